This is an optimization exercise on Yosys and OpenROAD, whose aim is small area and a short achievable clock period, not a production implementation. Function was checked by simulation only, so behaviour that the tests miss may differ from the original. Order is by start time. A run may have started before the one above it ended, and the first run may already hold edits. Not every run is shown, and edits may drop behaviour that the tests do not exercise. Power figures rest on the tool's default switching activity, not on a simulated workload.

`design/flow/design.v`:
```
module branch_predictor #(
    parameter int unsigned INDEX_W = 6,
    parameter int unsigned TAG_W   = 8
) (
    input  logic        clk_i,
    input  logic        rst_i,
    input  logic [31:0] pc_f_i,
    output logic        pred_taken_o,
    output logic [31:0] pred_pc_o,
    input  logic        ex_valid_i,
    input  logic        ex_is_br_i,
    input  logic [31:0] ex_pc_i,
    input  logic [31:0] ex_target_i,
    input  logic [2:0]  ex_funct3_i,
    input  logic        ex_pred_taken_i,
    input  logic [31:0] ex_pred_pc_i,
    input  logic        br_less_i,
    input  logic        br_equal_i,
    output logic        br_unsigned_o,
    output logic        br_taken_o,
    output logic        mispredict_o,
    output logic [31:0] redirect_pc_o,
    output logic [31:0] br_count_o,
    output logic [31:0] miss_count_o
);
    localparam int unsigned ENTRIES = 1 << INDEX_W;
    logic               valid_q  [ENTRIES];
    logic [TAG_W-1:0]   tag_q    [ENTRIES];
    logic [31:0]        target_q [ENTRIES];
    logic [1:0]         ctr_q    [ENTRIES];
    logic [31:0]        br_count_q;
    logic [31:0]        miss_count_q;
    logic [INDEX_W-1:0] f_idx;
    logic [TAG_W-1:0]   f_tag;
    logic               f_hit;
    logic [INDEX_W-1:0] ex_idx;
    logic [TAG_W-1:0]   ex_tag;
    logic               ex_hit;
    logic               legal;
    logic               outcome;
    logic               res;
    assign f_idx  = pc_f_i[INDEX_W+1:2];
    assign f_tag  = pc_f_i[INDEX_W+TAG_W+1:INDEX_W+2];
    assign ex_idx = ex_pc_i[INDEX_W+1:2];
    assign ex_tag = ex_pc_i[INDEX_W+TAG_W+1:INDEX_W+2];
    assign f_hit        = valid_q[f_idx] && (tag_q[f_idx] == f_tag);
    assign pred_taken_o = f_hit && ctr_q[f_idx][1];
    assign pred_pc_o    = pred_taken_o ? target_q[f_idx] : pc_f_i + 32'd4;
    assign br_unsigned_o = ex_funct3_i[1];
    always_comb begin
        legal   = 1'b1;
        outcome = 1'b0;
        case (ex_funct3_i)
            3'b000:         outcome = br_equal_i;
            3'b001:         outcome = ~br_equal_i;
            3'b100, 3'b110: outcome = br_less_i;
            3'b101, 3'b111: outcome = ~br_less_i;
            default:        legal   = 1'b0;
        endcase
    end
    assign res           = ex_valid_i && ex_is_br_i && legal;
    assign br_taken_o    = res && outcome;
    assign mispredict_o  = res && ((br_taken_o != ex_pred_taken_i) ||
                                   (br_taken_o && (ex_pred_pc_i != ex_target_i)));
    assign redirect_pc_o = br_taken_o ? ex_target_i : ex_pc_i + 32'd4;
    assign ex_hit = valid_q[ex_idx] && (tag_q[ex_idx] == ex_tag);
    always_ff @(posedge clk_i or posedge rst_i) begin
        if (rst_i) begin
            for (int i = 0; i < int'(ENTRIES); i++) begin
                valid_q[i]  <= 1'b0;
                tag_q[i]    <= '0;
                target_q[i] <= '0;
                ctr_q[i]    <= 2'b01;
            end
        end else if (res) begin
            if (ex_hit) begin
                if (br_taken_o) begin
                    if (ctr_q[ex_idx] != 2'b11) begin
                        ctr_q[ex_idx] <= ctr_q[ex_idx] + 2'd1;
                    end
                    target_q[ex_idx] <= ex_target_i;
                end else if (ctr_q[ex_idx] != 2'b00) begin
                    ctr_q[ex_idx] <= ctr_q[ex_idx] - 2'd1;
                end
            end else if (br_taken_o) begin
                valid_q[ex_idx]  <= 1'b1;
                tag_q[ex_idx]    <= ex_tag;
                target_q[ex_idx] <= ex_target_i;
                ctr_q[ex_idx]    <= 2'b10;
            end
        end
    end
    always_ff @(posedge clk_i or posedge rst_i) begin
        if (rst_i) begin
            br_count_q   <= '0;
            miss_count_q <= '0;
        end else begin
            if (res) begin
                br_count_q <= br_count_q + 32'd1;
            end
            if (mispredict_o) begin
                miss_count_q <= miss_count_q + 32'd1;
            end
        end
    end
    assign br_count_o   = br_count_q;
    assign miss_count_o = miss_count_q;
endmodule
```
`design/flow/run.sh`:
```
#!/bin/bash
# synth_recipe.tcl (not shown) runs the flow's synth.tcl, then flattens the netlist and writes it again
# the make line also repeats each setting of config.mk as NAME=value (left out here)
make -C /OpenROAD-flow-scripts/flow DESIGN_CONFIG=/design/flow/config.mk WORK_HOME=/design/flow/orfs CLKGATE_MAP_FILE= SYNTH_SCRIPT=/design/flow/synth_recipe.tcl finish
```
`design/flow/config.mk`:
```
export PLATFORM = sky130hd
export DESIGN_NAME = branch_predictor
export DESIGN_NICKNAME = branch_predictor
export VERILOG_FILES = /design/flow/design.v
export SDC_FILE = /design/flow/constraint.sdc
export NUM_CORES = 4
export LEC_CHECK = 0
export CAP_MARGIN = 20
export CORE_MARGIN = 2
export CORE_UTILIZATION = 30
export SETUP_SLACK_MARGIN = 0.2
export SLEW_MARGIN = 20
```
`design/flow/constraint.sdc`:
```
create_clock -name core_clock -period 10.0 [get_ports {clk_i}]
set_input_delay 2.0000 -clock core_clock [delete_from_list [all_inputs] [get_ports {clk_i}]]
set_output_delay 2.0000 -clock core_clock [all_outputs]
set_load 0.01 [all_outputs]
```
==> flow_summary.toml, run 1 <==
[setup_path]
timing.rr.start = "tag_q[36][6]$_DFFE_PP0P_"
rrSetupSlack_ns = 4.71
path_delay_family = "buffers and inverters"
r2r_end = "tag_q[2][7]$_DFFE_PP0P_"
crit_path_start_kind = "input port"
cp_max_fo = 28
critPathBufInv = 9
crit_type = "input port to output pin"
slowest_delay_ns = 0.65
cpMaxStageDelayCell = "clkdlybuf4s50_1"
worstPathRequired_ns = 8.00
cp.arrival_ns = 7.77
crit_chain = "clkdlybuf4s50_1 > buf_4 > ha_1 > buf_4 > nand3_2 > buf_4 > nor2_4 > buf_12 > buf_4 > a22oi_1 > nand4_1 > nor2_1 > nand3_1 > mux2i_1 > xor2_1 > nand4_1 > nor3_2 > buf_12 > buf_12 > mux2_2 > clkdlybuf4s50_1"
path_common_cell = "buf_4"
rr_worst_depth = 17
cp-end-kind = "output pin"

[logic_synthesis]
netlist_instances = 10370
synth-edff-count = 0
synthFlopType = "dfrtp_1"
synth_area_sq_um = 129400
synth_cell_types = 84
synth_nets = 10520
seq_area_frac_synth_pct = 54.51
ys_warn_count = 5
avgSynthCellArea_sq_um = 12.48
ys_ff_latch = 2816
async_flop_share_pct = 100.0

[placed_design]
place_congestion = 1.109
portBuffers = 269
dpl.hpwl_um = 551500
dpl-instance-area_sq_um = 145100

[floorplan]
placement_rows = 241
dieArea_sq_um = 436700
start_util_pct = 30.08
die_w_um = 660.8
io_pins = 270
core-area_sq_um = 430300
die_h_um = 660.8

[final_layout]
stdcell_area_sq_um = 156500
area_growth_pct = 20.97
finalNetCount = 11010
fillers = 41650
drive_above_1_share_pct = 39.48

[sta]
hold_viol_final = 0
fmax_mhz = 102.3
period_share_pct = 97.73
rsz0062_at_grt = "false"
hold_ws_ns = 0.4834
setup_viol = 0
skew_ns = 0.06639
worstMarginPinSlew_ns = 1.418
report.final.slew_viol_count = 0
setup_tns_ns = 0
maxSlewHeadroom_pct = 5.112
layout_min_cycle_time_ns = 9.773

[routing]
vias = 109300
drt_wl_total_um = 820000
drtIter0Drc = 18530
wl_per_cell_um = 48.45
drcViolationCount = 0
postRouteAntennaNets = 0
viasPerCell = 6.457
drt-pass1-iter-count = 9

[grt]
grt_pass1_vias = 101800
antenna_found_initial = 110
grt_max_degree = 178
grt_pass1_wl_um = 1056000
gr-total-overflow = 0
grt_usage_pct = 36.61

[clocking]
clock_sinks = 2816
cts_buffers = 323
clock_latency_ns = 0.98
cts_buffer_depth = 4
cts_tree = "done"
htreeDepth = 5
cts_hold_buf = 0
clk_pin_slew_ns = 0.05
cts-root-buf = "clkbuf_16"

[status]
status = "complete, no violations"

[pwr]
powerDensity_nw_per_um2 = 171.7
ir_drop_mv = 0.1501
leakage_nw = 72.21

[worst_hold_path]
hold_end = "br_count_q[31]$_DFFE_PP0P_"
worstHoldPathCells = 1
min_from = "br_count_q[31]$_DFFE_PP0P_"
holdCritPathClass = "flop to flop"

[job]
max_cap_violations = 0
-- metrics by stage --
stage,std cells,util [%],total power [mW],worst slack [ns]
after floorplan,10370,-,13.36,-31.13
after global placement,16240,33.71,14.37,0.1328
after detailed placement,16240,33.72,14.39,0.1531
after CTS,16830,36.28,26.81,0.2089
after global routing,16880,36.35,27.46,0.2269
final,16930,36.38,26.88,0.2267
-- kinds of logic after synthesis --
group           count (synthesis)  synth area share, %
flops                        2816                54.51
mux                          2641                22.92
compound gates               1987                11.39
simple gates                 1784                7.039
buf+inv                       963                2.904
xor+xnor                      168                1.137
fa+ha+maj                      10              0.09668
-- power breakdown --
group / leakage, nW / internal, mW / switching, mW
registers: 38.7 / 11.9 / 0.453
logic: 28.1 / 0.665 / 1.29
clock network: 5.43 / 7.33 / 5.28
-- per-layer routing --
metal  global-route usage (%)  part of all wire, %  vias to the layer above
met1                    45.90                   38                    58110
met2                    50.88                   41                     8742
met3                    11.84                   12                     2590
met5                        0                0.032                        -
met4                    30.68                  9.9                       32
li1                         -                    -                    39830
-- worst max-delay path by stage --
stage	startpoint	to	slack (ns)	cells after the start
floorplan	rst_i	br_count_q[0]$_DFFE_PP0P_	-31.13	1
global placement	pc_f_i[3]	pred_pc_o[0]	0.13	19
detailed placement	pc_f_i[3]	pred_pc_o[1]	0.15	19
CTS	pc_f_i[2]	pred_pc_o[1]	0.21	20
global route	pc_f_i[2]	pred_pc_o[27]	0.23	21
finish	pc_f_i[2]	pred_pc_o[1]	0.23	21
-- cells in the final DEF (no fill, tap or decap), drive strengths merged, types with 22 or more instances in the layout --
cell,netlist,routed
nand3b,23,23
a22o,81,81
nor4,71,71
nand2,521,521
nand4,274,274
a222oi,32,32
bufinv,0,22
xor2,85,85
a21o,58,58
nor3,156,156
mux2,2578,2578
dfstp,64,64
clkbuf,738,482
clkinv,1,57
a21oi,116,116
nand2b,24,24
clkdlybuf4s50,0,218
a22oi,1335,1335
and3,45,45
nand3,170,170
o21ai,113,113
xnor2,83,83
dfrtp,2752,2752
diode,0,87
mux2i,63,63
nor2,339,339
o21a,52,52
a221oi,94,94
buf,178,868
inv,46,63
or2,68,68
-- state kept, by name, summed over array words and instances, names as in the netlist --
register      flops
target_q       2048
tag_q           512
ctr_q           128
valid_q          64
br_count_q       32
miss_count_q     32
-- cell type report --
type,count,area [sq um],area share [%]
clock buffers,482,9743,6.224
well taps,5710,7144,4.564
flip-flops and latches,2816,70550,45.06
clock inverters,107,1279,0.8168
diodes,87,217.7,0.1391
multi-input cells,6590,56860,36.32
inverters,47,182.7,0.1167
repair buffers,1088,10580,6.756
-- cell usage after synthesis (20+ instances only) --
master    instances  area (sq um)
dfrtp_1        2752         68870
mux2_2         2577         29020
a22oi_1        1335         10020
clkbuf_1        737          2766
nand2_1         520          1952
nor2_1          337          1265
nand4_1         274          1714
nand3_1         168         840.8
buf_1           119         446.7
a21oi_1         116         580.6
o21ai_0         113         565.5
nor3_1          100         500.5
a221oi_1         94         823.3
xor2_1           85         744.5
xnor2_1          83         727.0
a22o_1           81         709.4
nor4_1           69         431.7
or2_2            67         419.2
dfstp_2          64          1682
mux2i_1          63         630.6
a21o_1           58         435.4
nor3_2           56         560.5
o21a_1           52         390.4
inv_1            46         172.7
and3_1           45         281.5
buf_2            45         225.2
a222oi_1         32         320.3
nand2b_1         24         150.1
nand3b_1         20         150.1
-- what timing repair did --
| item | in CTS | in global routing |
|---|---|---|
| gates resized for setup | 3 | 11 |
| endpoints found under the setup margin | 25 | 26 |
| setup buffers | 0 | 5 |
==> run 2: changes to the inputs <==
--- a/design/flow/design.v
+++ b/design/flow/design.v
@@ -25,16 +25,18 @@
 );
     localparam int unsigned ENTRIES = 1 << INDEX_W;
-    logic               valid_q  [ENTRIES];
-    logic [TAG_W-1:0]   tag_q    [ENTRIES];
-    logic [31:0]        target_q [ENTRIES];
-    logic [1:0]         ctr_q    [ENTRIES];
-    logic [31:0]        br_count_q;
-    logic [31:0]        miss_count_q;
+    logic [ENTRIES-1:0]            valid_q;
+    logic [ENTRIES-1:0]            ctr1_q;
+    logic [ENTRIES-1:0]            ctr0_q;
+    logic [ENTRIES-1:0][TAG_W-1:0] tag_q;
+    logic [ENTRIES-1:0][31:0]      target_q;
+    logic [31:0]                   br_count_q;
+    logic [31:0]                   miss_count_q;
     logic [INDEX_W-1:0] f_idx;
     logic [TAG_W-1:0]   f_tag;
-    logic               f_hit;
     logic [INDEX_W-1:0] ex_idx;
     logic [TAG_W-1:0]   ex_tag;
     logic               ex_hit;
+    logic [1:0]         ex_ctr;
+    logic [1:0]         ex_ctr_nx;
     logic               legal;
     logic               outcome;
@@ -44,7 +46,32 @@
     assign ex_idx = ex_pc_i[INDEX_W+1:2];
     assign ex_tag = ex_pc_i[INDEX_W+TAG_W+1:INDEX_W+2];
-    assign f_hit        = valid_q[f_idx] && (tag_q[f_idx] == f_tag);
-    assign pred_taken_o = f_hit && ctr_q[f_idx][1];
-    assign pred_pc_o    = pred_taken_o ? target_q[f_idx] : pc_f_i + 32'd4;
+    logic [ENTRIES-1:0] f_oh;
+    logic [ENTRIES-1:0] x_oh;
+    logic [31:0]        f_target;
+    logic [TAG_W-1:0]   f_tagr;
+    logic               f_ctr1;
+    logic [TAG_W-1:0]   x_tagr;
+    logic               x_valid;
+    logic [1:0]         x_ctr;
+    always_comb begin
+        f_target = '0;
+        f_tagr   = '0;
+        f_ctr1   = 1'b0;
+        x_tagr   = '0;
+        x_valid  = 1'b0;
+        x_ctr    = '0;
+        for (int i = 0; i < int'(ENTRIES); i++) begin
+            f_oh[i]  = (f_idx == INDEX_W'(i));
+            x_oh[i]  = (ex_idx == INDEX_W'(i));
+            f_target = f_target | (target_q[i] & {32{f_oh[i]}});
+            f_tagr   = f_tagr | (tag_q[i] & {TAG_W{f_oh[i]}});
+            f_ctr1   = f_ctr1 | (ctr1_q[i] & f_oh[i]);
+            x_tagr   = x_tagr | (tag_q[i] & {TAG_W{x_oh[i]}});
+            x_valid  = x_valid | (valid_q[i] & x_oh[i]);
+            x_ctr    = x_ctr | ({ctr1_q[i], ctr0_q[i]} & {2{x_oh[i]}});
+        end
+    end
+    assign pred_taken_o = f_ctr1 && (f_tagr == f_tag);
+    assign pred_pc_o    = pred_taken_o ? f_target : pc_f_i + 32'd4;
     assign br_unsigned_o = ex_funct3_i[1];
     always_comb begin
@@ -64,28 +91,30 @@
                                    (br_taken_o && (ex_pred_pc_i != ex_target_i)));
     assign redirect_pc_o = br_taken_o ? ex_target_i : ex_pc_i + 32'd4;
-    assign ex_hit = valid_q[ex_idx] && (tag_q[ex_idx] == ex_tag);
-    always_ff @(posedge clk_i or posedge rst_i) begin
-        if (rst_i) begin
-            for (int i = 0; i < int'(ENTRIES); i++) begin
-                valid_q[i]  <= 1'b0;
-                tag_q[i]    <= '0;
-                target_q[i] <= '0;
-                ctr_q[i]    <= 2'b01;
+    assign ex_hit = x_valid && (x_tagr == ex_tag);
+    assign ex_ctr = x_ctr;
+    always_comb begin
+        if (!ex_hit)              ex_ctr_nx = 2'b10;
+        else if (br_taken_o)      ex_ctr_nx = (ex_ctr == 2'b11) ? 2'b11 : ex_ctr + 2'd1;
+        else                      ex_ctr_nx = (ex_ctr == 2'b00) ? 2'b00 : ex_ctr - 2'd1;
+    end
+    for (genvar i = 0; i < int'(ENTRIES); i++) begin : g_ent
+        logic sel;
+        assign sel = res && x_oh[i];
+        always_ff @(posedge clk_i or posedge rst_i) begin
+            if (rst_i) begin
+                valid_q[i] <= 1'b0;
+                ctr1_q[i]  <= 1'b0;
+            end else if (sel && (br_taken_o || ex_hit)) begin
+                valid_q[i] <= 1'b1;
+                ctr1_q[i]  <= ex_ctr_nx[1];
             end
-        end else if (res) begin
-            if (ex_hit) begin
-                if (br_taken_o) begin
-                    if (ctr_q[ex_idx] != 2'b11) begin
-                        ctr_q[ex_idx] <= ctr_q[ex_idx] + 2'd1;
-                    end
-                    target_q[ex_idx] <= ex_target_i;
-                end else if (ctr_q[ex_idx] != 2'b00) begin
-                    ctr_q[ex_idx] <= ctr_q[ex_idx] - 2'd1;
-                end
-            end else if (br_taken_o) begin
-                valid_q[ex_idx]  <= 1'b1;
-                tag_q[ex_idx]    <= ex_tag;
-                target_q[ex_idx] <= ex_target_i;
-                ctr_q[ex_idx]    <= 2'b10;
+        end
+        always_ff @(posedge clk_i) begin
+            if (sel && (br_taken_o || ex_hit)) begin
+                ctr0_q[i] <= ex_ctr_nx[0];
+            end
+            if (sel && br_taken_o) begin
+                tag_q[i]    <= ex_tag;
+                target_q[i] <= ex_target_i;
             end
         end
--- a/design/flow/config.mk
+++ b/design/flow/config.mk
@@ -8,5 +8,5 @@
 export CAP_MARGIN = 20
 export CORE_MARGIN = 2
-export CORE_UTILIZATION = 30
-export SETUP_SLACK_MARGIN = 0.2
+export CORE_UTILIZATION = 45
+export SETUP_SLACK_MARGIN = 4.0
 export SLEW_MARGIN = 20
==> run 2 against run 1 <==
  * Flip-flop and latch count did not move
  * Area after synthesis fell by 14%
  * Non-clock buffer count rose by 50
  * Still clean on timing, DRC and antenna
  * Largest power group is now registers
  * Setup slack improved by 1.7 ns
  * Total power fell by 3.8%
  * Worst hold slack got worse by 0.017 ns
  * Routed wire length fell by 15%
==> flow_summary.toml, run 2 <==
[logic_synthesis]
synth-edff-count = 2624
avgSynthCellArea_sq_um = 15.73
netlist_instances = 7046
synthTopCellsByArea = "edfxtp_1, a22oi_1, dfrtp_1, nand2_1, nand4_1"
synthTopCellsByCount = "edfxtp_1, a22oi_1, nand2_1"
synth_cell_types = 79
seq_area_frac_synth_pct = 75.43
synth_nets = 7194
async_flop_share_pct = 6.818
synthFlopType = "edfxtp_1"
ys_ff_latch = 2816
ys_warn_count = 1
synth_most_common_cell = "edfxtp_1"
yosysTopAreaCell = "edfxtp_1"
synth_area_sq_um = 110800
yosysTopAreaCellShare_pct = 71.09

[floorplan]
die_h_um = 500.3
io_pins = 270
start_util_pct = 45.15
dieArea_sq_um = 250300
placement_rows = 182
core-area_sq_um = 245500
die_w_um = 500.3

[routing]
drcViolationCount = 0
viasPerCell = 7.788
drt_wl_total_um = 700700
vias = 90280
postRouteAntennaNets = 0
drt-pass1-iter-count = 9
wl_per_cell_um = 60.45
drtIter0Drc = 21530

[sta]
worstMarginPinSlew_ns = 1.253
layout_min_cycle_time_ns = 8.027
period_share_pct = 80.27
setup_tns_ns = 0
layout_setup_ws_ns = 1.973
skew_ns = 0.07637
rsz0062_at_grt = "true"
report.final.slew_viol_count = 0
maxSlewHeadroom_pct = 16.46
setup_viol = 0
hold_ws_ns = 0.4663
fmax_mhz = 124.6
hold_viol_final = 0

[final_layout]
finalNetCount = 8220
drive_above_1_share_pct = 23.47
largest_reg_flops = 2048
final_cell_mix = "edfxtp_1, a22oi_1, buf_4"
area_growth_pct = 23.54
regMostFlops = "target_q"
fillers = 19240
top_regs = "target_q: 2048 flops, tag_q: 512 flops"
layout_commonest_cell = "edfxtp_1"
stdcell_area_sq_um = 136900

[setup_path]
cp-end-kind = "output pin"
crit_chain = "buf_12 > inv_12 > ha_4 > or3b_4 > buf_4 > buf_12 > nor2_4 > buf_12 > a22oi_2 > nand2_1 > nor3_4 > nand4_1 > xor2_1 > nor4_2 > buf_4 > and4_4 > buf_12 > buf_12 > buf_12 > buf_16 > mux2_4 > buf_6"
crit_type = "input port to output pin"
cpMaxStageDelayCell = "or3b_4"
worstPathRequired_ns = 8.00
slowest_delay_ns = 0.37
path_common_cell = "buf_12"
cp_max_fo = 8
cp.arrival_ns = 6.03
crit_path_start_kind = "input port"

[grt]
gr-total-overflow = 0
grt_usage_pct = 54.91
grt_pass1_vias = 80080
antenna_found_initial = 98
grt_pass1_wl_um = 872300
grt_max_degree = 136

[clocking]
cts-root-buf = "clkbuf_16"
clock_sinks = 2816
cts_tree = "done"
cts_buffers = 312
cts_buffer_depth = 4
clk_pin_slew_ns = 0.06
clock_latency_ns = 0.95
htreeDepth = 5

[pwr]
leakage_nw = 47.12
powerDensity_nw_per_um2 = 188.8
ir_drop_mv = 0.2009

[placed_design]
portBuffers = 269
dpl-instance-area_sq_um = 122500
place_ws_ns = 0.4343
place_congestion = 1.140
dpl.hpwl_um = 441800

[job]
max_cap_violations = 0

[worst_hold_path]
holdCritPathClass = "flop to flop"

[status]
status = "complete, no violations"
==> run 2: cell count changes after synthesis, moves of 70 or more <==
cell      previous run  this run
mux2_2            2577        37
o21ai_0            113        43
dfrtp_1           2752       192
nor3_1             100       181
a21oi_1            116        23
clkbuf_1           737       248
nand2_1            520       606
edfxtp_1             0      2624
nor2_1             337       187
==> run 2: final cells by class <==
type	instances	area [sq um]	share of cell area (%)
clock buffer	391	8314	6.072
inverter	26	152.6	0.1115
tap	3220	4029	2.942
timing repair inverter	1	30.03	0.02193
multi-input combinational	3777	28140	20.55
sequential	2816	83600	61.05
timing repair buffer	1138	11140	8.137
clock inverter	147	1334	0.9741
antenna	76	190.2	0.1389
==> run 2: repair_timing <==
item,in CTS,in global routing
gates cloned,15,8
pin swaps,81,74
setup endpoints to repair,694,378
hold buffers,0,0
setup buffers,132,67
resized for setup,632,174
==> run 2: through the flow <==
step | utilization, % | power, mW | instances
after floorplan | - | 13.62 | 7046
after global placement | 49.83 | 14.54 | 10740
after detailed placement | 49.91 | 14.55 | 10750
after CTS | 55.11 | 25.61 | 11440
after global routing | 55.71 | 26.15 | 11530
final | 55.78 | 25.85 | 11590
==> run 2: worst max-delay path, delay by kind of cell <==
| kind | cells | cell delay, ns |
|---|---|---|
| simple gates | 7 | 1.59 |
| mux | 1 | 0.30 |
| fa+ha+maj | 1 | 0.21 |
| buf+inv | 11 | 1.37 |
| compound gates | 1 | 0.20 |
| xor+xnor | 1 | 0.27 |
==> run 2: power by group <==
part           total, mW  switching [mW]  internal (mW)  leakage, nW
clock network       11.3            4.85           6.46         4.69
logic               1.55            1.11          0.434         16.0
registers           13.0          0.0682           12.9         26.4
==> run 2: final timing paths <==
check | start | to | slack [ns] | depth (start not counted)
max reg2reg | tag_q[501]$_DFFE_PP_ | valid_q[59]$_DFFE_PP0P_ | 5.30 | 13
max in group asynchronous | rst_i | ctr1_q[49]$_DFFE_PP0P_ | 6.92 | 4
min | valid_q[63]$_DFFE_PP0P_ | valid_q[63]$_DFFE_PP0P_ | 0.47 | 1
min in group asynchronous | rst_i | miss_count_q[29]$_DFFE_PP0P_ | 1.70 | 3
min reg2reg | valid_q[63]$_DFFE_PP0P_ | valid_q[63]$_DFFE_PP0P_ | 0.47 | 1
max | pc_f_i[3] | pred_pc_o[5] | 1.97 | 22
==> run 2: cells by family (layout without fill, tap and decap cells) <==
| logic type | after synthesis | count (layout) | share of synthesized area [%] |
|---|---|---|---|
| flip-flops | 2816 | 2816 | 75.43 |
| AO/OA/AOI/OAI | 1801 | 1801 | 12.98 |
| buffers and inverters | 453 | 1703 | 1.709 |
| multiplexers | 68 | 68 | 0.6559 |
| adder cells (fa/ha/maj) | 11 | 11 | 0.1219 |
| AND/OR/NAND/NOR | 1737 | 1737 | 7.837 |
| other | 0 | 76 | 0 |
| XOR/XNOR | 160 | 160 | 1.264 |
==> run 2: per-layer routing <==
metal	up-vias	wire length (um)	global-route usage (%)	share of wire (%)
met5	-	324	0.2315	0.046
met4	44	75500	45.91	11
li1	30840	-	-	-
met3	3041	118000	24.77	17
met2	11120	278000	74.02	40
met1	45230	228900	67.01	33
==> run 3: changes to the inputs <==
--- a/design/flow/design.v
+++ b/design/flow/design.v
@@ -49,6 +49,5 @@
     logic [ENTRIES-1:0] x_oh;
     logic [31:0]        f_target;
-    logic [TAG_W-1:0]   f_tagr;
-    logic               f_ctr1;
+    logic               f_take;
     logic [TAG_W-1:0]   x_tagr;
     logic               x_valid;
@@ -56,6 +55,5 @@
     always_comb begin
         f_target = '0;
-        f_tagr   = '0;
-        f_ctr1   = 1'b0;
+        f_take   = 1'b0;
         x_tagr   = '0;
         x_valid  = 1'b0;
@@ -65,6 +63,5 @@
             x_oh[i]  = (ex_idx == INDEX_W'(i));
             f_target = f_target | (target_q[i] & {32{f_oh[i]}});
-            f_tagr   = f_tagr | (tag_q[i] & {TAG_W{f_oh[i]}});
-            f_ctr1   = f_ctr1 | (ctr1_q[i] & f_oh[i]);
+            f_take   = f_take | (f_oh[i] & ctr1_q[i] & (tag_q[i] == f_tag));
             x_tagr   = x_tagr | (tag_q[i] & {TAG_W{x_oh[i]}});
             x_valid  = x_valid | (valid_q[i] & x_oh[i]);
@@ -72,5 +69,5 @@
         end
     end
-    assign pred_taken_o = f_ctr1 && (f_tagr == f_tag);
+    assign pred_taken_o = f_take;
     assign pred_pc_o    = pred_taken_o ? f_target : pc_f_i + 32'd4;
     assign br_unsigned_o = ex_funct3_i[1];
--- a/design/flow/config.mk
+++ b/design/flow/config.mk
@@ -9,4 +9,6 @@
 export CORE_MARGIN = 2
 export CORE_UTILIZATION = 45
+export CTS_CLUSTER_DIAMETER = 80
+export CTS_CLUSTER_SIZE = 30
 export SETUP_SLACK_MARGIN = 4.0
 export SLEW_MARGIN = 20
==> run 3 against run 2 <==
  * Area after synthesis is 1.3% higher
  * First-iteration DRC count is 13% lower
  * Count of clock-buffer cells in the layout is 233 lower
  * Largest cell class unchanged
==> flow_summary.toml, run 3 <==
[status]
status = "complete, no violations"

[setup_path]
cp-end-kind = "output pin"
r2r_end = "ctr1_q[12]$_DFFE_PP0P_"
rr_worst_depth = 15
cp_max_fo = 9
crit_path_start_kind = "input port"
rrSetupSlack_ns = 5.03
crit_type = "input port to output pin"
cp.arrival_ns = 5.46
worstPathRequired_ns = 8.00
timing.rr.start = "tag_q[22]$_DFFE_PP_"

[grt]
grt_usage_pct = 51.84
grt_busiest_layer = "met2"
grt_pass1_vias = 76610
antenna_found_initial = 94
grt_use_met2_pct = 73.11
gr-total-overflow = 0
grt_max_degree = 67
grt_use_met3_pct = 19.67
grt_pass1_wl_um = 834000
use_met1_pct = 61.30

[logic_synthesis]
synthFlopType = "edfxtp_1"
ys_ff_latch = 2816
synth-edff-count = 2624
yosysTopAreaCell = "edfxtp_1"
synth_most_common_cell = "edfxtp_1"
avgSynthCellArea_sq_um = 16.35
synth_nets = 7015
synth_area_sq_um = 112300
synth_cell_types = 87
synthTopCellsByCount = "edfxtp_1, a22o_1, a221oi_1"
seq_area_frac_synth_pct = 74.45
async_flop_share_pct = 6.818
synthTopCellsByArea = "edfxtp_1, dfrtp_1, a22o_1, a221oi_1, xnor2_1"
ys_warn_count = 1
netlist_instances = 6867
yosysTopAreaCellShare_pct = 70.17

[clocking]
clock_sinks = 2816
cts_hold_buf = 0
cts-root-buf = "clkbuf_16"
cts_buffers = 150
cts_tree = "done"
clock_latency_ns = 0.91
clk_pin_slew_ns = 0.11
htreeDepth = 4
cts_buffer_depth = 3

[worst_hold_path]
hold_end = "valid_q[17]$_DFFE_PP0P_"
holdCritPathClass = "flop to flop"
min_from = "valid_q[17]$_DFFE_PP0P_"
worstHoldPathCells = 1

[routing]
drt_wl_total_um = 670000
wl_per_cell_um = 59.21
drt-pass1-iter-count = 7
drtIter0Drc = 18770
drcViolationCount = 0
viasPerCell = 7.637
vias = 86420
postRouteAntennaNets = 0

[final_layout]
area_growth_pct = 21.52
top_regs = "target_q: 2048 flops, tag_q: 512 flops"
drive_above_1_share_pct = 23.99
finalNetCount = 7987
layout_commonest_cell = "edfxtp_1"
largest_reg_flops = 2048
final_cell_mix = "edfxtp_1, buf_4, a22o_1"
regMostFlops = "target_q"
fillers = 19730

[pwr]
leakage_nw = 45.13
seq_power_share_pct = 58.6
power_switching_mw = 5.677
ir_drop_mv = 0.1902
power_mw = 22.33
p_sw_share_pct = 25.42
p_int_mw = 16.66
powerDensity_nw_per_um2 = 163.7
combPwrFrac_pct = 8.3
clock_power_share_pct = 33.1

[placed_design]
place_congestion = 1.121
dpl.hpwl_um = 425900
portBuffers = 269

[floorplan]
core-area_sq_um = 248400
start_util_pct = 45.20
placement_rows = 183
die_w_um = 503.5
dieArea_sq_um = 253600
die_h_um = 503.5
io_pins = 270

[sta]
report.final.slew_viol_count = 0
skew_ns = 0.04977
worstMarginPinSlew_ns = 1.293
layout_min_cycle_time_ns = 7.463
fmax_mhz = 134.0
period_share_pct = 74.63
hold_viol_final = 0
rsz0062_at_grt = "true"
maxSlewHeadroom_pct = 13.80
setup_viol = 0
setup_tns_ns = 0

[job]
max_cap_violations = 0
==> run 3: cell types whose count changed in the layout (fill, tap and decap cells not counted), moves of 168 or more <==
cell,change
nand2_1,-414
clkbuf_16,-168
a22o_1,+456
xor2_1,+243
a221oi_1,+425
xnor2_1,+254
a22oi_1,-1193
==> run 3: stage by stage <==
step	cell area, sq um	util (%)	hold WS (ns)	std cells	worst slack [ns]
3_3_place_gp	123800	49.82	0.4458	10650	0.1894
6_report	136500	54.93	0.4731	11320	2.537
3_5_place_dp	124000	49.90	0.4473	10660	0.7678
2_1_floorplan	113000	-	0.4275	6867	3.563
5_1_grt	136400	54.89	0.4810	11280	2.750
4_1_cts	134300	54.06	0.4704	11150	2.878
==> run 3: cells by family (layout without fill, tap and decap cells) <==
logic type / Yosys count / count (layout) / share of synthesized area [%]
AO/OA/AOI/OAI: 1443 / 1443 / 10.89
AND/OR/NAND/NOR: 1436 / 1438 / 7.183
other: 0 / 58 / 0
adder cells (fa/ha/maj): 11 / 11 / 0.1203
XOR/XNOR: 665 / 665 / 5.187
multiplexers: 65 / 65 / 0.5994
flip-flops: 2816 / 2816 / 74.45
buffers and inverters: 431 / 1490 / 1.572
==> run 3: worst max-delay path, stage by stage <==
cell and delay [ns]:
buf_16 0.15, buf_4 0.16, buf_6 0.15, xnor2_1 0.86
nand4_1 0.44, nand4_1 0.23, nor3_2 0.05, nand3_2 0.16
nor4_4 0.06, nand4_1 0.10, buf_6 0.14, buf_12 0.13
buf_8 0.13, mux2i_4 0.43, buf_2 0.21
==> run 3: worst max path at each step <==
stage               start             endpoint  slack [ns]  cells past startpoint
2_1_floorplan   br_less_i  tag_q[48]$_DFFE_PP_        3.56                      7
3_3_place_gp    pc_f_i[7]        pred_pc_o[17]        0.19                     12
3_5_place_dp    pc_f_i[7]        pred_pc_o[17]        0.77                     13
4_1_cts        pc_f_i[12]        pred_pc_o[17]        2.88                     16
5_1_grt        pc_f_i[12]        pred_pc_o[17]        2.75                     16
6_report        pc_f_i[9]        pred_pc_o[17]        2.54                     15
==> run 3: per-layer routing <==
metal	up-vias	wire length, um
met5	-	264
met2	9760	275700
li1	30050	-
met4	34	78860
met3	2836	100400
met1	43740	214700
==> run 3: repair_timing <==
action	in CTS	in global routing
cloned	24	8
resized for setup	783	219
pin swaps	123	55
setup buffers	217	99
setup endpoints to repair	371	307
==> run 3: power groups by stage <==
stage | clock network, mW | registers [mW] | logic [mW]
after floorplan | 0 | 13.3 | 0.526
after global placement | 0 | 13.3 | 1.47
after detailed placement | 0 | 13.3 | 1.48
after CTS | 7.32 | 13.1 | 1.66
after global routing | 7.70 | 13.1 | 1.83
final | 7.40 | 13.1 | 1.85
==> run 3: final cells by class <==
type	count	area [sq um]	share of cell area, %
sequential	2816	83600	61.26
multi-input combinational	3622	30870	22.62
timing repair buffer	1222	12640	9.262
tap	3330	4167	3.053
clock buffer	158	3869	2.835
clock inverter	83	1041	0.7628
antenna	58	145.1	0.1064
inverter	26	122.6	0.08985
timing repair inverter	1	11.26	0.008252
==> run 4: changes to the inputs <==
--- a/design/flow/design.v
+++ b/design/flow/design.v
@@ -48,4 +48,5 @@
     logic [ENTRIES-1:0] f_oh;
     logic [ENTRIES-1:0] x_oh;
+    logic [ENTRIES-1:0] f_hit;
     logic [31:0]        f_target;
     logic               f_take;
@@ -62,6 +63,7 @@
             f_oh[i]  = (f_idx == INDEX_W'(i));
             x_oh[i]  = (ex_idx == INDEX_W'(i));
-            f_target = f_target | (target_q[i] & {32{f_oh[i]}});
-            f_take   = f_take | (f_oh[i] & ctr1_q[i] & (tag_q[i] == f_tag));
+            f_hit[i] = f_oh[i] & ctr1_q[i] & (tag_q[i] == f_tag);
+            f_target = f_target | (target_q[i] & {32{f_hit[i]}});
+            f_take   = f_take | f_hit[i];
             x_tagr   = x_tagr | (tag_q[i] & {TAG_W{x_oh[i]}});
             x_valid  = x_valid | (valid_q[i] & x_oh[i]);
@@ -70,5 +72,5 @@
     end
     assign pred_taken_o = f_take;
-    assign pred_pc_o    = pred_taken_o ? f_target : pc_f_i + 32'd4;
+    assign pred_pc_o    = f_target | ((pc_f_i + 32'd4) & {32{~f_take}});
     assign br_unsigned_o = ex_funct3_i[1];
     always_comb begin
--- a/design/flow/config.mk
+++ b/design/flow/config.mk
@@ -8,5 +8,5 @@
 export CAP_MARGIN = 20
 export CORE_MARGIN = 2
-export CORE_UTILIZATION = 45
+export CORE_UTILIZATION = 65
 export CTS_CLUSTER_DIAMETER = 80
 export CTS_CLUSTER_SIZE = 30
==> run 4 against run 3 <==
  * The flow now stops in global routing
  * Area after synthesis shrank 0.41%
  * Synthesized cell count grew 1.0%
==> flow_summary.toml, run 4 <==
[status]
status = "did not finish"
last-stage-reached = "global routing"
error_line = "[ERROR GRT-0116] Global routing finished with congestion. Check the congestion regions in the DRC Viewer."

[logic_synthesis]
synth_area_sq_um = 111800
ys_ff_latch = 2816
synthTopCellsByCount = "edfxtp_1, xnor2_1, a22o_1"
synth_most_common_cell = "edfxtp_1"
synthTopCellsByArea = "edfxtp_1, xnor2_1, dfrtp_1, a22o_1, a221oi_1"
ys_warn_count = 1
avgSynthCellArea_sq_um = 16.12
async_flop_share_pct = 6.818
synth_nets = 7084
synth-edff-count = 2624
synth_cell_types = 66
synthFlopType = "edfxtp_1"
yosysTopAreaCell = "edfxtp_1"
netlist_instances = 6936
seq_area_frac_synth_pct = 74.75
yosysTopAreaCellShare_pct = 70.46

[placed_design]
dpl-instance-area_sq_um = 121100
place_ws_ns = 1.141
dpl.hpwl_um = 347900
place_congestion = 1.236
portBuffers = 269

[clocking]
cts_buffers = 134
clock_sinks = 2816
htreeDepth = 4
cts_hold_buf = 0
cts_buffer_depth = 3
cts-root-buf = "clkbuf_16"

[floorplan]
die_h_um = 418.8
placement_rows = 152
start_util_pct = 65.27
die_w_um = 418.8
io_pins = 270

[grt]
grt_pass1_vias = 87790
grt_usage_pct = 74.47
grt_max_degree = 128
gr-total-overflow = 4
grt_pass1_wl_um = 846200
[run 4: cell types whose count changed after synthesis, moves of 65 or more]
cell,previous run,this run
xor2_1,312,72
a22oi_1,189,300
inv_1,25,125
xnor2_1,353,592
nor4_1,131,64
o211ai_1,3,68
[run 4: cells by family after synthesis]
| kind of cell | share of synthesized area [%] |
|---|---|
| buffers and inverters | 1.871 |
| AO/OA/AOI/OAI | 11.55 |
| adder cells (fa/ha/maj) | 0.1298 |
| flip-flops | 74.75 |
| AND/OR/NAND/NOR | 6.286 |
| XOR/XNOR | 5.200 |
| multiplexers | 0.2137 |
[run 4: stage by stage]
stage / power (mW) / utilization, % / instances
global placement: 14.31 / 70.57 / 9528
CTS: 20.71 / 76.11 / 9922
floorplan: 13.63 / - / 6936
detailed placement: 14.32 / 70.65 / 9533
[run 4: power by group through the flow]
| stage | registers [mW] | clock network (mW) | logic, mW |
|---|---|---|---|
| 2_1_floorplan | 13.2 | 0 | 0.401 |
| 3_3_place_gp | 13.2 | 0 | 1.08 |
| 3_5_place_dp | 13.2 | 0 | 1.09 |
| 4_1_cts | 13.0 | 6.54 | 1.21 |
[run 4: layer usage]
metal / global-route usage, % / GRT overflow
met5: 37.87 / 0
met4: 72.72 / 4
met3: 62.29 / 0
met2: 88.05 / 0
met1: 74.67 / 0
[run 4: timing repair]
| item | CTS |
|---|---|
| resized for setup | 787 |
| pin swaps | 144 |
| endpoints found under the setup margin | 323 |
| setup buffers | 158 |
| cloned | 33 |
[run 4: worst max-delay path by stage]
stage	start	endpoint	slack, ns	depth (start not counted)
3_3_place_gp	pc_f_i[3]	pred_pc_o[9]	0.75	14
2_1_floorplan	pc_f_i[2]	pred_pc_o[12]	3.63	14
3_5_place_dp	pc_f_i[4]	pred_pc_o[9]	1.14	14
4_1_cts	pc_f_i[2]	pred_pc_o[17]	2.85	17
==> run 5: changes to the inputs <==
--- a/design/flow/config.mk
+++ b/design/flow/config.mk
@@ -8,5 +8,5 @@
 export CAP_MARGIN = 20
 export CORE_MARGIN = 2
-export CORE_UTILIZATION = 65
+export CORE_UTILIZATION = 55
 export CTS_CLUSTER_DIAMETER = 80
 export CTS_CLUSTER_SIZE = 30
==> run 5 against run 4 <==
  * The run again fails in global routing
  * Synthesized cell count unchanged
  * Area after synthesis unchanged
==> flow_summary.toml, run 5 <==
[logic_synthesis]
synthTopCellsByCount = "edfxtp_1, xnor2_1, a22o_1"
yosysTopAreaCell = "edfxtp_1"
ys_warn_count = 1
ys_ff_latch = 2816
synth_most_common_cell = "edfxtp_1"
netlist_instances = 6936
synth_nets = 7084
synthTopCellsByArea = "edfxtp_1, xnor2_1, dfrtp_1, a22o_1, a221oi_1"
yosysTopAreaCellShare_pct = 70.46
synth_cell_types = 66
synth-edff-count = 2624
avgSynthCellArea_sq_um = 16.12
synthFlopType = "edfxtp_1"
synth_area_sq_um = 111800
seq_area_frac_synth_pct = 74.75
async_flop_share_pct = 6.818

[floorplan]
die_h_um = 454.9
io_pins = 270
start_util_pct = 55.33
die_w_um = 454.9
placement_rows = 165

[grt]
grt_usage_pct = 76.35
gr-total-overflow = 10
grt_max_degree = 169
antenna_found_initial = 124

[clocking]
cts_buffers = 142
cts_buffer_depth = 3
htreeDepth = 4
cts_hold_buf = 0
clock_sinks = 2816
cts-root-buf = "clkbuf_16"

[sta]
worst-ep-kind = "top-level output"
postGrtWorstEndpoint = "pred_pc_o[9]"

[status]
status = "did not finish"
last-stage-reached = "global routing"
error_line = "[ERROR GRT-0232] Routing congestion too high. Check the congestion heatmap in the GUI."

[placed_design]
place_congestion = 1.137
dp.cells = 10010
dpl.hpwl_um = 389800
portBuffers = 269
run 5: per-stage QoR:
step	cell area [sq um]	setup WS, ns	hold WS, ns
after floorplan	112700	3.625	0.4253
after global placement	122500	0.7279	0.4438
after detailed placement	122600	0.8665	0.4467
after CTS	134800	2.760	0.4703
run 5: worst max path at each step:
stage,slack [ns],startpoint,to,depth (start not counted)
floorplan,3.63,pc_f_i[2],pred_pc_o[12],14
global placement,0.73,pc_f_i[6],pred_pc_o[30],11
detailed placement,0.87,pc_f_i[4],pred_pc_o[2],13
CTS,2.76,pc_f_i[14],pred_pc_o[8],14
run 5: metal layers:
layer | GRT overflow | track usage (%)
met5 | 0 | 43.89
met4 | 7 | 74.28
met3 | 0 | 65.07
met2 | 3 | 88.14
met1 | 0 | 77.35
run 5: cells by family after synthesis:
| family | synth area share [%] |
|---|---|
| and+or+nand+nor | 6.286 |
| xor gates and xnor gates | 5.200 |
| buffers and inverters | 1.871 |
| DFF | 74.75 |
| muxes | 0.2137 |
| adders and majority gates | 0.1298 |
| AOI/OAI and AO/OA | 11.55 |
run 5: power by group through the flow:
stage | combinational, mW | clock, mW | sequential [mW]
4_1_cts | 1.33 | 6.78 | 13.0
3_5_place_dp | 1.16 | 0 | 13.2
3_3_place_gp | 1.16 | 0 | 13.2
2_1_floorplan | 0.401 | 0 | 13.2
run 5: what timing repair did:
| action | 4_1_cts |
|---|---|
| setup buffers | 257 |
| setup endpoints to repair | 490 |
| cloned | 62 |
| resized for setup | 969 |
| pin swaps | 200 |
==> run 6: changes to the inputs <==
--- a/design/flow/config.mk
+++ b/design/flow/config.mk
@@ -8,6 +8,6 @@
 export CAP_MARGIN = 20
 export CORE_MARGIN = 2
-export CORE_UTILIZATION = 55
-export CTS_CLUSTER_DIAMETER = 80
+export CORE_UTILIZATION = 45
+export CTS_CLUSTER_DIAMETER = 60
 export CTS_CLUSTER_SIZE = 30
 export SETUP_SLACK_MARGIN = 4.0
==> run 6 against run 5 <==
  * Now clean on timing, DRC and antenna
  * Synthesized cell count is the same
  * Area after synthesis did not move
==> flow_summary.toml, run 6 <==
[status]
status = "complete, no violations"

[routing]
drt-pass1-iter-count = 8
drt_wl_total_um = 698100
postRouteAntennaNets = 0
wl_per_cell_um = 59.78
drtIter0Drc = 20260
vias = 90720
drcViolationCount = 0
viasPerCell = 7.769

[final_layout]
post-route-util_pct = 57.56
area_growth_pct = 27.64
finalNetCount = 8224
largest_reg_flops = 2048
layout_commonest_cell = "edfxtp_1"
multi_input_area_sq_um = 31160
final_cell_mix = "edfxtp_1, buf_4, xnor2_1"
regMostFlops = "target_q"
drive_above_1_share_pct = 26.82
top_regs = "target_q: 2048 flops, tag_q: 512 flops"
fillers = 19090
seqCellArea_sq_um = 83600

[sta]
layout_setup_ws_ns = 2.598
hold_viol_final = 0
worstMarginPinSlew_ns = 1.363
period_share_pct = 74.02
rsz0062_at_grt = "true"
hold_ws_ns = 0.4692
layout_min_cycle_time_ns = 7.402
maxSlewHeadroom_pct = 9.164
setup_tns_ns = 0
setup_viol = 0
skew_ns = 0.05926
fmax_mhz = 135.1
report.final.slew_viol_count = 0

[logic_synthesis]
synth_cell_types = 66
ys_ff_latch = 2816
synthTopCellsByCount = "edfxtp_1, xnor2_1, a22o_1"
synthTopCellsByArea = "edfxtp_1, xnor2_1, dfrtp_1, a22o_1, a221oi_1"
synth_nets = 7084
seq_area_frac_synth_pct = 74.75
yosysTopAreaCellShare_pct = 70.46
synth-edff-count = 2624
synth_area_sq_um = 111800
async_flop_share_pct = 6.818
synth_most_common_cell = "edfxtp_1"
yosysTopAreaCell = "edfxtp_1"
synthFlopType = "edfxtp_1"
ys_warn_count = 1
avgSynthCellArea_sq_um = 16.12
netlist_instances = 6936

[pwr]
powerDensity_nw_per_um2 = 165.2
leakage_nw = 48.48
clock_power_share_pct = 38.5
seq_power_share_pct = 55.0
combPwrFrac_pct = 6.5
p_int_mw = 17.61
ir_drop_mv = 0.1904
p_sw_share_pct = 25.30
power_switching_mw = 5.966

[clocking]
clock_sinks = 2816
cts_tree = "done"
clk_pin_slew_ns = 0.07
clock_latency_ns = 0.93
cts_buffer_depth = 3
cts-root-buf = "clkbuf_16"
htreeDepth = 4
cts_buffers = 195
cts_hold_buf = 0

[placed_design]
portBuffers = 269
place_congestion = 1.117
dpl.hpwl_um = 415800
place_ws_ns = 0.8956

[floorplan]
start_util_pct = 45.10
dieArea_sq_um = 252500
die_w_um = 502.5
die_h_um = 502.5
placement_rows = 183
io_pins = 270
core-area_sq_um = 248000

[setup_path]
timing.rr.start = "tag_q[54]$_DFFE_PP_"
crit_path_start_kind = "input port"
cp-end-kind = "output pin"
path_delay_family = "simple AND/OR/NAND/NOR gates"
cp_max_fo = 5
cp-startpoint = "pc_f_i[2]"
cp.arrival_ns = 5.40
cpMaxStageDelayCell = "nor4_4"
rr_worst_depth = 14
slowest_delay_ns = 0.54
critPathBufInv = 7
crit_type = "input port to output pin"
crit_chain = "buf_8 > buf_6 > ha_4 > and3_4 > nand4_1 > nor3_4 > buf_8 > buf_16 > nor4_4 > nand4_1 > or3_4 > buf_12 > buf_12 > o211ai_1 > buf_2"
worstPathRequired_ns = 8.00
cp.depth = 15

[worst_hold_path]
holdCritPathClass = "flop to flop"
worstHoldPathCells = 1
min_from = "valid_q[15]$_DFFE_PP0P_"

[grt]
grt_usage_pct = 54.01
gr-total-overflow = 0
grt_pass1_vias = 79640
grt_pass1_wl_um = 864100
antenna_found_initial = 111
grt_max_degree = 146

[job]
max_cap_violations = 0
## run 6: cell counts after synthesis
Identical to the previous run, type by type.
## run 6: per-stage QoR
stage               total power, mW  cell area (sq um)  std cells
floorplan                     13.63             112700       6936
global placement              14.42             123800      10720
detailed placement            14.42             124100      10730
CTS                           23.33             140200      11480
global route                  23.86             142500      11590
finish                        23.58             142700      11680
## run 6: kinds of logic after synthesis
kind of cell | synth area share, %
AOI/OAI and AO/OA | 11.55
xor gates and xnor gates | 5.200
adders and majority gates | 0.1298
buffers and inverters | 1.871
DFF | 74.75
muxes | 0.2137
and+or+nand+nor | 6.286
## run 6: layer usage
layer | vias up | track usage (%) | wire [um] | share of wire (%)
li1 | 30680 | - | - | -
met1 | 45380 | 62.13 | 218500 | 31
met2 | 11190 | 72.74 | 279000 | 40
met3 | 3430 | 25.55 | 115500 | 17
met4 | 42 | 52.41 | 84530 | 12
met5 | - | 0.9326 | 595 | 0.085
## run 6: final cells by class
cell class | instances | share of cell area [%]
tap | 3330 | 2.919
clock buffer | 202 | 3.482
clock inverter | 164 | 1.425
sequential | 2816 | 58.57
antenna | 103 | 0.1806
multi-input combinational | 3588 | 21.83
inverter | 126 | 0.3462
timing repair buffer | 1349 | 11.25
## run 6: final timing paths
check / end / slack, ns
min in group asynchronous: miss_count_q[9]$_DFFE_PP0P_ / 1.63
hold reg to reg: valid_q[15]$_DFFE_PP0P_ / 0.47
max in group asynchronous: ctr1_q[34]$_DFFE_PP0P_ / 6.79
hold / removal: valid_q[15]$_DFFE_PP0P_ / 0.47
setup reg to reg: ctr0_q[58]$_DFFE_PP_ / 4.85
setup / recovery: pred_pc_o[12] / 2.60
## run 6: timing repair
action / 4_1_cts / 5_1_grt
endpoints found under the setup margin: 351 / 312
resized for setup: 1043 / 295
setup buffers: 324 / 75
pin swaps: 250 / 123
gates cloned: 61 / 18
## run 6: power groups by stage
stage                     Clock, mW  Sequential (mW)  Combinational, mW
after CTS                      8.97             13.0               1.40
after global placement            0             13.2               1.19
after floorplan                   0             13.2              0.401
after detailed placement          0             13.2               1.19
final                          9.07             13.0               1.54
after global routing           9.37             13.0               1.51
## run 6: worst reg2reg max path, cell delays in order (launching register included)
cell      delay, ns
edfxtp_1       0.51
a22o_1         0.29
a21oi_4        0.14
buf_6          0.19
nand4_1        0.67
or4_4          0.91
or3_1          0.36
a222oi_1       0.43
buf_4          0.31
and4_4         0.34
buf_6          0.12
buf_12         0.14
buf_12         0.15
o211ai_1       0.20
inv_1          0.15
==> run 7: changes to the inputs <==
--- a/design/flow/config.mk
+++ b/design/flow/config.mk
@@ -13,2 +13,3 @@
 export SETUP_SLACK_MARGIN = 4.0
 export SLEW_MARGIN = 20
+export TNS_END_PERCENT = 0
==> run 7 against run 6 <==
  * Register-to-register slack worse by 0.79 ns
  * Critical path depth fell by 3
  * Combinational power shrank 16%
  * Clock power rose by 0.7%
  * Non-clock buffer count fell by 484
  * Maximum frequency fell by 3.2%
  * Die area is the same
  * Largest power group unchanged
  * Sequential power hardly changed
  * Via count decreased by 5.1%
  * Count of clock-buffer cells in the layout decreased by 2
  * Largest cell class unchanged
==> flow_summary.toml, run 7 <==
[status]
status = "complete, no violations"

[final_layout]
area_growth_pct = 18.95
finalNetCount = 7738
drive_above_1_share_pct = 17.84
post-route-util_pct = 53.65
regMostFlops = "target_q"
layout_commonest_cell = "edfxtp_1"
final_cell_mix = "edfxtp_1, xnor2_1, a22o_1"
top_regs = "target_q: 2048 flops, tag_q: 512 flops"
fillers = 19960
largest_reg_flops = 2048

[setup_path]
cp-end-kind = "output pin"
cp.arrival_ns = 5.65
worstPathRequired_ns = 8.00
crit_path_start_kind = "input port"
cp_max_fo = 19
crit_type = "input port to output pin"

[routing]
drt_wl_total_um = 654000
vias = 86090
postRouteAntennaNets = 0
wl_per_cell_um = 58.62
drcViolationCount = 0
drt-pass1-iter-count = 8
viasPerCell = 7.718
drtIter0Drc = 19410

[pwr]
power_mw = 23.40
powerDensity_nw_per_um2 = 175.9
leakage_nw = 43.70
ir_drop_mv = 0.2183

[sta]
report.final.slew_viol_count = 0
fmax_mhz = 130.7
hold_viol_final = 0
rsz0062_at_grt = "true"
period_share_pct = 76.49
skew_ns = 0.06044
worstMarginPinSlew_ns = 1.378
maxSlewHeadroom_pct = 8.045
hold_ws_ns = 0.4672
layout_min_cycle_time_ns = 7.649
setup_viol = 0

[logic_synthesis]
netlist_instances = 6936
synth_area_sq_um = 111800
avgSynthCellArea_sq_um = 16.12
synth-edff-count = 2624
synth_nets = 7084
yosysTopAreaCell = "edfxtp_1"
seq_area_frac_synth_pct = 74.75
yosysTopAreaCellShare_pct = 70.46
synthTopCellsByArea = "edfxtp_1, xnor2_1, dfrtp_1, a22o_1, a221oi_1"
synthTopCellsByCount = "edfxtp_1, xnor2_1, a22o_1"
ys_warn_count = 1
synthFlopType = "edfxtp_1"
synth_cell_types = 66
async_flop_share_pct = 6.818
ys_ff_latch = 2816
synth_most_common_cell = "edfxtp_1"

[floorplan]
start_util_pct = 45.10
die_w_um = 502.5
placement_rows = 183
core-area_sq_um = 248000
die_h_um = 502.5
io_pins = 270
dieArea_sq_um = 252500

[grt]
grt_usage_pct = 50.53
antenna_found_initial = 70
gr-total-overflow = 0
grt_pass1_wl_um = 814700
grt_max_degree = 154
grt_pass1_vias = 76290

[clocking]
cts_buffer_depth = 3
clock_latency_ns = 0.94
htreeDepth = 4
cts_buffers = 193
clock_sinks = 2816
clk_pin_slew_ns = 0.07
cts-root-buf = "clkbuf_16"
cts_hold_buf = 0
cts_tree = "done"

[job]
max_cap_violations = 0

[worst_hold_path]
holdCritPathClass = "flop to flop"

[placed_design]
portBuffers = 269
place_congestion = 1.169
dpl.hpwl_um = 402200
## run 7: final cells by class
| class | instances | area, sq um | share of cell area [%] |
|---|---|---|---|
| inverter | 126 | 484.2 | 0.3640 |
| antenna | 65 | 162.7 | 0.1223 |
| timing repair buffer | 865 | 8915 | 6.702 |
| multi-input combinational | 3588 | 28540 | 21.45 |
| clock buffer | 200 | 4920 | 3.698 |
| tap | 3330 | 4167 | 3.132 |
| clock inverter | 165 | 2241 | 1.685 |
| sequential | 2816 | 83600 | 62.85 |
## run 7: path summary, 6_finish.rpt
| kind | from | end | slack (ns) | cells past startpoint |
|---|---|---|---|---|
| setup reg to reg | tag_q[187]$_DFFE_PP_ | ctr0_q[57]$_DFFE_PP_ | 4.06 | 11 |
| max in group asynchronous | rst_i | valid_q[60]$_DFFE_PP0P_ | 6.88 | 3 |
| min in group asynchronous | rst_i | miss_count_q[23]$_DFFE_PP0P_ | 1.62 | 2 |
| hold reg to reg | valid_q[19]$_DFFE_PP0P_ | valid_q[19]$_DFFE_PP0P_ | 0.47 | 1 |
| hold / removal | valid_q[19]$_DFFE_PP0P_ | valid_q[19]$_DFFE_PP0P_ | 0.47 | 1 |
| setup / recovery | pc_f_i[13] | pred_pc_o[29] | 2.35 | 12 |
## run 7: logic make-up (layout without fill, tap and decap cells)
kind of cell / after synthesis / count (layout) / share of synthesized area [%]
simple gates: 1320 / 1320 / 6.286
mux: 23 / 23 / 0.2137
other cells: 0 / 65 / 0
compound gates: 1569 / 1569 / 11.55
flops: 2816 / 2816 / 74.75
fa+ha+maj: 12 / 12 / 0.1298
xor+xnor: 664 / 664 / 5.200
buf+inv: 532 / 1356 / 1.871
## run 7: repair_timing
item,4_1_cts,5_1_grt
setup buffers,44,41
gates resized for setup,362,109
pin swaps,63,49
setup endpoints to repair,323,323
gates cloned,12,8
## run 7: where the power goes
part | internal (mW) | switching, mW
registers | 12.9 | 0.0584
clock network | 4.18 | 4.95
logic | 0.364 | 0.927
total | 17.5 | 5.94
## run 7: through the flow
step                setup TNS [ns]  area (sq um)  setup WS (ns)  std cells
floorplan                        0        111800          2.816       6936
global placement           -0.1235        122300        -0.1235      10610
detailed placement               0        122400         0.1465      10610
CTS                              0        131700          2.608      11030
global route                     0        132900          2.604      11100
finish                           0        133000          2.351      11160
## run 7: routing by layer
metal  global-route usage, %  routed length, um  vias to the layer above
met5                   2.170                671                        -
met4                   43.93              72160                       30
met3                   20.95             101800                     2751
met2                   70.06             267600                    10040
met1                   60.31             211700                    43670
li1                        -                  -                    29600
## run 7: worst max-delay path, stage by stage
cell           delay [ns]
buf_16               0.16
xnor2_1              0.72
nand3_1              0.39
nor4_2               0.42
buf_6                0.42
buf_6                0.40
a22o_1               0.19
a221oi_1             0.05
nand4_1              0.30
nor4_4               0.11
o21ai_0              0.09
dlygate4sd2_1        0.30
==> run 8: changes to the inputs <==
--- a/design/flow/design.v
+++ b/design/flow/design.v
@@ -49,12 +49,13 @@
     logic [ENTRIES-1:0] x_oh;
     logic [ENTRIES-1:0] f_hit;
-    logic [31:0]        f_target;
-    logic               f_take;
+    logic [31:0]        f_pcp4;
+    logic [1:0]         f_none;     
+    logic [31:0]        f_tgt_n0;   
+    logic [31:0]        f_tgt_n1;   
+    logic [31:0]        f_pc_n;     
     logic [TAG_W-1:0]   x_tagr;
     logic               x_valid;
     logic [1:0]         x_ctr;
     always_comb begin
-        f_target = '0;
-        f_take   = 1'b0;
         x_tagr   = '0;
         x_valid  = 1'b0;
@@ -64,6 +65,4 @@
             x_oh[i]  = (ex_idx == INDEX_W'(i));
             f_hit[i] = f_oh[i] & ctr1_q[i] & (tag_q[i] == f_tag);
-            f_target = f_target | (target_q[i] & {32{f_hit[i]}});
-            f_take   = f_take | f_hit[i];
             x_tagr   = x_tagr | (tag_q[i] & {TAG_W{x_oh[i]}});
             x_valid  = x_valid | (valid_q[i] & x_oh[i]);
@@ -71,6 +70,20 @@
         end
     end
-    assign pred_taken_o = f_take;
-    assign pred_pc_o    = f_target | ((pc_f_i + 32'd4) & {32{~f_take}});
+    assign f_pcp4 = pc_f_i + 32'd4;
+    branch_predictor_ortree u_none0 (.a_i(f_hit[31:0]),  .y_no(f_none[0]));
+    branch_predictor_ortree u_none1 (.a_i(f_hit[63:32]), .y_no(f_none[1]));
+    branch_predictor_nand2  u_take  (.a_i(f_none[0]), .b_i(f_none[1]), .y_o(pred_taken_o));
+    for (genvar j = 0; j < 32; j++) begin : g_pbit
+        logic [63:0] tcol;
+        for (genvar i = 0; i < int'(ENTRIES); i++) begin : g_col
+            assign tcol[i] = target_q[i][j];
+        end
+        branch_predictor_selor u_t0 (.s_i(f_hit[31:0]),  .d_i(tcol[31:0]),  .y_no(f_tgt_n0[j]));
+        branch_predictor_selor u_t1 (.s_i(f_hit[63:32]), .d_i(tcol[63:32]), .y_no(f_tgt_n1[j]));
+        branch_predictor_nand3 u_pc (.a_i(f_pcp4[j]), .b_i(f_none[0]), .c_i(f_none[1]),
+                                     .y_o(f_pc_n[j]));
+        branch_predictor_nand3 u_o  (.a_i(f_tgt_n0[j]), .b_i(f_tgt_n1[j]), .c_i(f_pc_n[j]),
+                                     .y_o(pred_pc_o[j]));
+    end
     assign br_unsigned_o = ex_funct3_i[1];
     always_comb begin
@@ -135,2 +148,64 @@
     assign miss_count_o = miss_count_q;
 endmodule
+module branch_predictor_nand2 (input logic a_i, input logic b_i, output logic y_o);
+    assign y_o = ~(a_i & b_i);
+endmodule
+module branch_predictor_nor2 (input logic a_i, input logic b_i, output logic y_o);
+    assign y_o = ~(a_i | b_i);
+endmodule
+module branch_predictor_nand3 (input logic a_i, input logic b_i, input logic c_i,
+                               output logic y_o);
+    assign y_o = ~(a_i & b_i & c_i);
+endmodule
+module branch_predictor_aoi22 (input logic a1_i, input logic a2_i, input logic b1_i,
+                               input logic b2_i, output logic y_o);
+    assign y_o = ~((a1_i & a2_i) | (b1_i & b2_i));
+endmodule
+module branch_predictor_ortree (
+    input  logic [31:0] a_i,
+    output logic        y_no
+);
+    logic [15:0] l1;
+    logic [7:0]  l2;
+    logic [3:0]  l3;
+    logic [1:0]  l4;
+    for (genvar k = 0; k < 16; k++) begin : g_l1
+        branch_predictor_nor2 u (.a_i(a_i[2*k]), .b_i(a_i[2*k+1]), .y_o(l1[k]));
+    end
+    for (genvar k = 0; k < 8; k++) begin : g_l2
+        branch_predictor_nand2 u (.a_i(l1[2*k]), .b_i(l1[2*k+1]), .y_o(l2[k]));
+    end
+    for (genvar k = 0; k < 4; k++) begin : g_l3
+        branch_predictor_nor2 u (.a_i(l2[2*k]), .b_i(l2[2*k+1]), .y_o(l3[k]));
+    end
+    for (genvar k = 0; k < 2; k++) begin : g_l4
+        branch_predictor_nand2 u (.a_i(l3[2*k]), .b_i(l3[2*k+1]), .y_o(l4[k]));
+    end
+    branch_predictor_nor2 u_l5 (.a_i(l4[0]), .b_i(l4[1]), .y_o(y_no));
+endmodule
+module branch_predictor_sel4 (
+    input  logic [3:0] s_i,
+    input  logic [3:0] d_i,
+    output logic       y_o
+);
+    assign y_o = |(s_i & d_i);
+endmodule
+module branch_predictor_selor (
+    input  logic [31:0] s_i,
+    input  logic [31:0] d_i,
+    output logic        y_no
+);
+    logic [7:0]  l2;
+    logic [3:0]  l3;
+    logic [1:0]  l4;
+    for (genvar k = 0; k < 8; k++) begin : g_l2
+        branch_predictor_sel4 u (.s_i(s_i[4*k+3:4*k]), .d_i(d_i[4*k+3:4*k]), .y_o(l2[k]));
+    end
+    for (genvar k = 0; k < 4; k++) begin : g_l3
+        branch_predictor_nor2 u (.a_i(l2[2*k]), .b_i(l2[2*k+1]), .y_o(l3[k]));
+    end
+    for (genvar k = 0; k < 2; k++) begin : g_l4
+        branch_predictor_nand2 u (.a_i(l3[2*k]), .b_i(l3[2*k+1]), .y_o(l4[k]));
+    end
+    branch_predictor_nor2 u_l5 (.a_i(l4[0]), .b_i(l4[1]), .y_o(y_no));
+endmodule
--- a/design/flow/config.mk
+++ b/design/flow/config.mk
@@ -13,3 +13,4 @@
 export SETUP_SLACK_MARGIN = 4.0
 export SLEW_MARGIN = 20
+export SYNTH_HIERARCHICAL = 1
 export TNS_END_PERCENT = 0
==> run 8 against run 7 <==
  * Combinational power about the same
  * Total power down 1.2%
  * Via count fell by 9.2%
  * Die area rose by 0.87%
  * Flip-flop and latch count unchanged
  * Clock power decreased by 2.6%
==> flow_summary.toml, run 8 <==
[placed_design]
portBuffers = 269
dpl.hpwl_um = 345600
place_congestion = 1.066

[final_layout]
drive_above_1_share_pct = 19.08
layout_commonest_cell = "edfxtp_1"
area_growth_pct = 19.85
fillers = 20140
largest_reg_flops = 2048
regMostFlops = "target_q"
final_cell_mix = "edfxtp_1, a22oi_1, nand2_1"
top_regs = "target_q: 2048 flops, tag_q: 512 flops"
finalNetCount = 8456

[routing]
postRouteAntennaNets = 0
wl_met2_um = 230000
drt_wl_total_um = 520200
wl_met1_um = 187900
drtIter0Drc = 12230
drcViolationCount = 0
drt-pass1-iter-count = 6
viasPerCell = 6.613
wl_per_cell_um = 44.00
wl_met3_um = 51460
routed.top_layer = "met5"
vias = 78180

[logic_synthesis]
synthTopCellsByArea = "edfxtp_1, a22oi_1, dfrtp_1, xnor2_1, nand2_1"
ys_warn_count = 7
synth-edff-count = 2624
synthTopCellsByCount = "edfxtp_1, a22oi_1, nand2_1"
synthFlopType = "edfxtp_1"
seq_area_frac_synth_pct = 74.10
synth_nets = 7662
netlist_instances = 7514
synth_most_common_cell = "edfxtp_1"
ys_ff_latch = 2816
synth_area_sq_um = 112800
yosysTopAreaCell = "edfxtp_1"
yosysTopAreaCellShare_pct = 69.84
avgSynthCellArea_sq_um = 15.01
synth_cell_types = 79
async_flop_share_pct = 6.818

[setup_path]
cpMaxStageDelayCell = "xor2_1"
crit_type = "input port to output pin"
crit_path_start_kind = "input port"
path_delay_family = "simple AND/OR/NAND/NOR gates"
rrSetupSlack_ns = 4.91
worstPathRequired_ns = 8.00
cp_max_fo = 16
cp.arrival_ns = 4.81
r2r_end = "ctr0_q[56]$_DFFE_PP_"
rr_worst_depth = 12
cp-end-kind = "output pin"
timing.rr.start = "tag_q[401]$_DFFE_PP_"
critPathBufInv = 6
slowest_delay_ns = 0.26
crit_chain = "buf_16 > buf_16 > xor2_1 > nor4_1 > nand4_1 > nor2_4 > buf_12 > buf_4 > buf_4 > a22oi_1 > nand2_1 > nor2_2 > nand2_2 > nor2_2 > nand3_4 > buf_6"

[floorplan]
io_pins = 270
die_h_um = 504.7
start_util_pct = 45.33
core-area_sq_um = 248900
dieArea_sq_um = 254700
placement_rows = 183
die_w_um = 504.7

[job]
max_cap_violations = 0

[clocking]
clock_sinks = 2816
cts_hold_buf = 0
htreeDepth = 4
cts_buffers = 194
cts_tree = "done"
cts_buffer_depth = 3
clock_latency_ns = 0.90
cts-root-buf = "clkbuf_16"
clk_pin_slew_ns = 0.07

[worst_hold_path]
min_from = "valid_q[3]$_DFFE_PP0P_"
hold_end = "valid_q[3]$_DFFE_PP0P_"
worstHoldPathCells = 1
holdCritPathClass = "flop to flop"

[grt]
grt_pass1_vias = 73450
grt_max_degree = 152
grt_usage_pct = 40.08
antenna_found_initial = 40
grt_pass1_wl_um = 685100
gr-total-overflow = 0

[pwr]
powerDensity_nw_per_um2 = 170.9
leakage_nw = 46.30
ir_drop_mv = 0.2009

[sta]
report.final.slew_viol_count = 0
hold_viol_final = 0
hold_ws_ns = 0.4683
maxSlewHeadroom_pct = 16.64
period_share_pct = 68.09
fmax_mhz = 146.9
rsz0062_at_grt = "true"
setup_tns_ns = 0
worstMarginPinSlew_ns = 1.237
setup_viol = 0
skew_ns = 0.06797
layout_min_cycle_time_ns = 6.809

[status]
status = "complete, no violations"
run 8: cell count changes in the layout (fill, tap and decap cells not counted), sizes merged, moves of 127 or more:
cell,change
a221oi,-501
a22o,-494
a22oi,+865
nand2,+607
nor2,+371
xor2,+127
run 8: power breakdown:
part           total [mW]  switching, mW  internal [mW]
combinational        1.26          0.890          0.374
sequential           13.0         0.0576           12.9
clock                8.89           4.80           4.08
run 8: layer usage:
layer	track usage, %	vias to the layer above
met3	7.869	1238
met5	0.01877	-
met1	51.20	40470
met2	60.22	5411
li1	-	31060
met4	31.26	8
run 8: worst max-delay path by stage:
stage	from	endpoint	slack (ns)	depth (start not counted)
floorplan	pc_f_i[8]	pred_pc_o[0]	2.90	13
global placement	pc_f_i[3]	pred_pc_o[9]	0.42	14
detailed placement	pc_f_i[3]	pred_pc_o[9]	0.37	14
CTS	pc_f_i[8]	pred_pc_o[8]	3.33	17
global route	pc_f_i[8]	pred_pc_o[19]	3.24	17
finish	pc_f_i[10]	pred_pc_o[6]	3.19	16
run 8: logic make-up after synthesis:
| logic type | count (synthesis) | synth area share, % |
|---|---|---|
| adder cells (fa/ha/maj) | 12 | 0.1287 |
| flip-flops | 2816 | 74.10 |
| multiplexers | 40 | 0.3682 |
| AND/OR/NAND/NOR | 2352 | 9.924 |
| XOR/XNOR | 667 | 5.178 |
| AO/OA/AOI/OAI | 1393 | 9.441 |
| buffers and inverters | 234 | 0.8573 |
run 8: cell type report:
type / count / area, sq um / area share, %
Tap cell: 3330 / 4167 / 3.081
Multi-Input combinational cell: 4466 / 31340 / 23.17
Inverter: 20 / 88.84 / 0.06570
Timing Repair Buffer: 810 / 8947 / 6.617
Sequential cell: 2816 / 83600 / 61.83
Clock inverter: 161 / 2068 / 1.530
Antenna cell: 14 / 35.03 / 0.02591
Clock buffer: 205 / 4970 / 3.676
run 8: worst reg2reg max path: stages, from the launching register on:
cell       delay [ns]
edfxtp_1         0.46
mux2i_1          0.81
o32ai_1          0.16
a2111oi_1        0.75
nand4_1          0.23
nor4_2           0.34
xnor2_1          0.17
a2111oi_4        0.58
a41oi_4          0.20
buf_12           0.27
buf_4            0.33
nor4_2           0.20
buf_4            0.25
run 8: per-stage QoR:
step / cells / cell area, sq um / worst slack [ns] / utilization [%] / power [mW]
after floorplan: 7514 / 113000 / 2.903 / - / 13.58
after global placement: 11280 / 122800 / 0.4228 / 49.33 / 14.34
after detailed placement: 11280 / 122800 / 0.3704 / 49.35 / 14.34
after CTS: 11790 / 134500 / 3.328 / 54.03 / 23.12
after global routing: 11810 / 135200 / 3.238 / 54.31 / 23.60
final: 11820 / 135200 / 3.191 / 54.33 / 23.11
run 8: Yosys stat by module (local to each module, per instance), excerpt:
module,flops+latches,area [sq um],copies in the design,cells
branch_predictor,2816,101000,1,5403
branch_predictor_sel4,0,18.77,512,3
branch_predictor_nor2,0,3.754,362,1
branch_predictor_nand2,0,3.754,149,1
branch_predictor_nand3,0,5.005,64,1
run 8: what timing repair did:
action,CTS,global route
gates cloned,28,3
endpoints found under the setup margin,323,323
pin swaps,118,46
setup buffers,114,16
gates resized for setup,808,107
==> run 9: changes to the inputs <==
--- a/design/flow/design.v
+++ b/design/flow/design.v
@@ -64,5 +64,4 @@
             f_oh[i]  = (f_idx == INDEX_W'(i));
             x_oh[i]  = (ex_idx == INDEX_W'(i));
-            f_hit[i] = f_oh[i] & ctr1_q[i] & (tag_q[i] == f_tag);
             x_tagr   = x_tagr | (tag_q[i] & {TAG_W{x_oh[i]}});
             x_valid  = x_valid | (valid_q[i] & x_oh[i]);
@@ -71,4 +70,8 @@
     end
     assign f_pcp4 = pc_f_i + 32'd4;
+    for (genvar i = 0; i < int'(ENTRIES); i++) begin : g_fhit
+        branch_predictor_hit u_hit (.t_i(tag_q[i]), .f_i(f_tag), .s_ni(~(f_oh[i] & ctr1_q[i])),
+                                    .y_o(f_hit[i]));
+    end
     branch_predictor_ortree u_none0 (.a_i(f_hit[31:0]),  .y_no(f_none[0]));
     branch_predictor_ortree u_none1 (.a_i(f_hit[63:32]), .y_no(f_none[1]));
@@ -158,8 +161,4 @@
     assign y_o = ~(a_i & b_i & c_i);
 endmodule
-module branch_predictor_aoi22 (input logic a1_i, input logic a2_i, input logic b1_i,
-                               input logic b2_i, output logic y_o);
-    assign y_o = ~((a1_i & a2_i) | (b1_i & b2_i));
-endmodule
 module branch_predictor_ortree (
     input  logic [31:0] a_i,
@@ -210,2 +209,29 @@
     branch_predictor_nor2 u_l5 (.a_i(l4[0]), .b_i(l4[1]), .y_o(y_no));
 endmodule
+module branch_predictor_xor2 (input logic a_i, input logic b_i, output logic y_o);
+    assign y_o = a_i ^ b_i;
+endmodule
+module branch_predictor_nor3 (input logic a_i, input logic b_i, input logic c_i,
+                              output logic y_o);
+    assign y_o = ~(a_i | b_i | c_i);
+endmodule
+module branch_predictor_hit (
+    input  logic [7:0] t_i,
+    input  logic [7:0] f_i,
+    input  logic       s_ni,
+    output logic       y_o
+);
+    logic [7:0] x;
+    logic [3:0] e;
+    logic [1:0] m;
+    for (genvar k = 0; k < 8; k++) begin : g_x
+        branch_predictor_xor2 u (.a_i(t_i[k]), .b_i(f_i[k]), .y_o(x[k]));
+    end
+    for (genvar k = 0; k < 4; k++) begin : g_e
+        branch_predictor_nor2 u (.a_i(x[2*k]), .b_i(x[2*k+1]), .y_o(e[k]));
+    end
+    for (genvar k = 0; k < 2; k++) begin : g_m
+        branch_predictor_nand2 u (.a_i(e[2*k]), .b_i(e[2*k+1]), .y_o(m[k]));
+    end
+    branch_predictor_nor3 u_y (.a_i(m[0]), .b_i(m[1]), .c_i(s_ni), .y_o(y_o));
+endmodule
==> run 9 against run 8 <==
  * Synthesized cell count up 6.2%
  * Total power down 0.48%
  * Maximum frequency down 1.6%
  * Flip-flop and latch count unchanged
  * Critical path depth unchanged
  * Area after synthesis up 1.5%
  * Largest cell class unchanged
==> flow_summary.toml, run 9 <==
[placed_design]
dpl-instance-area_sq_um = 124200
dpl.hpwl_um = 315400
portBuffers = 269
place_congestion = 1.123
dp.cells = 11770

[setup_path]
crit_type = "input port to flop"
crit_chain = "clkdlybuf4s15_2 > inv_1 > ha_2 > buf_4 > nor2b_4 > buf_4 > nand3_1 > nand4_1 > nor4_1 > nand4_1 > xor2_1 > nor3_1 > and4_4 > nor2_4 > buf_4 > nor2_1"
path_delay_family = "simple AND/OR/NAND/NOR gates"
r2r_end = "ctr0_q[43]$_DFFE_PP_"
cp_max_fo = 19
crit_path_start_kind = "input port"
critPathBufInv = 5
timing.rr.start = "tag_q[509]$_DFFE_PP_"
rrSetupSlack_ns = 5.05
cp.arrival_ns = 7.56
slowest_delay_ns = 1.10
path_common_cell = "buf_4"
cp-end-kind = "flop"
worstPathRequired_ns = 10.64
cpMaxStageDelayCell = "nor4_1"
rr_worst_depth = 10

[logic_synthesis]
synth_most_common_cell = "edfxtp_1"
synthTopCellsByCount = "edfxtp_1, a22oi_1, nand2_1"
ys_warn_count = 7
seq_area_frac_synth_pct = 73.02
synth_cell_types = 75
muxShareOfSynthArea_pct = 0.3038
synth_nets = 8125
yosysTopAreaCellShare_pct = 68.82
synth-edff-count = 2624
yosys.area_share.simple_pct = 10.83
avgSynthCellArea_sq_um = 14.35
synth_area_sq_um = 114500
synth_xor_area_share_pct = 5.118
async_flop_share_pct = 6.818
synth_compound_area_share_pct = 9.375
synthTopCellsByArea = "edfxtp_1, a22oi_1, xor2_1, dfrtp_1, nand2_1"
synthFlopType = "edfxtp_1"
ys_ff_latch = 2816
synthAdderAreaFrac_pct = 0.1268
yosysTopAreaCell = "edfxtp_1"
synth_comb_area_leader = "simple AND/OR/NAND/NOR gates"
netlist_instances = 7977

[worst_hold_path]
worstHoldPathCells = 1
holdCritPathClass = "flop to flop"
min_from = "valid_q[2]$_DFFE_PP0P_"
hold_end = "valid_q[2]$_DFFE_PP0P_"

[grt]
gr-total-overflow = 0
grt_max_degree = 146
antenna_found_initial = 51
grt_usage_pct = 37.25
grt_pass1_vias = 75530
grt_pass1_wl_um = 654100

[sta]
setup_tns_ns = 0
fmax_mhz = 144.5
period_share_pct = 69.20
rsz0062_at_grt = "true"
skew_ns = 0.06128
layout_min_cycle_time_ns = 6.920
maxSlewHeadroom_pct = 14.19
hold_viol_final = 0
worstMarginPinSlew_ns = 1.282
report.final.slew_viol_count = 0
setup_viol = 0

[routing]
vias = 80780
drtIter0Drc = 14420
wl_per_cell_um = 39.31
postRouteAntennaNets = 0
drcViolationCount = 0
viasPerCell = 6.535
drt-pass1-iter-count = 9
drt_wl_total_um = 485900

[pwr]
seq_power_share_pct = 56.4
p_int_mw = 17.29
clock_power_share_pct = 38.0
powerDensity_nw_per_um2 = 168.6
power_switching_mw = 5.710
p_sw_share_pct = 24.83
combPwrFrac_pct = 5.7
power_mw = 23.00
ir_drop_mv = 0.2201
leakage_nw = 49.00

[clocking]
htreeDepth = 4
clock_sinks = 2816
cts_tree = "done"
cts_buffers = 187
cts_buffer_depth = 3
cts-root-buf = "clkbuf_16"
clk_pin_slew_ns = 0.08
clock_latency_ns = 0.90

[floorplan]
die_w_um = 508.4
dieArea_sq_um = 258500
placement_rows = 185
start_util_pct = 45.17
core-area_sq_um = 253500
die_h_um = 508.4
io_pins = 270

[final_layout]
stdcell_area_sq_um = 136400
regMostFlops = "target_q"
finalNetCount = 8936
final_cell_mix = "edfxtp_1, a22oi_1, nand2_1"
post-route-util_pct = 53.83
area_growth_pct = 19.17
layout_commonest_cell = "edfxtp_1"
fin_cells = 12360
top_regs = "target_q: 2048 flops, tag_q: 512 flops"
largest_reg_flops = 2048
drive_above_1_share_pct = 16.77

[status]
status = "complete, no violations"

[job]
max_cap_violations = 0
==> run 9: changes by cell type after synthesis, sizes merged, moves of 53 or more <==
| cell | previous run | this run |
|---|---|---|
| a2bb2oi | 53 | 0 |
| inv | 19 | 128 |
| nor4 | 99 | 26 |
| xor2 | 199 | 570 |
| xnor2 | 468 | 99 |
| nand3 | 264 | 443 |
| nand2 | 820 | 967 |
| or2 | 68 | 2 |
| nor2 | 563 | 774 |
| nand4 | 223 | 122 |
==> run 9: worst max-delay path by stage <==
stage / from / slack, ns / depth (start not counted) / endpoint
final: ex_pc_i[3] / 3.08 / 16 / ctr0_q[43]$_DFFE_PP_
after CTS: pc_f_i[10] / 3.49 / 19 / pred_pc_o[2]
after detailed placement: pc_f_i[2] / 1.30 / 14 / pred_pc_o[7]
after global placement: pc_f_i[2] / 1.30 / 14 / pred_pc_o[7]
after floorplan: pc_f_i[6] / 3.35 / 12 / pred_pc_o[0]
after global routing: pc_f_i[8] / 3.34 / 15 / pred_pc_o[3]
==> run 9: repair_timing <==
item                                    in CTS  in global routing
setup buffers                              143                  7
hold buffers                                 0                  0
resized for setup                          791                 43
pin swaps                                  117                 17
gates cloned                                40                  1
endpoints found under the setup margin     323                323
==> run 9: logic make-up (layout without fill, tap and decap cells) <==
kind of cell               after synthesis  in the layout
and+or+nand+nor                       2710           2712
other                                    0             44
buffers and inverters                  327           1298
AOI/OAI and AO/OA                     1410           1411
xor gates and xnor gates               669            669
adders and majority gates               12             12
DFF                                   2816           2816
muxes                                   33             33
==> run 9: power groups by stage <==
stage                     Sequential, mW  Clock (mW)  Combinational [mW]
after floorplan                     13.2           0               0.360
after global placement              13.2           0                1.11
after detailed placement            13.2           0                1.12
after CTS                           13.0        8.79                1.24
after global routing                13.0        9.18                1.32
final                               13.0        8.73                1.31
==> run 9: metal layers <==
metal	share of wire [%]	vias to the layer above	global-route usage, %
met4	9.1	28	26.36
met2	43	6125	53.52
met1	36	40890	47.43
li1	-	32240	-
met5	0.071	-	0.9074
met3	13	1499	12.26
==> run 9: final cells by class <==
type / instances / area, sq um
timing repair buffer: 816 / 9044
inverter: 129 / 509.2
antenna: 44 / 110.1
clock inverter: 153 / 2053
multi-input combinational: 4837 / 32110
tap: 3366 / 4212
clock buffer: 199 / 4790
timing repair inverter: 1 / 8.758
fill: 20900 / 117000
sequential: 2816 / 83600
==> run 9: through the flow <==
stage / setup slack (ns) / hold slack, ns
after floorplan: 3.348 / 0.4253
after global placement: 1.297 / 0.4431
after detailed placement: 1.297 / 0.4448
after CTS: 3.489 / 0.4673
after global routing: 3.339 / 0.4888
final: 3.080 / 0.4718
==> run 9: per-module statistics from Yosys (local to each module, per instance), a selection <==
module | cells | flops+latches
branch_predictor_sel4 | 3 | 0
branch_predictor_nand3 | 1 | 0
branch_predictor | 4906 | 2816
branch_predictor_nand2 | 1 | 0
branch_predictor_xor2 | 1 | 0
branch_predictor_nor2 | 1 | 0
branch_predictor_nor3 | 1 | 0
==> run 10: changes to the inputs <==
--- a/design/flow/config.mk
+++ b/design/flow/config.mk
@@ -9,5 +9,5 @@
 export CORE_MARGIN = 2
 export CORE_UTILIZATION = 45
-export CTS_CLUSTER_DIAMETER = 60
+export CTS_CLUSTER_DIAMETER = 80
 export CTS_CLUSTER_SIZE = 30
 export SETUP_SLACK_MARGIN = 4.0
==> run 10 against run 9 <==
  * Setup slack better by 0.034 ns
  * Design area shrank 0.45%
  * Non-clock buffer count increased by 37
  * Count of clock-buffer cells in the layout down 42
  * Area after synthesis unchanged
  * Routed wire length is essentially flat
  * Global-route usage shrank 0.20 points
  * Maximum frequency up 0.50%
  * Sequential share of layout area is 0.28 points higher
  * Critical path type unchanged
  * Critical endpoint is now ctr0_q[4]$_DFFE_PP_
  * Die area is the same
  * Core utilization down 0.24 points
==> flow_summary.toml, run 10 <==
[status]
status = "complete, no violations"

[pwr]
powerDensity_nw_per_um2 = 159.0
leakage_nw = 48.63
ir_drop_mv = 0.1906
power_mw = 21.59

[final_layout]
fin_cells = 12280
area_growth_pct = 18.63
fillers = 20940
top_regs = "target_q: 2048 flops, tag_q: 512 flops"
finalNetCount = 8929
largest_reg_flops = 2048
regMostFlops = "target_q"
drive_above_1_share_pct = 17.65
final_cell_mix = "edfxtp_1, a22oi_1, nand2_1"
layout_commonest_cell = "edfxtp_1"

[routing]
drt-pass1-iter-count = 11
vias = 80790
drt_wl_total_um = 485900
wl_per_cell_um = 39.57
drtIter0Drc = 14700
drcViolationCount = 0
viasPerCell = 6.580
postRouteAntennaNets = 0

[clocking]
htreeDepth = 4
cts_buffers = 143
cts-root-buf = "clkbuf_16"
cts_tree = "done"
cts_hold_buf = 0
clock_sinks = 2816
clk_pin_slew_ns = 0.09
cts_buffer_depth = 3
clock_latency_ns = 0.88

[sta]
hold_ws_ns = 0.4737
period_share_pct = 68.86
setup_tns_ns = 0
fmax_mhz = 145.2
setup_viol = 0
maxSlewHeadroom_pct = 11.44
layout_min_cycle_time_ns = 6.886
layout_setup_ws_ns = 3.114
hold_viol_final = 0
rsz0062_at_grt = "true"
report.final.slew_viol_count = 0
worstMarginPinSlew_ns = 1.328
skew_ns = 0.04944

[logic_synthesis]
ys_warn_count = 7
ys_ff_latch = 2816
yosysTopAreaCellShare_pct = 68.82
yosysTopAreaCell = "edfxtp_1"
seq_area_frac_synth_pct = 73.02
synth_area_sq_um = 114500
synthFlopType = "edfxtp_1"
netlist_instances = 7977
synth-edff-count = 2624
synth_nets = 8125
synth_cell_types = 75
synthTopCellsByArea = "edfxtp_1, a22oi_1, xor2_1, dfrtp_1, nand2_1"
synth_most_common_cell = "edfxtp_1"
synthTopCellsByCount = "edfxtp_1, a22oi_1, nand2_1"
avgSynthCellArea_sq_um = 14.35
async_flop_share_pct = 6.818

[floorplan]
core-area_sq_um = 253500
io_pins = 270
dieArea_sq_um = 258500
die_h_um = 508.4
die_w_um = 508.4
start_util_pct = 45.17
placement_rows = 185

[grt]
grt_max_degree = 146
grt_pass1_vias = 75030
grt_pass1_wl_um = 651100
gr-total-overflow = 0
grt_usage_pct = 37.05
antenna_found_initial = 46

[placed_design]
place_ws_ns = 1.297
place_congestion = 1.123
dpl.hpwl_um = 315400
portBuffers = 269
dp.cells = 11770

[job]
max_cap_violations = 0

[setup_path]
worstPathRequired_ns = 10.62
crit_type = "input port to flop"
crit_path_start_kind = "input port"
cp_max_fo = 19
cp.arrival_ns = 7.51
cp-end-kind = "flop"

[worst_hold_path]
holdCritPathClass = "flop to flop"
[run 10: per-module statistics from Yosys, one instance, submodules excluded, excerpt]
module | flops+latches | copies in the design | cells inside | area [sq um]
branch_predictor | 2816 | 1 | 4906 | 96080
branch_predictor_nor3 | 0 | 64 | 1 | 10.01
branch_predictor_xor2 | 0 | 512 | 1 | 8.758
branch_predictor_nand2 | 0 | 277 | 1 | 3.754
branch_predictor_nand3 | 0 | 64 | 1 | 5.005
branch_predictor_sel4 | 0 | 512 | 3 | 18.77
branch_predictor_nor2 | 0 | 618 | 1 | 3.754
[run 10: where the power goes]
| group | leakage, nW | switching, mW | internal [mW] | total, mW |
|---|---|---|---|---|
| sequential | 26.0 | 0.0503 | 12.9 | 13.0 |
| clock | 2.39 | 4.19 | 3.10 | 7.30 |
| combinational | 20.2 | 0.935 | 0.403 | 1.34 |
| total | 48.6 | 5.18 | 16.4 | 21.6 |
[run 10: final timing paths]
kind,startpoint,end,slack (ns),depth (start not counted)
setup / recovery,ex_pc_i[3],ctr0_q[4]$_DFFE_PP_,3.11,16
hold / removal,valid_q[8]$_DFFE_PP0P_,valid_q[8]$_DFFE_PP0P_,0.47,1
setup reg to reg,tag_q[231]$_DFFE_PP_,ctr0_q[4]$_DFFE_PP_,4.94,11
hold reg to reg,valid_q[8]$_DFFE_PP0P_,valid_q[8]$_DFFE_PP0P_,0.47,1
max in group asynchronous,rst_i,ctr1_q[19]$_DFFE_PP0P_,7.06,3
min in group asynchronous,rst_i,br_count_q[17]$_DFFE_PP0P_,1.57,2
[run 10: through the flow]
stage                     util, %  cell area [sq um]
after global routing        53.56             135800
after CTS                   53.16             134700
after detailed placement    49.00             124200
after floorplan                 -             114500
final                       53.59             135800
after global placement      48.98             124100
[run 10: worst max-delay path: stages]
cell and delay [ns]:
clkdlybuf4s15_2 0.30, inv_1 0.15, ha_2 0.22, buf_4 0.24
nor2b_4 0.30, buf_4 0.26, nand3_1 0.09, nand4_1 0.35
nor4_1 1.09, nand4_1 0.36, xor2_2 0.62, nor3_1 0.14
and4_4 0.32, nor2_4 0.70, buf_4 0.25, nor2_1 0.05
[run 10: cells by family after synthesis]
group,Yosys count,synth area share [%]
AO/OA/AOI/OAI,1410,9.375
XOR/XNOR,669,5.118
adder cells (fa/ha/maj),12,0.1268
buffers and inverters,327,1.226
flip-flops,2816,73.02
multiplexers,33,0.3038
AND/OR/NAND/NOR,2710,10.83
[run 10: timing repair]
| action | in CTS | in global routing |
|---|---|---|
| setup buffers | 144 | 35 |
| setup endpoints to repair | 323 | 323 |
| pin swaps | 148 | 83 |
| hold endpoints to repair | 0 | 0 |
| gates resized for setup | 926 | 153 |
| gates cloned | 45 | 5 |
[run 10: cell type report]
cell class	instances	area [sq um]	area share [%]
Inverter	129	509.2	0.3749
Sequential cell	2816	83600	61.55
Clock inverter	87	1216	0.8954
Antenna cell	32	80.08	0.05896
Timing Repair Buffer	853	9630	7.090
Timing Repair inverter	1	8.758	0.006448
Clock buffer	157	3759	2.767
Multi-Input combinational cell	4837	32810	24.16
Tap cell	3366	4212	3.101
[run 10: layer usage]
layer  GRT usage [%]  up-vias  routed length [um]
met5          0.6852        -                 217
met4           25.23       14               43470
met3           11.32     1530               60480
met2           53.79     6275              208300
met1           47.70    40900              173400
li1                -    32070                   -
==> run 11: changes to the inputs <==
--- a/design/flow/design.v
+++ b/design/flow/design.v
@@ -58,13 +58,7 @@
     logic [1:0]         x_ctr;
     always_comb begin
-        x_tagr   = '0;
-        x_valid  = 1'b0;
-        x_ctr    = '0;
         for (int i = 0; i < int'(ENTRIES); i++) begin
             f_oh[i]  = (f_idx == INDEX_W'(i));
             x_oh[i]  = (ex_idx == INDEX_W'(i));
-            x_tagr   = x_tagr | (tag_q[i] & {TAG_W{x_oh[i]}});
-            x_valid  = x_valid | (valid_q[i] & x_oh[i]);
-            x_ctr    = x_ctr | ({ctr1_q[i], ctr0_q[i]} & {2{x_oh[i]}});
         end
     end
@@ -106,4 +100,22 @@
                                    (br_taken_o && (ex_pred_pc_i != ex_target_i)));
     assign redirect_pc_o = br_taken_o ? ex_target_i : ex_pc_i + 32'd4;
+    logic [TAG_W+2:0] x_rd;
+    logic [ENTRIES-1:0][TAG_W+2:0] x_ent;
+    for (genvar i = 0; i < int'(ENTRIES); i++) begin : g_xent
+        assign x_ent[i] = {ctr1_q[i], ctr0_q[i], tag_q[i], valid_q[i]};
+    end
+    for (genvar b = 0; b < TAG_W + 3; b++) begin : g_xrd
+        logic [63:0] xcol;
+        logic [1:0]  xn;
+        for (genvar i = 0; i < int'(ENTRIES); i++) begin : g_col
+            assign xcol[i] = x_ent[i][b];
+        end
+        branch_predictor_selor u_x0 (.s_i(x_oh[31:0]),  .d_i(xcol[31:0]),  .y_no(xn[0]));
+        branch_predictor_selor u_x1 (.s_i(x_oh[63:32]), .d_i(xcol[63:32]), .y_no(xn[1]));
+        branch_predictor_nand2 u_x  (.a_i(xn[0]), .b_i(xn[1]), .y_o(x_rd[b]));
+    end
+    assign x_valid = x_rd[0];
+    assign x_tagr  = x_rd[TAG_W:1];
+    assign x_ctr   = x_rd[TAG_W+2:TAG_W+1];
     assign ex_hit = x_valid && (x_tagr == ex_tag);
     assign ex_ctr = x_ctr;
==> run 11 against run 10 <==
  * Critical path type is now input port to output pin
  * Final cell count shrank 3.1%
  * First-iteration DRC count shrank 32%
  * Critical path depth shrank 6
  * Area after synthesis shrank 1.9%
  * Highest routed layer unchanged
  * Non-clock buffer count shrank 55
  * Count of clock-buffer cells in the layout shrank 6
==> flow_summary.toml, run 11 <==
[placed_design]
dpl.hpwl_um = 229100
dp.cells = 11390
dpl-instance-area_sq_um = 121500
portBuffers = 269
place_congestion = 0.9423

[logic_synthesis]
synth_area_sq_um = 112300
seq_area_frac_synth_pct = 74.43
synthTopCellsByArea = "edfxtp_1, a22oi_1, xor2_1, dfrtp_1, nand2_1"
async_flop_share_pct = 6.818
synth_nets = 7749
netlist_instances = 7601
synth_most_common_cell = "edfxtp_1"
avgSynthCellArea_sq_um = 14.78
ys_warn_count = 7
yosysTopAreaCellShare_pct = 70.15
yosysTopAreaCell = "edfxtp_1"
synth_cell_types = 47
ys_ff_latch = 2816
synth-edff-count = 2624
synthTopCellsByCount = "edfxtp_1, a22oi_1, nand2_1"
synthFlopType = "edfxtp_1"

[pwr]
ir_drop_mv = 0.1547
combPwrFrac_pct = 5.3
powerDensity_nw_per_um2 = 158.0
leakage_nw = 47.86
seq_power_share_pct = 61.7
p_int_mw = 16.32
clock_power_share_pct = 33.1
power_switching_mw = 4.752
p_sw_share_pct = 22.55

[grt]
grt_use_met3_pct = 4.678
grt_busiest_layer = "met2"
grt_use_met2_pct = 44.35
antenna_found_initial = 13
use_met1_pct = 40.38
grt_pass1_wl_um = 518700
grt_pass1_vias = 68700
gr-total-overflow = 0
grt_max_degree = 162
grt_usage_pct = 28.76

[clocking]
clock_sinks = 2816
cts_tree = "done"
clock_latency_ns = 0.86
cts_hold_buf = 0
htreeDepth = 4
cts_buffer_depth = 3
clk_pin_slew_ns = 0.09
cts_buffers = 137
cts-root-buf = "clkbuf_16"

[final_layout]
stdcell_area_sq_um = 133300
layout_commonest_cell = "edfxtp_1"
fillers = 20120
area_growth_pct = 18.70
fin_cells = 11900
final_cell_mix = "edfxtp_1, a22oi_1, nand2_1"
regMostFlops = "target_q"
drive_above_1_share_pct = 17.91
largest_reg_flops = 2048
top_regs = "target_q: 2048 flops, tag_q: 512 flops"
finalNetCount = 8611

[routing]
drt-pass1-iter-count = 7
viasPerCell = 6.092
drcViolationCount = 0
vias = 72510
postRouteAntennaNets = 0
drtIter0Drc = 9963
wl_per_cell_um = 31.48
drt_wl_total_um = 374600

[setup_path]
cp_max_fo = 7
crit_path_start_kind = "input port"
cpMaxStageDelayCell = "clkdlybuf4s50_1"
worstPathRequired_ns = 8.00
slowest_delay_ns = 0.50
timing.rr.start = "tag_q[202]$_DFFE_PP_"
crit_type = "input port to output pin"
cp-startpoint = "ex_funct3_i[1]"
path_delay_family = "buffers and inverters"
crit_chain = "clkdlybuf4s15_1 > or3_4 > a32oi_4 > buf_12 > buf_4 > nand2_8 > buf_4 > nor2_1 > a21oi_2 > clkdlybuf4s50_1"
path_common_cell = "buf_4"
cp-end-kind = "output pin"
critPathBufInv = 5
cp.arrival_ns = 4.44

[sta]
maxSlewHeadroom_pct = 22.00
layout_min_cycle_time_ns = 6.441
period_share_pct = 64.41
report.final.slew_viol_count = 0
hold_ws_ns = 0.4656
worstMarginPinSlew_ns = 1.166
setup_viol = 0
fmax_mhz = 155.3
hold_viol_final = 0
skew_ns = 0.05897
setup_tns_ns = 0
rsz0062_at_grt = "true"

[worst_hold_path]
min_from = "br_count_q[31]$_DFFE_PP0N_"
holdCritPathClass = "flop to flop"

[floorplan]
die_h_um = 503.6
die_w_um = 503.6
core-area_sq_um = 248400
placement_rows = 183
start_util_pct = 45.21
dieArea_sq_um = 253600
io_pins = 270

[status]
status = "complete, no violations"

[job]
max_cap_violations = 0
-- run 11: cell count changes in the layout (fill, tap and decap cells not counted), sizes merged, moves of 40 or more --
cell / change
nor3: +62
nor2: +68
nand3: -255
inv: -106
o21ai: -50
buf: -70
a22oi: +205
or2: +63
a2bb2oi: +64
o211ai: -40
nand2b: -58
nand4: -93
nand2: +150
-- run 11: final timing paths --
| kind | cells past startpoint | slack, ns | to |
|---|---|---|---|
| worst max-delay path | 10 | 3.56 | redirect_pc_o[4] |
| worst min-delay path | 1 | 0.47 | br_count_q[31]$_DFFE_PP0N_ |
| worst max register to register | 12 | 5.84 | ctr0_q[58]$_DFFE_PP_ |
| worst min register to register | 1 | 0.47 | br_count_q[31]$_DFFE_PP0N_ |
| max in group asynchronous | 4 | 6.86 | miss_count_q[31]$_DFFE_PP0P_ |
| min in group asynchronous | 2 | 1.63 | br_count_q[22]$_DFFE_PP0N_ |
-- run 11: logic make-up after synthesis --
family / synth area share, %
adder cells (fa/ha/maj): 0.1214
flip-flops: 74.43
AND/OR/NAND/NOR: 9.566
buffers and inverters: 0.4244
XOR/XNOR: 5.193
multiplexers: 0.02005
AO/OA/AOI/OAI: 10.25
-- run 11: timing repair --
| action | 4_1_cts | 5_1_grt |
|---|---|---|
| endpoints found under the hold margin | 0 | 0 |
| gates resized for setup | 860 | 265 |
| pin swaps | 112 | 133 |
| setup buffers | 175 | 38 |
| cloned | 35 | 16 |
| setup endpoints to repair | 323 | 338 |
-- run 11: layout make-up --
cell class,count,area [sq um],area share [%]
Sequential cell,2816,83600,62.70
Multi-Input combinational cell,4677,31480,23.61
Timing Repair Buffer,798,9248,6.936
Tap cell,3330,4167,3.125
Clock buffer,151,3618,2.714
Clock inverter,78,1037,0.7779
Inverter,33,137.6,0.1032
Antenna cell,19,47.55,0.03566
-- run 11: layer usage --
layer  routed length (um)  vias to the layer above
li1                     -                    30790
met4                19100                        4
met3                34670                      573
met5                   51                        -
met2               171200                     3865
met1               149600                    37270
-- run 11: power groups by stage --
stage          clock network (mW)  registers (mW)  logic (mW)
3_5_place_dp                    0            13.3       0.954
5_1_grt                      7.42            13.0        1.16
6_report                     6.96            13.0        1.11
3_3_place_gp                    0            13.2       0.940
2_1_floorplan                   0            13.2       0.317
4_1_cts                      7.04            13.0        1.06
-- run 11: metrics by stage --
step | util, % | power (mW) | setup WS, ns
2_1_floorplan | - | 13.57 | 3.333
3_3_place_gp | 48.91 | 14.19 | 1.431
3_5_place_dp | 48.91 | 14.21 | 1.412
4_1_cts | 53.01 | 21.09 | 3.544
5_1_grt | 53.66 | 21.58 | 3.531
6_report | 53.67 | 21.07 | 3.559
-- run 11: Yosys stat by module, one instance, submodules excluded, a selection --
| module | flip-flops and latches | times used |
|---|---|---|
| branch_predictor_xor2 | 0 | 512 |
| branch_predictor_nand3 | 0 | 64 |
| branch_predictor_nor2 | 0 | 728 |
| branch_predictor_nand2 | 0 | 332 |
| branch_predictor | 2816 | 1 |
| branch_predictor_sel4 | 0 | 688 |
| branch_predictor_nor3 | 0 | 64 |
==> run 12: changes to the inputs <==
--- a/design/flow/design.v
+++ b/design/flow/design.v
@@ -137,12 +137,27 @@
             end
         end
+        logic                 we_c, we_c_n;    
+        logic                 we_t, we_t_n;    
+        logic                 ctr0_nx;
+        logic [TAG_W-1:0]     tag_nx;
+        logic [31:0]          target_nx;
+        assign we_c   = sel && (br_taken_o || ex_hit);
+        assign we_c_n = ~we_c;
+        assign we_t   = sel && br_taken_o;
+        assign we_t_n = ~we_t;
+        branch_predictor_hold u_c0 (.e_i(we_c), .en_i(we_c_n), .d_i(ex_ctr_nx[0]),
+                                    .q_i(ctr0_q[i]), .y_o(ctr0_nx));
+        for (genvar b = 0; b < int'(TAG_W); b++) begin : g_tag
+            branch_predictor_hold u_h (.e_i(we_t), .en_i(we_t_n), .d_i(ex_tag[b]),
+                                       .q_i(tag_q[i][b]), .y_o(tag_nx[b]));
+        end
+        for (genvar b = 0; b < 32; b++) begin : g_tgt
+            branch_predictor_hold u_h (.e_i(we_t), .en_i(we_t_n), .d_i(ex_target_i[b]),
+                                       .q_i(target_q[i][b]), .y_o(target_nx[b]));
+        end
         always_ff @(posedge clk_i) begin
-            if (sel && (br_taken_o || ex_hit)) begin
-                ctr0_q[i] <= ex_ctr_nx[0];
-            end
-            if (sel && br_taken_o) begin
-                tag_q[i]    <= ex_tag;
-                target_q[i] <= ex_target_i;
-            end
+            ctr0_q[i]   <= ctr0_nx;
+            tag_q[i]    <= tag_nx;
+            target_q[i] <= target_nx;
         end
     end
@@ -248,2 +263,6 @@
     branch_predictor_nor3 u_y (.a_i(m[0]), .b_i(m[1]), .c_i(s_ni), .y_o(y_o));
 endmodule
+module branch_predictor_hold (input logic e_i, input logic en_i, input logic d_i,
+                              input logic q_i, output logic y_o);
+    assign y_o = (e_i & d_i) | (en_i & q_i);
+endmodule
==> run 12 against run 11 <==
  * Critical path depth grew 6
  * Die area shrank 2.7%
  * Largest power group unchanged
  * Global-route usage grew 8.5 points
  * Sequential power shrank 7%
  * Non-clock buffer count grew 207
  * Worst hold slack gained 0.011 ns
  * Combinational power grew 56%
  * Maximum frequency shrank 4.4%
  * Clock power grew 3.2%
  * Routed wire length grew 29%
==> flow_summary.toml, run 12 <==
[clocking]
cts_buffers = 137
cts_buffer_depth = 3
clk_pin_slew_ns = 0.09
clock_latency_ns = 0.88
htreeDepth = 4
cts_tree = "done"
clock_sinks = 2816
cts-root-buf = "clkbuf_16"

[logic_synthesis]
avgSynthCellArea_sq_um = 10.60
ys_ff_latch = 2816
yosysTopAreaCell = "dfxtp_1"
ys_warn_count = 7
yosysTopAreaCellShare_pct = 48.09
synth-edff-count = 0
synthFlopType = "dfxtp_1"
synth_cell_types = 47
synthTopCellsByArea = "dfxtp_1, a22o_1, a22oi_1, xor2_1, dfrtp_1"
synth_area_sq_um = 109200
async_flop_share_pct = 6.818
seq_area_frac_synth_pct = 52.49
netlist_instances = 10310
synth_nets = 10460
synthTopCellsByCount = "a22o_1, dfxtp_1, a22oi_1"

[setup_path]
crit_type = "input port to output pin"
crit_path_start_kind = "input port"
cp-startpoint = "pc_f_i[13]"
cp_max_fo = 6
cp.arrival_ns = 4.74
worstPathRequired_ns = 8.00
cp-end-kind = "output pin"
path_common_cell = "buf_4"
crit_chain = "bufbuf_16 > buf_4 > xor2_1 > nor2_1 > nand2_2 > nor3_4 > buf_4 > buf_6 > buf_4 > a22oi_2 > nand2_2 > nor2_4 > nand2_4 > nor2_4 > nand3_4 > clkdlybuf4s15_2"
slowest_delay_ns = 0.38
timing.rr.start = "tag_q[6]$_DFF_P_"
cpMaxStageDelayCell = "nor2_4"

[worst_hold_path]
min_from = "valid_q[60]$_DFFE_PP0P_"
holdCritPathClass = "flop to flop"

[sta]
rsz0062_at_grt = "true"
hold_viol_final = 0
setup_tns_ns = 0
period_share_pct = 67.37
setup_viol = 0
maxSlewHeadroom_pct = 23.85
skew_ns = 0.03915
layout_min_cycle_time_ns = 6.737
fmax_mhz = 148.4
report.final.slew_viol_count = 0
hold_ws_ns = 0.4768
worstMarginPinSlew_ns = 1.138

[floorplan]
dieArea_sq_um = 246700
io_pins = 270
die_h_um = 496.7
core-area_sq_um = 241000
start_util_pct = 45.33
die_w_um = 496.7
placement_rows = 180

[final_layout]
finalNetCount = 11550
final_cell_mix = "a22o_1, dfxtp_1, a22oi_1"
fillers = 20920
top_regs = "target_q: 2048 flops, tag_q: 512 flops"
area_growth_pct = 20.43
regMostFlops = "target_q"
fin_cells = 14700
drive_above_1_share_pct = 14.75
post-route-util_pct = 54.59
largest_reg_flops = 2048

[placed_design]
portBuffers = 269
dpl.hpwl_um = 307200
place_congestion = 1.021
dp.cells = 14110

[pwr]
ir_drop_mv = 0.1292
leakage_nw = 57.46
powerDensity_nw_per_um2 = 160.1
power_mw = 21.06

[grt]
grt_usage_pct = 37.21
grt_pass1_wl_um = 673900
grt_pass1_vias = 90780
antenna_found_initial = 28
grt_max_degree = 129
gr-total-overflow = 0

[routing]
drt-pass1-iter-count = 10
drt_wl_total_um = 484100
viasPerCell = 6.678
postRouteAntennaNets = 0
wl_per_cell_um = 32.94
drtIter0Drc = 13510
vias = 98150
drcViolationCount = 0

[status]
status = "complete, no violations"

[job]
max_cap_violations = 0
==> run 12: routing by layer <==
layer  GRT usage, %  wire (um)  vias up
met2          53.14     201200     6165
met3          9.208      54870      942
met4          22.70      34250       20
li1               -          -    41940
met1          50.44     193600    49090
met5              0        141        -
==> run 12: per-module statistics from Yosys (local to each module, per instance), excerpt <==
module,cells inside,area [sq um],flops+latches
branch_predictor_nand2,1,3.754,0
branch_predictor,3921,63910,2816
branch_predictor_nand3,1,5.005,0
branch_predictor_sel4,3,18.77,0
branch_predictor_nor2,1,3.754,0
branch_predictor_hold,1,8.758,0
branch_predictor_xor2,1,8.758,0
branch_predictor_nor3,1,10.01,0
==> run 12: cell families (layout without fill, tap and decap cells) <==
logic type	Yosys count	in the layout	share of synthesized area, %
AO/OA/AOI/OAI	4035	4036	30.67
flip-flops	2816	2816	52.49
AND/OR/NAND/NOR	2506	2508	9.857
XOR/XNOR	671	671	5.380
buffers and inverters	203	1393	0.7835
multiplexers	68	68	0.6999
adder cells (fa/ha/maj)	10	10	0.1146
other	0	12	0
==> run 12: worst paths after layout <==
kind	to	slack, ns	cells after the start
worst min register to register	valid_q[60]$_DFFE_PP0P_	0.48	1
worst max-delay path	pred_pc_o[10]	3.26	16
min in group asynchronous	br_count_q[19]$_DFFE_PP0N_	1.75	3
max in group asynchronous	valid_q[50]$_DFFE_PP0P_	6.76	4
worst min-delay path	valid_q[60]$_DFFE_PP0P_	0.48	1
worst max register to register	ctr1_q[12]$_DFFE_PP0P_	5.81	13
==> run 12: through the flow <==
step | setup WS [ns] | instance area, sq um
after floorplan | 3.382 | 109200
after global placement | 0.8095 | 119100
after detailed placement | 0.9603 | 119100
after CTS | 3.401 | 130100
after global routing | 3.284 | 131500
final | 3.263 | 131500
==> run 12: critical path: cells and delay by family <==
family	cells	cell delay [ns]
XOR/XNOR	1	0.14
AND/OR/NAND/NOR	8	1.18
AO/OA/AOI/OAI	1	0.23
buffers and inverters	6	1.16
==> run 12: final cells by class <==
| cell class | count | area (sq um) | area share [%] |
|---|---|---|---|
| inverter | 147 | 579.3 | 0.4404 |
| tap | 3185 | 3985 | 3.029 |
| clock buffer | 157 | 3745 | 2.847 |
| timing repair inverter | 1 | 8.758 | 0.006658 |
| sequential | 2816 | 57340 | 43.59 |
| multi-input combinational | 7293 | 54090 | 41.12 |
| clock inverter | 83 | 1069 | 0.8123 |
| timing repair buffer | 1005 | 10710 | 8.138 |
| antenna | 12 | 30.03 | 0.02283 |
==> run 12: timing repair <==
item / CTS / global route
resized for setup: 998 / 124
hold endpoints to repair: 0 / 0
pin swaps: 184 / 95
endpoints found under the setup margin: 259 / 259
hold buffers: 0 / 0
cloned: 33 / 21
setup buffers: 227 / 58
==> run 12: report_power, final <==
group / internal (mW) / total [mW] / switching (mW)
registers: 11.8 / 12.1 / 0.379
logic: 0.736 / 1.73 / 0.995
clock network: 3.02 / 7.18 / 4.16
total: 15.5 / 21.1 / 5.54
==> run 13: changes to the inputs <==
--- a/design/flow/design.v
+++ b/design/flow/design.v
@@ -137,27 +137,12 @@
             end
         end
-        logic                 we_c, we_c_n;    
-        logic                 we_t, we_t_n;    
-        logic                 ctr0_nx;
-        logic [TAG_W-1:0]     tag_nx;
-        logic [31:0]          target_nx;
-        assign we_c   = sel && (br_taken_o || ex_hit);
-        assign we_c_n = ~we_c;
-        assign we_t   = sel && br_taken_o;
-        assign we_t_n = ~we_t;
-        branch_predictor_hold u_c0 (.e_i(we_c), .en_i(we_c_n), .d_i(ex_ctr_nx[0]),
-                                    .q_i(ctr0_q[i]), .y_o(ctr0_nx));
-        for (genvar b = 0; b < int'(TAG_W); b++) begin : g_tag
-            branch_predictor_hold u_h (.e_i(we_t), .en_i(we_t_n), .d_i(ex_tag[b]),
-                                       .q_i(tag_q[i][b]), .y_o(tag_nx[b]));
-        end
-        for (genvar b = 0; b < 32; b++) begin : g_tgt
-            branch_predictor_hold u_h (.e_i(we_t), .en_i(we_t_n), .d_i(ex_target_i[b]),
-                                       .q_i(target_q[i][b]), .y_o(target_nx[b]));
-        end
         always_ff @(posedge clk_i) begin
-            ctr0_q[i]   <= ctr0_nx;
-            tag_q[i]    <= tag_nx;
-            target_q[i] <= target_nx;
+            if (sel && (br_taken_o || ex_hit)) begin
+                ctr0_q[i] <= ex_ctr_nx[0];
+            end
+            if (sel && br_taken_o) begin
+                tag_q[i]    <= ex_tag;
+                target_q[i] <= ex_target_i;
+            end
         end
     end
@@ -263,6 +248,2 @@
     branch_predictor_nor3 u_y (.a_i(m[0]), .b_i(m[1]), .c_i(s_ni), .y_o(y_o));
 endmodule
-module branch_predictor_hold (input logic e_i, input logic en_i, input logic d_i,
-                              input logic q_i, output logic y_o);
-    assign y_o = (e_i & d_i) | (en_i & q_i);
-endmodule
--- a/design/flow/config.mk
+++ b/design/flow/config.mk
@@ -14,3 +14,3 @@
 export SLEW_MARGIN = 20
 export SYNTH_HIERARCHICAL = 1
-export TNS_END_PERCENT = 0
+export TNS_END_PERCENT = 20
==> run 13 against run 12 <==
  * Non-clock buffer count fell by 235
  * Final cell count is 19% lower
  * Maximum frequency grew 4.6%
  * Critical endpoint is now pred_pc_o[13]
  * Setup slack improved by 0.30 ns
  * Worst hold slack lost 0.0057 ns
  * Sequential share of layout area up 19 points
  * First-iteration DRC count fell by 21%
==> flow_summary.toml, run 13 <==
[worst_hold_path]
holdCritPathClass = "flop to flop"

[logic_synthesis]
synthTopCellsByArea = "edfxtp_1, a22oi_1, xor2_1, dfrtp_1, nand2_1"
yosysTopAreaCell = "edfxtp_1"
synthFlopType = "edfxtp_1"
seq_area_frac_synth_pct = 74.43
synthTopCellsByCount = "edfxtp_1, a22oi_1, nand2_1"
ys_warn_count = 7
synth_cell_types = 47
netlist_instances = 7601
synth-edff-count = 2624
async_flop_share_pct = 6.818
synth_area_sq_um = 112300
synth_most_common_cell = "edfxtp_1"
yosysTopAreaCellShare_pct = 70.15
synth_nets = 7749
ys_ff_latch = 2816
avgSynthCellArea_sq_um = 14.78

[clocking]
cts-root-buf = "clkbuf_16"
cts_buffers = 134
clock_latency_ns = 0.84
clock_sinks = 2816
htreeDepth = 4
cts_hold_buf = 0
clk_pin_slew_ns = 0.09
cts_buffer_depth = 3
cts_tree = "done"

[grt]
grt_usage_pct = 28.87
grt_pass1_wl_um = 520700
grt_pass1_vias = 68930
antenna_found_initial = 15
gr-total-overflow = 0
grt_max_degree = 67

[floorplan]
io_pins = 270
dieArea_sq_um = 253600
placement_rows = 183
start_util_pct = 45.21
core-area_sq_um = 248400
die_w_um = 503.6
die_h_um = 503.6

[setup_path]
crit_type = "input port to output pin"
crit_path_start_kind = "input port"
cp-end-kind = "output pin"
cp.arrival_ns = 4.44
worstPathRequired_ns = 8.00
cp_max_fo = 7

[final_layout]
finalNetCount = 8581
largest_reg_flops = 2048
post-route-util_pct = 53.69
final_cell_mix = "edfxtp_1, a22oi_1, nand2_1"
regMostFlops = "target_q"
layout_commonest_cell = "edfxtp_1"
area_growth_pct = 18.74
drive_above_1_share_pct = 19.16
top_regs = "target_q: 2048 flops, tag_q: 512 flops"

[job]
max_cap_violations = 0

[sta]
layout_setup_ws_ns = 3.559
report.final.slew_viol_count = 0
maxSlewHeadroom_pct = 21.88
fmax_mhz = 155.3
worstMarginPinSlew_ns = 1.168
hold_ws_ns = 0.4711
layout_min_cycle_time_ns = 6.441
setup_viol = 0
setup_tns_ns = 0
hold_viol_final = 0
period_share_pct = 64.41
rsz0062_at_grt = "true"
skew_ns = 0.04955

[routing]
viasPerCell = 6.102
drt-pass1-iter-count = 8
drtIter0Drc = 10650
postRouteAntennaNets = 0
vias = 72250
wl_per_cell_um = 31.48
drt_wl_total_um = 372600
drcViolationCount = 0

[placed_design]
place_ws_ns = 1.194
portBuffers = 269
place_congestion = 0.9181
dpl.hpwl_um = 229500

[pwr]
leakage_nw = 47.78
ir_drop_mv = 0.1647
powerDensity_nw_per_um2 = 155.5
power_mw = 20.75

[status]
status = "complete, no violations"
[run 13: changes by cell type in the layout (fill, tap and decap cells not counted), sizes merged, moves of 118 or more]
cell,previous run,this run
edfxtp,0,2624
a22o,2624,2
buf,776,580
nand2,1235,1117
dfxtp,2624,0
inv,184,51
[run 13: area by class of cell]
cell class	count	area, sq um
diodes	5	12.51
clock buffers	148	3512
clock inverters	59	759.5
fillers	19970	115100
inverters	33	143.9
multi-input cells	4678	32280
flip-flops and latches	2816	83600
well taps	3330	4167
repair buffers	770	8896
[run 13: metal layers]
metal / global-route usage, % / up-vias / part of all wire [%]
met5: 0 / - / 0.012
met4: 12.23 / 6 / 5.0
met3: 4.237 / 563 / 9.3
met2: 44.88 / 3894 / 46
met1: 40.78 / 37100 / 40
li1: - / 30680 / -
[run 13: worst paths after layout]
check                                            from                    endpoint  slack (ns)  cells after the start
hold reg to reg            br_count_q[31]$_DFFE_PP0N_  br_count_q[31]$_DFFE_PP0N_        0.47                      1
hold / removal             br_count_q[31]$_DFFE_PP0N_  br_count_q[31]$_DFFE_PP0N_        0.47                      1
setup / recovery                           pc_f_i[15]               pred_pc_o[13]        3.56                     19
max in group asynchronous                       rst_i     valid_q[47]$_DFFE_PP0P_        6.30                      4
setup reg to reg                  tag_q[54]$_DFFE_PP_     valid_q[15]$_DFFE_PP0P_        6.26                     13
min in group asynchronous                       rst_i  br_count_q[31]$_DFFE_PP0N_        1.63                      2
[run 13: per-stage QoR]
step | area, sq um | instances
after CTS | 132000 | 11800
after detailed placement | 121500 | 11390
after floorplan | 112800 | 7601
final | 133400 | 11840
after global placement | 121500 | 11390
after global routing | 133400 | 11840
[run 13: timing repair]
| action | CTS | global route |
|---|---|---|
| cloned | 34 | 6 |
| setup buffers | 167 | 30 |
| pin swaps | 185 | 97 |
| resized for setup | 1265 | 203 |
| setup endpoints to repair | 259 | 248 |
[run 13: Yosys stat by module, one instance, submodules excluded, excerpt]
module,cells,area [sq um],times used,flops+latches
branch_predictor,3837,89990,1,2816
branch_predictor_sel4,3,18.77,688,0
branch_predictor_nor3,1,10.01,64,0
branch_predictor_xor2,1,8.758,512,0
branch_predictor_nand3,1,5.005,64,0
branch_predictor_nand2,1,3.754,332,0
branch_predictor_nor2,1,3.754,728,0
[run 13: cell families after synthesis]
kind of cell	Yosys count	share of synthesized area, %
flops	2816	74.43
simple gates	2514	9.566
compound gates	1481	10.25
xor+xnor	666	5.193
buf+inv	111	0.4244
fa+ha+maj	11	0.1214
mux	2	0.02005
[run 13: where the power goes]
part / total, mW / internal, mW / switching, mW
clock: 6.62 / 2.76 / 3.85
combinational: 1.13 / 0.399 / 0.736
sequential: 13.0 / 12.9 / 0.0675
[run 13: critical path, stage by stage]
cell,delay (ns)
buf_16,0.14
buf_12,0.14
buf_16,0.14
xor2_1,0.15
nor2_1,0.11
nand2_1,0.10
nor3_4,0.35
buf_6,0.16
nor2_2,0.03
nand2_1,0.05
nor2_1,0.04
nand2_2,0.13
nor2_4,0.05
buf_12,0.13
buf_12,0.15
buf_8,0.14
nand3_4,0.09
nand3_4,0.13
buf_6,0.15
==> run 14: changes to the inputs <==
--- a/design/flow/design.v
+++ b/design/flow/design.v
@@ -137,12 +137,25 @@
             end
         end
+        logic                 we_c;            
+        logic                 we_t, we_t_n;    
+        logic [TAG_W-1:0]     tag_nx;
+        logic [31:0]          target_nx;
+        assign we_c   = sel && (br_taken_o || ex_hit);
+        assign we_t   = sel && br_taken_o;
+        assign we_t_n = ~we_t;
+        for (genvar b = 0; b < int'(TAG_W); b++) begin : g_tag
+            branch_predictor_hold u_h (.e_i(we_t), .en_i(we_t_n), .d_i(ex_tag[b]),
+                                       .q_i(tag_q[i][b]), .y_o(tag_nx[b]));
+        end
+        for (genvar b = 0; b < 32; b++) begin : g_tgt
+            branch_predictor_hold u_h (.e_i(we_t), .en_i(we_t_n), .d_i(ex_target_i[b]),
+                                       .q_i(target_q[i][b]), .y_o(target_nx[b]));
+        end
         always_ff @(posedge clk_i) begin
-            if (sel && (br_taken_o || ex_hit)) begin
+            if (we_c) begin
                 ctr0_q[i] <= ex_ctr_nx[0];
             end
-            if (sel && br_taken_o) begin
-                tag_q[i]    <= ex_tag;
-                target_q[i] <= ex_target_i;
-            end
+            tag_q[i]    <= tag_nx;
+            target_q[i] <= target_nx;
         end
     end
@@ -248,2 +261,6 @@
     branch_predictor_nor3 u_y (.a_i(m[0]), .b_i(m[1]), .c_i(s_ni), .y_o(y_o));
 endmodule
+module branch_predictor_hold (input logic e_i, input logic en_i, input logic d_i,
+                              input logic q_i, output logic y_o);
+    assign y_o = (e_i & d_i) | (en_i & q_i);
+endmodule
--- a/design/flow/config.mk
+++ b/design/flow/config.mk
@@ -14,3 +14,3 @@
 export SLEW_MARGIN = 20
 export SYNTH_HIERARCHICAL = 1
-export TNS_END_PERCENT = 20
+export TNS_END_PERCENT = 0
==> run 14 against run 13 <==
  * Non-clock buffer count up 212
  * Count of clock-buffer cells in the layout up 8
  * Via count up 37%
  * Design area down 1.6%
  * Sequential power down 7%
  * Combinational power up 48%
  * Critical path depth down 3
  * Largest power group unchanged
  * Register-to-register slack worse by 0.32 ns
  * Sequential share of layout area down 19 points
  * Critical endpoint is now pred_pc_o[5]
  * Still clean on timing, DRC and antenna
  * Area after synthesis down 3.1%
  * Routed wire length up 33%
==> flow_summary.toml, run 14 <==
[status]
status = "complete, no violations"

[clocking]
cts_hold_buf = 0
clock_latency_ns = 0.90
cts-root-buf = "clkbuf_16"
cts_tree = "done"
cts_buffer_depth = 3
clk_pin_slew_ns = 0.10
htreeDepth = 4
clock_sinks = 2816
cts_buffers = 137

[pwr]
ir_drop_mv = 0.1626
leakage_nw = 56.79
powerDensity_nw_per_um2 = 160.8

[routing]
drcViolationCount = 0
vias = 98920
drt-pass1-iter-count = 8
wl_per_cell_um = 33.87
viasPerCell = 6.776
drt_wl_total_um = 494400
drtIter0Drc = 14630
postRouteAntennaNets = 0

[floorplan]
die_w_um = 495.9
placement_rows = 180
io_pins = 270
core-area_sq_um = 240500
dieArea_sq_um = 245900
start_util_pct = 45.26
die_h_um = 495.9

[placed_design]
place_congestion = 1.009
portBuffers = 269
dpl.hpwl_um = 311800
dp.cells = 13990

[logic_synthesis]
synthFlopType = "dfxtp_1"
avgSynthCellArea_sq_um = 10.64
ys_ff_latch = 2816
netlist_instances = 10230
synth_nets = 10380
async_flop_share_pct = 6.818
yosysTopAreaCell = "dfxtp_1"
yosysTopAreaCellShare_pct = 47.08
ys_warn_count = 7
synthTopCellsByArea = "dfxtp_1, a22o_1, a22oi_1, xor2_1, dfrtp_1"
synth-edff-count = 64
synth_area_sq_um = 108900
synthTopCellsByCount = "a22o_1, dfxtp_1, a22oi_1"
synth_cell_types = 40
seq_area_frac_synth_pct = 53.25

[grt]
grt_pass1_wl_um = 692800
grt_usage_pct = 38.51
antenna_found_initial = 30
gr-total-overflow = 0
grt_max_degree = 65
grt_pass1_vias = 92030

[final_layout]
finalNetCount = 11450
seqCellArea_sq_um = 57980
area_growth_pct = 20.61
drive_above_1_share_pct = 14.91
fin_cells = 14600
multi_input_area_sq_um = 53230
final_cell_mix = "a22o_1, dfxtp_1, a22oi_1"
top_regs = "target_q: 2048 flops, tag_q: 512 flops"
regMostFlops = "target_q"
largest_reg_flops = 2048
fillers = 21000

[sta]
report.final.slew_viol_count = 0
worstMarginPinSlew_ns = 1.203
rsz0062_at_grt = "true"
skew_ns = 0.04581
maxSlewHeadroom_pct = 19.49
period_share_pct = 68.00
setup_tns_ns = 0
fmax_mhz = 147.1
setup_viol = 0
hold_viol_final = 0
layout_min_cycle_time_ns = 6.800

[job]
max_cap_violations = 0

[setup_path]
r2r_end = "ctr0_q[39]$_DFFE_PP_"
cp_max_fo = 26
rr_worst_depth = 12
cp-end-kind = "output pin"
timing.rr.start = "tag_q[309]$_DFF_P_"
crit_path_start_kind = "input port"
rrSetupSlack_ns = 5.94
worstPathRequired_ns = 8.00
cp.arrival_ns = 4.80
crit_type = "input port to output pin"

[worst_hold_path]
worstHoldPathCells = 1
min_from = "valid_q[53]$_DFFE_PP0P_"
holdCritPathClass = "flop to flop"
hold_end = "valid_q[53]$_DFFE_PP0P_"
[run 14: cell types whose count changed in the layout (fill, tap and decap cells not counted), moves of 58 or more]
cell / before / now
buf_6: 101 / 43
inv_1: 28 / 86
a2bb2oi_1: 4 / 64
buf_4: 286 / 552
edfxtp_1: 2624 / 64
a22o_1: 2 / 2560
a2bb2oi_2: 60 / 0
nand2_2: 71 / 132
dfxtp_1: 0 / 2560
[run 14: power by group]
part / internal [mW] / switching (mW) / leakage [nW]
registers: 11.7 / 0.334 / 24.1
logic: 0.687 / 0.982 / 30.3
clock network: 3.23 / 4.15 / 2.42
total: 15.7 / 5.46 / 56.8
[run 14: cell families after synthesis]
kind of cell / share of synthesized area, %
xor gates and xnor gates: 5.390
buffers and inverters: 0.5735
DFF: 53.25
and+or+nand+nor: 9.858
muxes: 0.05172
adders and majority gates: 0.1241
AOI/OAI and AO/OA: 30.75
[run 14: cell type report]
class | instances | share of cell area (%)
repair buffers | 982 | 8.109
diodes | 10 | 0.01906
well taps | 3185 | 3.035
clock inverters | 89 | 0.9625
inverters | 100 | 0.3059
multi-input cells | 7258 | 40.54
repair inverters | 2 | 0.01906
flip-flops and latches | 2816 | 44.16
clock buffers | 156 | 2.849
[run 14: timing repair]
action,in CTS,in global routing
pin swaps,184,86
setup buffers,243,55
resized for setup,953,132
cloned,50,10
endpoints found under the setup margin,378,323
[run 14: worst max-delay path by stage]
stage / start / endpoint / depth (start not counted)
2_1_floorplan: pc_f_i[6] / pred_pc_o[0] / 12
3_3_place_gp: pc_f_i[2] / pred_pc_o[14] / 14
3_5_place_dp: pc_f_i[2] / pred_pc_o[14] / 14
4_1_cts: pc_f_i[12] / pred_pc_o[12] / 18
5_1_grt: pc_f_i[14] / pred_pc_o[5] / 17
6_report: pc_f_i[12] / pred_pc_o[5] / 16
[run 14: worst max-delay path, cell delays in order]
cell and delay [ns]:
buf_16 0.19, buf_12 0.16, buf_16 0.17, xor2_1 0.15, nor2_1 0.07, nand2_2 0.11
nor3_4 0.07, buf_4 0.15, buf_8 0.16, a22oi_1 0.19, nand2_1 0.14, nor2_4 0.21
nand2_2 0.15, nor2_4 0.45, nand3_2 0.20, buf_6 0.18
[run 14: Yosys stat by module (local to each module, per instance), a selection]
module	cells	flops+latches	area, sq um
branch_predictor_nor2	1	0	3.754
branch_predictor_nand3	1	0	5.005
branch_predictor_nor3	1	0	10.01
branch_predictor_sel4	3	0	18.77
branch_predictor	3903	2816	64110
branch_predictor_hold	1	0	8.758
branch_predictor_xor2	1	0	8.758
branch_predictor_nand2	1	0	3.754
[run 14: routing by layer]
| metal | vias up | global-route usage [%] | share of wire [%] |
|---|---|---|---|
| met5 | - | 0 | 0.022 |
| met4 | 18 | 23.78 | 7.2 |
| met3 | 1151 | 9.353 | 12 |
| met2 | 6576 | 54.73 | 41 |
| met1 | 49480 | 52.49 | 40 |
| li1 | 41700 | - | - |
[run 14: metrics by stage]
step	instance area [sq um]	total power, mW	setup slack, ns	hold slack [ns]	utilization [%]
after floorplan	108900	12.88	3.378	0.4399	-
after global placement	118500	13.72	0.7674	0.4491	49.27
after detailed placement	118500	13.76	0.9862	0.4528	49.27
after CTS	130000	21.06	3.365	0.4770	54.06
after global routing	131300	21.66	3.239	0.4886	54.58
final	131300	21.12	3.200	0.4792	54.59
==> run 15: changes to the inputs <==
--- a/design/flow/design.v
+++ b/design/flow/design.v
@@ -99,5 +99,14 @@
     assign mispredict_o  = res && ((br_taken_o != ex_pred_taken_i) ||
                                    (br_taken_o && (ex_pred_pc_i != ex_target_i)));
-    assign redirect_pc_o = br_taken_o ? ex_target_i : ex_pc_i + 32'd4;
+    logic [31:0] x_pcp4;
+    logic        x_tk_n;
+    assign x_pcp4 = ex_pc_i + 32'd4;
+    assign x_tk_n = ~br_taken_o;
+    for (genvar j = 0; j < 32; j++) begin : g_rbit
+        logic rt_n, rp_n;
+        branch_predictor_nand2 u_t (.a_i(br_taken_o), .b_i(ex_target_i[j]), .y_o(rt_n));
+        branch_predictor_nand2 u_p (.a_i(x_tk_n), .b_i(x_pcp4[j]), .y_o(rp_n));
+        branch_predictor_nand2 u_o (.a_i(rt_n), .b_i(rp_n), .y_o(redirect_pc_o[j]));
+    end
     logic [TAG_W+2:0] x_rd;
     logic [ENTRIES-1:0][TAG_W+2:0] x_ent;
@@ -137,25 +146,12 @@
             end
         end
-        logic                 we_c;            
-        logic                 we_t, we_t_n;    
-        logic [TAG_W-1:0]     tag_nx;
-        logic [31:0]          target_nx;
-        assign we_c   = sel && (br_taken_o || ex_hit);
-        assign we_t   = sel && br_taken_o;
-        assign we_t_n = ~we_t;
-        for (genvar b = 0; b < int'(TAG_W); b++) begin : g_tag
-            branch_predictor_hold u_h (.e_i(we_t), .en_i(we_t_n), .d_i(ex_tag[b]),
-                                       .q_i(tag_q[i][b]), .y_o(tag_nx[b]));
-        end
-        for (genvar b = 0; b < 32; b++) begin : g_tgt
-            branch_predictor_hold u_h (.e_i(we_t), .en_i(we_t_n), .d_i(ex_target_i[b]),
-                                       .q_i(target_q[i][b]), .y_o(target_nx[b]));
-        end
         always_ff @(posedge clk_i) begin
-            if (we_c) begin
+            if (sel && (br_taken_o || ex_hit)) begin
                 ctr0_q[i] <= ex_ctr_nx[0];
             end
-            tag_q[i]    <= tag_nx;
-            target_q[i] <= target_nx;
+            if (sel && br_taken_o) begin
+                tag_q[i]    <= ex_tag;
+                target_q[i] <= ex_target_i;
+            end
         end
     end
@@ -261,6 +257,2 @@
     branch_predictor_nor3 u_y (.a_i(m[0]), .b_i(m[1]), .c_i(s_ni), .y_o(y_o));
 endmodule
-module branch_predictor_hold (input logic e_i, input logic en_i, input logic d_i,
-                              input logic q_i, output logic y_o);
-    assign y_o = (e_i & d_i) | (en_i & q_i);
-endmodule
--- a/design/flow/config.mk
+++ b/design/flow/config.mk
@@ -14,3 +14,3 @@
 export SLEW_MARGIN = 20
 export SYNTH_HIERARCHICAL = 1
-export TNS_END_PERCENT = 0
+export TNS_END_PERCENT = 20
==> run 15 against run 14 <==
  * Sequential share of layout area grew 18 points
  * Clock skew decreased by 0.017 ns
  * Core utilization decreased by 0.82 points
  * Synthesized cell count shrank 25%
  * Clock power shrank about 10%
  * Total power is 1.5% lower
  * Setup slack gained 0.34 ns
  * Critical endpoint is now pred_pc_o[1]
  * Sequential power increased by 7%
  * Still clean
  * Area after synthesis increased by 2.9%
  * Largest power group unchanged
==> flow_summary.toml, run 15 <==
[placed_design]
portBuffers = 269
dpl-instance-area_sq_um = 121300
dpl.hpwl_um = 230300
place_ws_ns = 1.608
place_congestion = 0.9240

[logic_synthesis]
synth-edff-count = 2624
synth_cell_types = 42
synthTopCellsByArea = "edfxtp_1, a22oi_1, xor2_1, dfrtp_1, nand2_1"
seq_area_frac_synth_pct = 74.62
yosysTopAreaCell = "edfxtp_1"
synthTopCellsByCount = "edfxtp_1, a22oi_1, nand2_1"
avgSynthCellArea_sq_um = 14.68
synthFlopType = "edfxtp_1"
synth_nets = 7781
yosysTopAreaCellShare_pct = 70.34
async_flop_share_pct = 6.818
synth_most_common_cell = "edfxtp_1"
synth_area_sq_um = 112000
ys_ff_latch = 2816
ys_warn_count = 7
netlist_instances = 7633

[pwr]
seq_power_share_pct = 62.5
p_int_mw = 16.10
power_switching_mw = 4.694
ir_drop_mv = 0.1580
clock_power_share_pct = 32.0
p_sw_share_pct = 22.58
powerDensity_nw_per_um2 = 155.8
leakage_nw = 48.19
combPwrFrac_pct = 5.5

[final_layout]
final_cell_mix = "edfxtp_1, a22oi_1, nand2_1"
drive_above_1_share_pct = 18.28
layout_commonest_cell = "edfxtp_1"
stdcell_area_sq_um = 133400
area_growth_pct = 19.11
top_regs = "target_q: 2048 flops, tag_q: 512 flops"
finalNetCount = 8641
post-route-util_pct = 53.76
regMostFlops = "target_q"
largest_reg_flops = 2048

[sta]
layout_min_cycle_time_ns = 6.462
period_share_pct = 64.62
skew_ns = 0.02910
setup_viol = 0
maxSlewHeadroom_pct = 29.21
worstMarginPinSlew_ns = 1.058
hold_ws_ns = 0.4661
fmax_mhz = 154.8
setup_tns_ns = 0
layout_setup_ws_ns = 3.538
rsz0062_at_grt = "true"
hold_viol_final = 0
report.final.slew_viol_count = 0

[floorplan]
start_util_pct = 45.14
core-area_sq_um = 248200
die_h_um = 503.0
dieArea_sq_um = 253000
die_w_um = 503.0
io_pins = 270
placement_rows = 183

[grt]
grt_pass1_vias = 69760
grt_usage_pct = 29.13
antenna_found_initial = 16
gr-total-overflow = 0
grt_max_degree = 70
grt_pass1_wl_um = 522600

[clocking]
cts-root-buf = "clkbuf_16"
cts_tree = "done"
clock_latency_ns = 0.84
cts_buffer_depth = 3
cts_buffers = 131
clock_sinks = 2816
clk_pin_slew_ns = 0.09
htreeDepth = 4

[routing]
vias = 72830
drcViolationCount = 0
drt-pass1-iter-count = 6
viasPerCell = 6.113
wl_per_cell_um = 31.58
drtIter0Drc = 10630
postRouteAntennaNets = 0
drt_wl_total_um = 376200

[setup_path]
cp_max_fo = 32
crit_type = "input port to output pin"
crit_path_start_kind = "input port"
worstPathRequired_ns = 8.00
cp.arrival_ns = 4.46
cp-end-kind = "output pin"

[worst_hold_path]
holdCritPathClass = "flop to flop"

[job]
max_cap_violations = 0

[status]
status = "complete, no violations"
==> run 15: layout make-up <==
cell class,count,area (sq um)
clock buffers,142,3446
clock inverters,75,878.3
flip-flops and latches,2816,83600
diodes,6,15.01
fillers,20080,114800
repair buffers,798,9553
multi-input cells,4715,31610
well taps,3330,4167
inverters,30,150.1
repair inverters,1,20.02
==> run 15: timing repair <==
item / CTS / global route
cloned: 49 / 4
pin swaps: 184 / 58
resized for setup: 1200 / 172
setup endpoints to repair: 323 / 245
endpoints found under the hold margin: 0 / 0
setup buffers: 179 / 33
hold buffers: 0 / 0
==> run 15: modules after synthesis, one instance, submodules excluded, a selection <==
| module | copies in the design | cells |
|---|---|---|
| branch_predictor_nor3 | 64 | 1 |
| branch_predictor | 1 | 3773 |
| branch_predictor_nor2 | 728 | 1 |
| branch_predictor_xor2 | 512 | 1 |
| branch_predictor_sel4 | 688 | 3 |
| branch_predictor_nand3 | 64 | 1 |
| branch_predictor_nand2 | 428 | 1 |
==> run 15: metrics by stage <==
| step | instances | total power, mW |
|---|---|---|
| after floorplan | 7633 | 13.57 |
| after global placement | 11420 | 14.20 |
| after detailed placement | 11430 | 14.22 |
| after CTS | 11870 | 20.81 |
| after global routing | 11910 | 21.28 |
| final | 11910 | 20.79 |
==> run 15: kinds of logic (layout without fill, tap and decap cells) <==
| kind of cell | Yosys count | in the layout | share of synthesized area [%] |
|---|---|---|---|
| AOI/OAI and AO/OA | 1449 | 1449 | 9.774 |
| adders and majority gates | 11 | 11 | 0.1206 |
| buffers and inverters | 105 | 1046 | 0.3753 |
| other | 0 | 6 | 0 |
| and+or+nand+nor | 2584 | 2587 | 9.882 |
| DFF | 2816 | 2816 | 74.62 |
| xor gates and xnor gates | 667 | 667 | 5.215 |
| muxes | 1 | 1 | 0.01005 |
==> run 15: power by group through the flow <==
stage | clock network (mW) | logic, mW | registers, mW
after global placement | 0 | 0.938 | 13.3
after CTS | 6.70 | 1.11 | 13.0
after floorplan | 0 | 0.310 | 13.3
final | 6.64 | 1.14 | 13.0
after global routing | 7.07 | 1.20 | 13.0
after detailed placement | 0 | 0.956 | 13.3
==> run 15: worst paths after layout <==
check	end	cells past startpoint	startpoint	slack, ns
worst max-delay path	pred_pc_o[1]	16	pc_f_i[2]	3.54
worst min-delay path	br_count_q[31]$_DFFE_PP0N_	1	br_count_q[31]$_DFFE_PP0N_	0.47
worst max register to register	ctr0_q[41]$_DFFE_PP_	12	tag_q[499]$_DFFE_PP_	6.12
worst min register to register	br_count_q[31]$_DFFE_PP0N_	1	br_count_q[31]$_DFFE_PP0N_	0.47
max in group asynchronous	ctr1_q[33]$_DFFE_PP0P_	4	rst_i	6.61
min in group asynchronous	br_count_q[25]$_DFFE_PP0N_	3	rst_i	1.77
==> run 15: critical path: stages <==
cell     delay, ns
buf_6         0.12
inv_4         0.05
ha_2          0.19
and2_4        0.19
buf_12        0.14
nand3_1       0.16
nor3_4        0.07
buf_4         0.15
buf_12        0.16
a22oi_1       0.25
nand2_2       0.11
nor2_1        0.13
nand2_2       0.11
nor2_4        0.23
nand3_4       0.17
buf_6         0.16
==> run 15: layer usage <==
metal | routed length, um | vias up | track usage, %
met4 | 19030 | 10 | 13.08
met5 | 70 | - | 0
met1 | 148000 | 37240 | 40.81
met2 | 171400 | 4112 | 44.57
li1 | - | 30850 | -
met3 | 37640 | 615 | 5.221

separate check: timing with driven ports:
The results above use ideal ports. As a check the final layouts listed here were re-extracted and re-timed, cells and wires unchanged.
Step 1 assumes that a clkbuf_16 drives the clock port and a buf_2 every other input.
Step 2, shift: input delay + t, output delay - t, t = (earliest + latest rising clock arrival at the registers) / 2. This alone moves slack from input paths to output paths.
Slacks: ideal ports / drivers / drivers and shift; pairs: ideal ports / drivers.
run	t, ns	setup slack, ns	slew at the worst register clock pin (ns)	worst data-port slew with drivers (ns)
run 1	1.074	0.227 / 0.201 / 0.201	0.07 / 0.07	0.26
run 2	1.052	1.973 / 1.905 / 1.905	0.07 / 0.07	0.30
run 3	0.974	2.537 / 2.431 / 2.431	0.12 / 0.12	0.30
run 6	1.006	2.598 / 2.176 / 2.176	0.12 / 0.12	0.56
run 7	1.011	2.351 / 2.012 / 1.420	0.12 / 0.12	0.52
run 8	0.983	3.191 / 3.047 / 2.381	0.11 / 0.11	0.25
run 9	0.963	3.080 / 3.110 / 2.186	0.11 / 0.11	0.34
run 10	0.949	3.114 / 3.178 / 2.236	0.11 / 0.11	0.43
run 11	0.911	3.559 / 3.207 / 2.781	0.12 / 0.12	0.41
run 12	0.958	3.263 / 2.903 / 2.724	0.12 / 0.12	0.42
run 13	0.912	3.559 / 3.274 / 3.196	0.12 / 0.12	0.44
run 14	0.972	3.200 / 2.928 / 2.397	0.12 / 0.12	0.36
run 15	0.921	3.538 / 3.246 / 3.057	0.11 / 0.11	0.34
After both steps every run listed still meets setup and hold. The setup slack of run 7, which loses most, moves by -0.339 ns with the drivers and by -0.931 ns with both steps.
